Source: an optimization exercise on an open RTL-to-GDS flow (aim: small area). Production flows keep margins and buffers that such runs may drop.
RTL that was checked went through simulation tests only; none was proved equivalent to the original.
Runs are listed by start time; runs that overlapped did not see each other's results, and the first one shown may already differ from the original design.
Not every run is shown, and edits may drop behaviour that the tests do not exercise.
For runs 1 and 2, only the layout was checked, not whether the RTL still works.
Power and IR drop assume default switching activity.

==> design.v <==
module carfield_region_guard #(
  parameter int unsigned NumRegions = 8,
  parameter int unsigned AddrWidth  = 48,
  parameter int unsigned CntWidth   = 16
) (
  input  logic                 clk_i,
  input  logic                 rst_ni,
  input  logic                 cfg_valid_i,
  input  logic                 cfg_write_i,
  input  logic [7:0]           cfg_addr_i,
  input  logic [63:0]          cfg_wdata_i,
  output logic                 cfg_rvalid_o,
  output logic [63:0]          cfg_rdata_o,
  output logic                 cfg_err_o,
  input  logic                 chk_valid_i,
  output logic                 chk_ready_o,
  input  logic [AddrWidth-1:0] chk_addr_i,
  input  logic                 chk_write_i,
  output logic                 res_valid_o,
  input  logic                 res_ready_i,
  output logic                 res_allow_o,
  output logic [4:0]           res_region_o,
  output logic                 irq_o
);
  localparam logic [7:0] IdxCtrl = 8'(2 * NumRegions);
  localparam logic [7:0] IdxFa   = IdxCtrl + 8'd1;
  localparam logic [7:0] IdxSt   = IdxCtrl + 8'd2;
  logic [AddrWidth-1:0]  r_base [NumRegions];
  logic [AddrWidth-1:0]  r_size [NumRegions];
  logic                  r_en;
  logic                  r_lock;
  logic [AddrWidth-1:0]  r_faddr;
  logic                  r_fvalid;
  logic                  r_fwrite;
  logic [CntWidth-1:0]   r_cnt;
  logic                  r_cfg_rvalid;
  logic [63:0]           r_cfg_rdata;
  logic                  r_cfg_err;
  logic                  r_res_valid;
  logic                  r_res_allow;
  logic [4:0]            r_res_region;
  logic [NumRegions-1:0] w_hit;
  logic                  w_any;
  logic [4:0]            w_idx;
  logic                  w_acc;
  logic                  w_fault;
  logic                  w_wr;
  logic                  w_err;
  logic                  w_clr;
  logic                  w_ctrl_we;
  logic [NumRegions-1:0] w_base_we;
  logic [NumRegions-1:0] w_size_we;
  logic [63:0]           w_rdata;
  logic [CntWidth-1:0]   w_cnt_base;
  logic                  w_fv_base;
  logic                  w_unused;
  assign w_unused = ^cfg_wdata_i;
  always_comb begin
    w_hit = '0;
    w_idx = '0;
    for (int i = 0; i < int'(NumRegions); i++) begin
      w_hit[i] = (r_size[i] != '0)
        && (chk_addr_i >= r_base[i])
        && (({1'b0, chk_addr_i} - {1'b0, r_base[i]})
            < {1'b0, r_size[i]});
    end
    for (int i = int'(NumRegions) - 1; i >= 0; i--) begin
      if (w_hit[i]) w_idx = 5'(i);
    end
  end
  assign w_any   = |w_hit;
  assign w_acc   = chk_valid_i && chk_ready_o;
  assign w_fault = w_acc && r_en && !w_any;
  assign w_wr    = cfg_valid_i && cfg_write_i;
  always_comb begin
    w_err     = 1'b0;
    w_clr     = 1'b0;
    w_ctrl_we = 1'b0;
    w_base_we = '0;
    w_size_we = '0;
    w_rdata   = '0;
    for (int i = 0; i < int'(NumRegions); i++) begin
      if (cfg_addr_i == 8'(2 * i)) begin
        w_rdata      = 64'(r_base[i]);
        w_base_we[i] = w_wr && !r_lock;
        w_err        = w_wr && r_lock;
      end
      if (cfg_addr_i == 8'(2 * i + 1)) begin
        w_rdata      = 64'(r_size[i]);
        w_size_we[i] = w_wr && !r_lock;
        w_err        = w_wr && r_lock;
      end
    end
    if (cfg_addr_i == IdxCtrl) begin
      w_rdata = {62'd0, r_lock, r_en};
      if (w_wr) begin
        w_clr = cfg_wdata_i[2];
        if (r_lock) begin
          w_err = cfg_wdata_i[1:0] != {1'b1, r_en};
        end else begin
          w_ctrl_we = 1'b1;
        end
      end
    end
    if (cfg_addr_i == IdxFa) begin
      w_rdata = 64'(r_faddr);
      w_err   = w_wr;
    end
    if (cfg_addr_i == IdxSt) begin
      w_rdata[CntWidth-1:0] = r_cnt;
      w_rdata[32]           = r_fvalid;
      w_rdata[33]           = r_fwrite;
      w_err                 = w_wr;
    end
    if (cfg_addr_i > IdxSt) w_err = 1'b1;
  end
  assign w_cnt_base = w_clr ? '0 : r_cnt;
  assign w_fv_base  = w_clr ? 1'b0 : r_fvalid;
  always_ff @(posedge clk_i or negedge rst_ni) begin
    if (!rst_ni) begin
      for (int i = 0; i < int'(NumRegions); i++) begin
        r_base[i] <= '0;
        r_size[i] <= '0;
      end
      r_en   <= 1'b0;
      r_lock <= 1'b0;
    end else begin
      for (int i = 0; i < int'(NumRegions); i++) begin
        if (w_base_we[i]) r_base[i] <= cfg_wdata_i[AddrWidth-1:0];
        if (w_size_we[i]) r_size[i] <= cfg_wdata_i[AddrWidth-1:0];
      end
      if (w_ctrl_we) begin
        r_en   <= cfg_wdata_i[0];
        r_lock <= cfg_wdata_i[1];
      end
    end
  end
  always_ff @(posedge clk_i or negedge rst_ni) begin
    if (!rst_ni) begin
      r_faddr  <= '0;
      r_fvalid <= 1'b0;
      r_fwrite <= 1'b0;
      r_cnt    <= '0;
    end else if (w_fault) begin
      r_cnt    <= (&w_cnt_base) ? w_cnt_base
                                : w_cnt_base + CntWidth'(1);
      r_fvalid <= 1'b1;
      if (!w_fv_base) begin
        r_faddr  <= chk_addr_i;
        r_fwrite <= chk_write_i;
      end
    end else if (w_clr) begin
      r_faddr  <= '0;
      r_fvalid <= 1'b0;
      r_fwrite <= 1'b0;
      r_cnt    <= '0;
    end
  end
  always_ff @(posedge clk_i or negedge rst_ni) begin
    if (!rst_ni) begin
      r_cfg_rvalid <= 1'b0;
      r_cfg_rdata  <= '0;
      r_cfg_err    <= 1'b0;
    end else begin
      r_cfg_rvalid <= cfg_valid_i;
      r_cfg_err    <= cfg_valid_i && w_err;
      r_cfg_rdata  <= (cfg_valid_i && !cfg_write_i && !w_err)
                      ? w_rdata : '0;
    end
  end
  always_ff @(posedge clk_i or negedge rst_ni) begin
    if (!rst_ni) begin
      r_res_valid  <= 1'b0;
      r_res_allow  <= 1'b0;
      r_res_region <= '0;
    end else if (w_acc) begin
      r_res_valid  <= 1'b1;
      r_res_allow  <= !r_en || w_any;
      r_res_region <= r_en ? w_idx : '0;
    end else if (res_ready_i) begin
      r_res_valid  <= 1'b0;
    end
  end
  assign chk_ready_o  = !r_res_valid || res_ready_i;
  assign res_valid_o  = r_res_valid;
  assign res_allow_o  = r_res_allow;
  assign res_region_o = r_res_region;
  assign cfg_rvalid_o = r_cfg_rvalid;
  assign cfg_rdata_o  = r_cfg_rdata;
  assign cfg_err_o    = r_cfg_err;
  assign irq_o        = r_fvalid;
endmodule
==> run.sh <==
#!/bin/bash
# synth_recipe.tcl (not shown) runs the flow's synth.tcl, then flattens the netlist and writes it again
# the make line also repeats each setting of config.mk as NAME=value (left out here)
make -C /OpenROAD-flow-scripts/flow DESIGN_CONFIG=/design/flow/config.mk WORK_HOME=/design/flow/orfs CLKGATE_MAP_FILE= SYNTH_SCRIPT=/design/flow/synth_recipe.tcl finish
==> config.mk <==
export PLATFORM = sky130hd
export DESIGN_NAME = carfield_region_guard
export DESIGN_NICKNAME = carfield_region_guard
export VERILOG_FILES = /design/flow/design.v
export SDC_FILE = /design/flow/constraint.sdc
export NUM_CORES = 4
export LEC_CHECK = 0
export CAP_MARGIN = 20
export CORE_MARGIN = 2
export CORE_UTILIZATION = 40
export SLEW_MARGIN = 20
==> constraint.sdc <==
create_clock -name core_clock -period 10.0 [get_ports {clk_i}]
set_input_delay 2.0000 -clock core_clock [delete_from_list [all_inputs] [get_ports {clk_i}]]
set_output_delay 2.0000 -clock core_clock [all_outputs]
set_load 0.01 [all_outputs]
==> run summary, run 1 <==
status=no timing/DRC/antenna violations; multi-input logic area=41800 sq um; FP Rows=151; Pleak=36.0 nW; post-route minimum period=9220 ps; root buffer cell=clkbuf_16; worst skew pair latency=750 ps; Detailed Place HPWL=225 mm; number of synthesized flops with an enable pin=0; Core Area=170000 sq um; combinational power share=19.7%; Max clock buf depth=3; Req. time, crit path=10640 ps; RR Startpoint=r_base[3][1]$_DFFE_PN0P_; Int Pwr=6.92 mW; first-pass GRT wire length=402 mm; hold path depth=2; FFs w/ async S/R, synth=100%; setup_tns=0 ps; PostCTS Resize Cnt=0; initial antenna violation count=18; clock skew=35.9 ps; syn avg cell area=8.66 sq um; peak supply drop=0.152 mV; DRT iter0 DRCs=7439; Avg WL per Cell=26.9 um; reg2reg path depth=27; worst hold path class=flip-flop to flip-flop; Final Instance Area=77600 sq um; post-route ant nets=0; sequential cell area=22300 sq um; drt total wl=280 mm; CTS Sinks=891; layout cell share with drive strength beyond 1=10.6%; port bufs=167; total gr overflow=0; Synth cell types=91; area share of the largest cell type after synthesis=32.5%; max_cap viols=0; Syn Inst Count=7921; routability cong.=1.01; synth top area cells=dfrtp_1 (32%), ha_1 (14%), mux2_2 (5.7%); Hold-fix buffers, CTS=0; r2r endpoint=r_cnt[6]$_DFF_PN0_; Seq pwr share=38.6%; final critical-path share of the clock period=92.2%; CP startpoint kind=input port; Sw Pwr=3.08 mW; Max Clk Rate=108 MHz; Final nets=8994; Die X-Extent=418 um; PwrDens=129 nW/um^2; cts bufs inserted=108; Syn Std Cell Area=68600 sq um; number of post-CTS setup repair buffers=0; Die Ht=418 um; clock network power share=41.7%; # DRC=0; Crit Path Class=input port to flip-flop; number of global-route vias before repair=60.3k; Rel. slew slack=20.8%; post-synthesis sequential area ratio=32.5%; cell accounting for the most synthesized area=dfrtp_1; Primary FF master, synth=dfrtp_1; Pins Over Slew Limit=0; # fillers=16.6k; CTS tree=done; pin count of the biggest net entering global routing=150; Slew @ Worst Pin=1180 ps; endpoints failing setup=0; min-delay src=r_res_allow$_DFFE_PN0P_; Via density=6.01; vias=62.6k; r2r setup slk=2320 ps; Post-Place Cell Area=73800 sq um; Layout area overhead=13.1%; RSZ-0062 raised after global routing=no; # IOs=202; worst setup path end=r_cnt[6]$_DFF_PN0_; drt pass-1 iters=10; Die ar.=175000 sq um; Max FO, Critical Path=13; Reg clk slew, reported paths=60 ps; Synth warnings=3; Worst EP arrival=9860 ps; H-tree depth=3; Synth Register Bits=891; Sw Share=30.8%; GRT Total Usage=31.2%; Crit. End Element=flip-flop; Final Hold Viols=0; Initial Util=40.4%; Worst Setup SP=chk_addr_i[1]
kinds of logic after synthesis:
logic type               share of synthesized area [%]
AO/OA/AOI/OAI                                     23.3
AND/OR/NAND/NOR                                   12.8
buffers and inverters                             7.00
flip-flops                                        32.5
adder cells (fa/ha/maj)                           14.1
multiplexers                                      5.80
XOR/XNOR                                          4.51
other                                          0.00547
through the flow:
step | hold slack, ps | std cells | power [mW] | worst slack (ps) | util, %
global route | 516 | 10411 | 10.4 | 329 | 45.7
global placement | 471 | 10206 | 5.83 | 63.2 | 43.5
finish | 488 | 10416 | 10.0 | 783 | 45.7
detailed placement | 469 | 10206 | 5.85 | 79.1 | 43.5
floorplan | 450 | 7938 | 5.09 | 2150 | -
CTS | 495 | 10406 | 10.0 | 853 | 45.6
registers in the layout, summed over array words and instances (netlist names):
signal / cells
r_fwrite: 1
r_fvalid: 1
r_cfg_err: 1
r_cfg_rdata: 48
r_size: 384
r_en: 1
r_base: 384
r_faddr: 48
r_res_allow: 1
r_cfg_rvalid: 1
r_cnt: 16
r_lock: 1
r_res_valid: 1
r_res_region: 3
worst max-delay path, cell delays in order:
cell and delay (ps):
clkdlybuf4s50_1 710, ha_1 320, nor2b_1 150, o31a_1 280, o311ai_0 750, a21oi_1 320, nor3_1 250, o21ai_0 250
a2111oi_0 760, or3_1 260, nor2_1 90, a311oi_1 320, xnor2_1 120, ha_1 280, nand3_1 90, nor2_1 160
nand4_1 170, nor3_1 210, inv_1 80, a2111oi_0 350, buf_4 180, nor3_1 60, o2bb2ai_2 300, buf_4 280
nor2_1 640, a31oi_1 180, a31o_2 250
worst min path at each step:
| stage | to |
|---|---|
| floorplan | r_cfg_rdata[19]$_DFF_PN0_ |
| global placement | r_cfg_rdata[34]$_DFF_PN0_ |
| detailed placement | r_cfg_rdata[31]$_DFF_PN0_ |
| CTS | r_cfg_rdata[31]$_DFF_PN0_ |
| global route | r_faddr[1]$_DFFE_PN0P_ |
| finish | r_res_allow$_DFFE_PN0P_ |
routing by layer:
layer  up-vias  share of wire [%]  GRT usage, %  routed length, um
li1      29012                  -             -                  -
met5         -             0.0046             0                 13
met3       453                8.1          4.54              22600
met2      2600                 43          48.1             121000
met4         2                5.3          13.8              14800
met1     30506                 43          43.3             122000
cell type report:
class / instances / share of cell area (%)
multi-input cells: 5795 / 53.9
flip-flops and latches: 891 / 28.7
repair buffers: 411 / 4.67
inverters: 891 / 4.31
clock buffers: 158 / 4.10
well taps: 2218 / 3.58
clock inverters: 42 / 0.665
diodes: 10 / 0.0323
synthesized netlist by cell type, types with 116 or more instances:
master and count:
inv_1 891, nand3_1 132, clkbuf_1 286, dfrtp_1 891, a222oi_1 117, a21o_1 277, nor4_1 116, mux2_2 348
nor2_1 317, o21ai_0 733, nand2_1 732, nand4_1 168, a21oi_1 536, xnor2_1 242, ha_1 761
placed cells by master, fill, tap and decap left out, types with 27 or more instances in the layout:
cell | netlist | final
a22oi_1 | 75 | 75
o21ai_0 | 733 | 733
ha_1 | 761 | 761
a22o_1 | 51 | 51
nand2b_1 | 53 | 53
dfrtp_1 | 891 | 891
nand2_1 | 732 | 723
a31oi_1 | 89 | 89
clkdlybuf4s50_1 | 0 | 166
nor3_1 | 82 | 77
clkbuf_8 | 0 | 27
a21o_1 | 277 | 277
a222oi_1 | 117 | 117
buf_4 | 19 | 235
xnor2_1 | 242 | 242
inv_1 | 891 | 891
mux2_2 | 348 | 348
clkbuf_16 | 0 | 109
nor2_1 | 317 | 298
a211o_1 | 27 | 27
a211oi_1 | 60 | 60
a21oi_1 | 536 | 536
o22ai_1 | 27 | 27
nor4_1 | 116 | 111
o211ai_1 | 43 | 43
xor2_1 | 111 | 111
o21a_1 | 63 | 63
o21bai_1 | 86 | 85
a221oi_1 | 61 | 61
nand4_1 | 168 | 168
and3_1 | 54 | 52
nor2b_1 | 65 | 65
nand3_1 | 132 | 132
power by group through the flow:
stage,Clock (mW),Sequential (mW),Combinational (mW)
detailed placement,0,3.92,1.93
CTS,4.21,3.86,1.94
floorplan,0,3.86,1.23
finish,4.17,3.86,1.97
global placement,0,3.92,1.91
global route,4.36,3.87,2.17
==> inputs of run 2 (changes only) <==
==> design.v (replaced) <==
module carfield_region_guard #(
  parameter int unsigned NumRegions = 8,
  parameter int unsigned AddrWidth  = 48,
  parameter int unsigned CntWidth   = 16
) (
  input  logic                 clk_i,
  input  logic                 rst_ni,
  input  logic                 cfg_valid_i,
  input  logic                 cfg_write_i,
  input  logic [7:0]           cfg_addr_i,
  input  logic [63:0]          cfg_wdata_i,
  output logic                 cfg_rvalid_o,
  output logic [63:0]          cfg_rdata_o,
  output logic                 cfg_err_o,
  input  logic                 chk_valid_i,
  output logic                 chk_ready_o,
  input  logic [AddrWidth-1:0] chk_addr_i,
  input  logic                 chk_write_i,
  output logic                 res_valid_o,
  input  logic                 res_ready_i,
  output logic                 res_allow_o,
  output logic [4:0]           res_region_o,
  output logic                 irq_o
);
  localparam int unsigned AW = AddrWidth;
  logic [AW-1:0]         r_base [NumRegions];
  logic [AW:0]           r_end  [NumRegions];
  logic [NumRegions-1:0] r_v;
  logic                  r_en;
  logic                  r_lock;
  logic [AW-1:0]         r_faddr;
  logic                  r_fvalid;
  logic                  r_fwrite;
  logic [CntWidth-1:0]   r_cnt;
  logic                  r_cfg_rvalid;
  logic [AW-1:0]         r_cfg_rdata;
  logic                  r_cfg_err;
  logic                  r_res_valid;
  logic                  r_res_allow;
  logic [4:0]            r_res_region;
  logic [NumRegions-1:0] w_hit;
  logic                  w_any;
  logic [4:0]            w_idx;
  logic                  w_acc;
  logic                  w_fault;
  logic                  w_wr;
  logic                  w_win;
  logic                  w_is_size;
  logic [NumRegions-1:0] w_sel;
  logic [NumRegions-1:0] w_win_we;
  logic [AW-1:0]         w_b;
  logic [AW:0]           w_e;
  logic [AW-1:0]         w_s;
  logic [AW-1:0]         w_wd;
  logic [AW-1:0]         w_nb;
  logic [AW:0]           w_ne;
  logic                  w_ctrl;
  logic                  w_err;
  logic                  w_clr;
  logic                  w_ctrl_we;
  logic [AW-1:0]         w_rdata;
  logic [CntWidth-1:0]   w_cnt_base;
  logic                  w_fv_base;
  function automatic logic ge(input logic [AW:0] a, input logic [AW:0] b);
    logic c;
    c = 1'b1;
    for (int k = 0; k <= int'(AW); k++) c = (a[k] & ~b[k]) | (c & (a[k] | ~b[k]));
    ge = c;
  endfunction
  always_comb begin
    w_idx = '0;
    for (int i = 0; i < int'(NumRegions); i++) begin
      w_hit[i] = r_v[i] && ge({1'b0, chk_addr_i}, {1'b0, r_base[i]})
              && !ge({1'b0, chk_addr_i}, r_end[i]);
    end
    for (int i = int'(NumRegions) - 1; i >= 0; i--) begin
      if (w_hit[i]) w_idx = 5'(i);
    end
  end
  assign w_any   = |w_hit;
  assign w_acc   = chk_valid_i && chk_ready_o;
  assign w_fault = w_acc && r_en && !w_any;
  assign w_wr      = cfg_valid_i && cfg_write_i;
  assign w_win     = cfg_addr_i[7:4] == 4'd0;
  assign w_is_size = cfg_addr_i[0];
  assign w_wd      = cfg_wdata_i[AW-1:0];
  always_comb begin
    w_b = '0;
    w_e = '0;
    for (int i = 0; i < int'(NumRegions); i++) begin
      w_sel[i]    = w_win && (cfg_addr_i[3:1] == 3'(i));
      w_win_we[i] = w_sel[i] && w_wr && !r_lock;
      if (w_sel[i] && r_v[i]) begin
        w_b = w_b | r_base[i];
        w_e = w_e | r_end[i];
      end
    end
  end
  assign w_s  = AW'(w_e - {1'b0, w_b});
  assign w_nb = w_is_size ? w_b : w_wd;
  assign w_ne = {1'b0, w_wd} + {1'b0, (w_is_size ? w_b : w_s)};
  assign w_ctrl = cfg_addr_i == 8'd16;
  assign w_clr  = w_wr && w_ctrl && cfg_wdata_i[2];
  assign w_ctrl_we = w_wr && w_ctrl && !r_lock;
  always_comb begin
    w_err   = 1'b0;
    w_rdata = '0;
    if (w_win) begin
      w_rdata = w_is_size ? w_s : w_b;
      w_err   = w_wr && r_lock;
    end
    if (w_ctrl) begin
      w_rdata = {46'd0, r_lock, r_en};
      w_err   = w_wr && r_lock && (cfg_wdata_i[1:0] != {1'b1, r_en});
    end
    if (cfg_addr_i == 8'd17) begin
      w_rdata = r_fvalid ? r_faddr : '0;
      w_err   = w_wr;
    end
    if (cfg_addr_i == 8'd18) begin
      w_rdata[CntWidth-1:0] = r_cnt;
      w_rdata[32]           = r_fvalid;
      w_rdata[33]           = r_fvalid && r_fwrite;
      w_err                 = w_wr;
    end
    if (cfg_addr_i > 8'd18) w_err = 1'b1;
  end
  assign w_cnt_base = w_clr ? '0 : r_cnt;
  assign w_fv_base  = w_clr ? 1'b0 : r_fvalid;
  always_ff @(posedge clk_i) begin
    for (int i = 0; i < int'(NumRegions); i++) begin
      if (w_win_we[i]) begin
        r_base[i] <= w_nb;
        r_end[i]  <= w_ne;
      end
    end
  end
  always_ff @(posedge clk_i or negedge rst_ni) begin
    if (!rst_ni) begin
      r_v    <= '0;
      r_en   <= 1'b0;
      r_lock <= 1'b0;
    end else begin
      r_v <= r_v | w_win_we;
      if (w_ctrl_we) begin
        r_en   <= cfg_wdata_i[0];
        r_lock <= cfg_wdata_i[1];
      end
    end
  end
  always_ff @(posedge clk_i) begin
    if (w_fault && !w_fv_base) begin
      r_faddr  <= chk_addr_i;
      r_fwrite <= chk_write_i;
    end
  end
  always_ff @(posedge clk_i or negedge rst_ni) begin
    if (!rst_ni) begin
      r_fvalid <= 1'b0;
      r_cnt    <= '0;
    end else if (w_fault) begin
      r_cnt    <= (&w_cnt_base) ? w_cnt_base
                                : w_cnt_base + CntWidth'(1);
      r_fvalid <= 1'b1;
    end else if (w_clr) begin
      r_fvalid <= 1'b0;
      r_cnt    <= '0;
    end
  end
  always_ff @(posedge clk_i or negedge rst_ni) begin
    if (!rst_ni) begin
      r_cfg_rvalid <= 1'b0;
      r_cfg_rdata  <= '0;
      r_cfg_err    <= 1'b0;
    end else begin
      r_cfg_rvalid <= cfg_valid_i;
      r_cfg_err    <= cfg_valid_i && w_err;
      r_cfg_rdata  <= (cfg_valid_i && !cfg_write_i && !w_err)
                      ? w_rdata : '0;
    end
  end
  always_ff @(posedge clk_i or negedge rst_ni) begin
    if (!rst_ni) begin
      r_res_valid  <= 1'b0;
      r_res_allow  <= 1'b0;
      r_res_region <= '0;
    end else if (w_acc) begin
      r_res_valid  <= 1'b1;
      r_res_allow  <= !r_en || w_any;
      r_res_region <= r_en ? w_idx : '0;
    end else if (res_ready_i) begin
      r_res_valid  <= 1'b0;
    end
  end
  assign chk_ready_o  = !r_res_valid || res_ready_i;
  assign res_valid_o  = r_res_valid;
  assign res_allow_o  = r_res_allow;
  assign res_region_o = r_res_region;
  assign cfg_rvalid_o = r_cfg_rvalid;
  assign cfg_rdata_o  = {16'd0, r_cfg_rdata};
  assign cfg_err_o    = r_cfg_err;
  assign irq_o        = r_fvalid;
endmodule
==> run summary, run 2 <==
status=no timing/DRC/antenna violations; Max FO, Critical Path=13 (unchanged); total gr overflow=0 (unchanged); Die ar.=131000 sq um (-25%); Avg WL per Cell=31.0 um (+15%); cts bufs inserted=103 (-4.6%); Via density=6.54 (+8.9%); Largest Register=r_end; first-pass GRT wire length=304 mm (-24%); Initial Util=40.3% (-0.080 points); Crit. End Element=flip-flop; endpoints failing setup=0 (unchanged); CP startpoint kind=input port; Synth Register Bits=907 (+1.8%); total chip power=9.15 mW (-8.5%); Max clock buf depth=3 (unchanged); max FFs per register=392; FP Rows=131 (-13%); most frequent cell on the critical path=buf_4; synth top area cells=edfxtp_1 (48%), a22oi_1 (5.7%), dfrtp_1 (4.0%); Worst EP arrival=10230 ps (+370 ps); syn avg cell area=10.8 sq um (+25%); worst hold path class=flip-flop to flip-flop; routability cong.=0.960 (-5.4%); worst skew pair latency=730 ps (-20 ps); most frequent cell after synthesis=edfxtp_1; Die Ht=362 um (-13%); PwrDens=149 nW/um^2 (+16%); # IOs=202 (unchanged); CTS tree=done; Synth warnings=3 (unchanged); Core Util, Final=48.1% (+2.4 points); DRT iter0 DRCs=7600 (+2.2%); post-synthesis sequential area ratio=52.2% (+20 points); H-tree depth=3 (unchanged); Final Hold Viols=0 (unchanged); Primary FF master, synth=edfxtp_1; Max Clk Rate=102 MHz (-5.6%); Commonest cells post-synth=edfxtp_1 (825), a22oi_1 (393), nor2_1 (310), a21oi_1 (303), nand2_1 (232); Syn Std Cell Area=51400 sq um (-25%); Top Registers=r_end: 392 flops, r_base: 384 flops; pin count of the biggest net entering global routing=99 (-34%); max_cap viols=0 (unchanged); Pins Over Slew Limit=0 (unchanged); post-route ant nets=0 (unchanged); final critical-path share of the clock period=97.6% (+5.4 points); Slew @ Worst Pin=1250 ps (+71.0 ps); number of global-route vias before repair=42.4k (-30%); setup_tns=0 ps (unchanged); layout cell share with drive strength beyond 1=14.4% (+3.8 points); Die X-Extent=362 um (-13%); Syn Inst Count=4739 (-40%); most frequent cells in the layout=edfxtp_1 (825), buf_4 (453), a22oi_1 (393), a21oi_1 (300), nor2_1 (299); Reg clk slew, reported paths=60 ps (about the same); commonest non-fill, non-tap cell in the layout=edfxtp_1; CTS Sinks=907 (+1.8%); port bufs=167 (unchanged); area share of the largest cell type after synthesis=48.2% (+16 points); peak supply drop=0.136 mV (-11%); Pleak=21.6 nW (-40%); hold path depth=2 (unchanged); number of synthesized flops with an enable pin=825 (+825); post-route minimum period=9760 ps (+544 ps); reg2reg path depth=39 (+44%); dpl cells=6739 (-34%); Crit Path Class=input port to flip-flop; critical path's slowest cell=or4_4; Synth cell types=96 (+5.5%); # DRC=0 (unchanged); clock skew=35.7 ps (-0.195 ps); CP peak stage delay=620 ps (-140 ps); GRT Total Usage=31.7% (+0.51 points); initial antenna violation count=13 (-5); Detailed Place HPWL=155 mm (-31%); drt pass-1 iters=10 (unchanged); Layout area overhead=19.3%; Core Area=128000 sq um (-25%); Final nets=5419 (-40%); root buffer cell=clkbuf_16; Req. time, crit path=10470 ps (-170 ps); cell accounting for the most synthesized area=edfxtp_1; Rel. slew slack=14.5% (-6.2 points); FFs w/ async S/R, synth=9.04% (-91 points); Non-Filler Instances=6943 (-33%); vias=45.4k (-27%); drt total wl=215 mm (-23%)
## run 2: cell count changes in the layout (fill, tap and decap cells not counted), moves of 218 or more
cell      change
edfxtp_1    +825
dfrtp_1     -809
inv_1       -710
ha_1        -670
o21ai_0     -506
nand2_1     -493
mux2_2      -348
a22oi_1     +318
a21oi_1     -236
buf_4       +218
## run 2: kinds of logic after synthesis
kind of cell / share of synthesized area [%]
mux: 1.09
xor+xnor: 1.53
other cells: 0.00729
compound gates: 23.2
flops: 52.2
simple gates: 11.9
fa+ha+maj: 6.17
buf+inv: 3.94
## run 2: metrics by stage
stage | area, sq um | hold WS [ps] | worst slack [ps]
after floorplan | 51500 | 436 | 7.98
after global placement | 57600 | 480 | -1050
after detailed placement | 57600 | 487 | -1070
after CTS | 61000 | 500 | 18.3
after global routing | 61300 | 549 | -40.0
final | 61300 | 486 | 239
## run 2: worst paths after layout
path / startpoint / end / slack [ps]
worst max-delay path: cfg_addr_i[3] / r_end[3][45]$_DFFE_PP_ / 240
worst min-delay path: r_res_region[2]$_DFFE_PN0P_ / r_res_region[2]$_DFFE_PN0P_ / 490
worst max register to register: r_v[6]$_DFF_PN0_ / r_end[3][45]$_DFFE_PP_ / 1990
worst min register to register: r_res_region[2]$_DFFE_PN0P_ / r_res_region[2]$_DFFE_PN0P_ / 490
max in group asynchronous: rst_ni / r_cfg_rdata[22]$_DFF_PN0_ / 7840
min in group asynchronous: rst_ni / r_res_valid$_DFFE_PN0P_ / 1120
## run 2: what timing repair did
item,4_1_cts,5_1_grt
setup buffers,2,9
pin swaps,1,15
resized for setup,12,46
endpoints found under the setup margin,32,80
hold buffers,0,0
## run 2: metal layers
layer,vias to the layer above,global-route usage (%),part of all wire [%]
met5,-,0,0.047
met4,16,11.6,3.9
met3,441,8.71,13
met2,3122,47.1,43
met1,22289,44.1,40
li1,19549,-,-
## run 2: cell type report
type | instances | area [sq um]
clock inverter | 62 | 573
fill | 11569 | 66200
sequential | 907 | 26800
antenna | 3 | 7.51
inverter | 199 | 749
clock buffer | 127 | 2790
timing repair buffer | 635 | 5330
tap | 1662 | 2080
multi-input combinational | 3348 | 23000
## run 2: power by group
part           leakage [nW]  internal (mW)  switching [mW]
Combinational          11.3          0.393           0.679
Sequential             8.61           4.22        0.000539
Clock                  1.64           2.19            1.67
Total                  21.6           6.80            2.35
## run 2: critical path, delay by kind of cell
family	cells	cell delay [ps]
and+or+nand+nor	7	2000
buffers and inverters	11	2050
muxes	1	120
AOI/OAI and AO/OA	17	3180
adders and majority gates	2	650
xor gates and xnor gates	2	220
==> inputs of run 3 (changes only) <==
--- a/design.v
+++ b/design.v
@@ -151,3 +151,3 @@
   always_ff @(posedge clk_i) begin
-    if (w_fault && !w_fv_base) begin
+    if (!w_fv_base) begin
       r_faddr  <= chk_addr_i;
==> run summary, run 3 <==
CP peak stage delay=500 ps (-120 ps); RSZ-0062 raised after global routing=no; FFs w/ async S/R, synth=9.04% (unchanged); Die Ht=363 um (+0.24%); first-pass GRT wire length=308 mm (+1.3%); Syn Inst Count=4818 (+1.7%); vias=46.0k (+1.4%); Slew @ Worst Pin=1350 ps (+98.3 ps); Non-Filler Instances=6941 (-0.029%); H-tree depth=3 (unchanged); cell accounting for the most synthesized area=edfxtp_1; Sw Share=25.7% (about the same); Top Registers=r_end: 392 flops, r_base: 384 flops; most frequent cells in the layout=edfxtp_1 (825), a22oi_1 (388), buf_4 (365), nor2_1 (329), a21oi_1 (318); endpoints failing setup=0 (unchanged); area share of the largest cell type after synthesis=48.0% (-0.23 points); FP Rows=131 (unchanged); Core Area=128000 sq um (+0.26%); most frequent cell on the critical path=buf_4; # DRC=0 (unchanged); post-synthesis sequential area ratio=51.9% (-0.25 points); Initial Util=40.4% (+0.089 points); GRT Total Usage=32.2% (+0.45 points); Via density=6.63 (+1.4%); Pins Over Slew Limit=0 (unchanged); routability cong.=0.957 (-0.30%); pin count of the biggest net entering global routing=99 (unchanged); Rel. slew slack=7.82% (-6.7 points); number of global-route vias before repair=42.2k (-0.59%); # fillers=11.7k (+0.88%); Detailed Place HPWL=159 mm (+2.8%); Largest Register=r_end; peak supply drop=0.134 mV (-1.8%); PwrDens=152 nW/um^2 (+1.9%); Synth Register Bits=907 (unchanged); Seq pwr share=45.7% (-0.4 points); sequential cell area=26800 sq um (unchanged); post-route minimum period=9480 ps (-277 ps); synth top area cells=edfxtp_1 (48%), a22oi_1 (5.6%), dfrtp_1 (4.0%); Synth warnings=3 (unchanged); root buffer cell=clkbuf_16; initial antenna violation count=7 (-6); Sw Pwr=2.38 mW (+0.91%); Commonest cells post-synth=edfxtp_1 (825), a22oi_1 (388), nor2_1 (337), a21oi_1 (318), o21ai_0 (246); Max Clk Rate=105 MHz (+2.9%); most frequent cell after synthesis=edfxtp_1; layout cell share with drive strength beyond 1=11.6% (-2.8 points); drt total wl=218 mm (+1.5%); setup_tns=0 ps (unchanged); Worst EP arrival=9970 ps (-260 ps); port bufs=167 (unchanged); number of synthesized flops with an enable pin=825 (unchanged); Req. time, crit path=10490 ps (+20 ps); cts bufs inserted=104 (+0.97%); DRT iter0 DRCs=8511 (+12%); Layout area overhead=17.7%; drt pass-1 iters=9 (-1); max_cap viols=0 (unchanged); syn avg cell area=10.7 sq um (-1.2%); critical path's slowest cell=clkdlybuf4s50_1; Syn Std Cell Area=51700 sq um (+0.48%); total gr overflow=0 (unchanged); Crit Path Class=input port to flip-flop; Primary FF master, synth=edfxtp_1; Final Hold Viols=0 (unchanged); multi-input logic area=23000 sq um (about the same); Int Pwr=6.87 mW (+1.0%); Post-Place Cell Area=57200 sq um (-0.73%); CTS Sinks=907 (unchanged); # IOs=202 (unchanged); Max FO, Critical Path=25 (+12); post-route ant nets=0 (unchanged); worst skew pair latency=760 ps (+30 ps); WHS=480 ps (-5.32 ps); dpl cells=6740 (+0.015%); Avg WL per Cell=31.4 um (+1.5%); Crit. End Element=flip-flop; Final nets=5411 (-0.15%); Max clock buf depth=3 (unchanged); final critical-path share of the clock period=94.8% (-2.8 points); Synth cell types=91 (-5.2%); Core Util, Final=47.5% (-0.56 points); max FFs per register=392 (unchanged); CTS tree=done; CP startpoint kind=input port; clock skew=39.9 ps (+4.25 ps); clock network power share=43.1% (+0.9 points); Die X-Extent=363 um (+0.24%); Final Instance Area=60800 sq um (-0.91%); combinational power share=11.2% (-0.5 points); Reg clk slew, reported paths=60 ps (about the same); Die ar.=132000 sq um (+0.47%); Pleak=21.3 nW (-1.6%); status=no timing/DRC/antenna violations; worst hold path class=flip-flop to flip-flop; commonest non-fill, non-tap cell in the layout=edfxtp_1
run 3: changes by cell type after synthesis, moves of 11 or more:
cell      before  now
inv_1        181  209
nor2b_1      134  152
o211ai_1      40   29
nand4_1       46   60
a21oi_1      303  318
o21ai_0      230  246
a21o_1        60   46
nor2_1       310  337
buf_2         38   11
buf_6          1   14
inv_2         16    2
run 3: metal layers:
| metal | up-vias | share of wire (%) | track usage, % |
|---|---|---|---|
| met5 | - | 0.027 | 0 |
| met4 | 8 | 5.6 | 16.2 |
| met3 | 516 | 12 | 6.59 |
| met2 | 3343 | 42 | 47.2 |
| met1 | 22589 | 40 | 45.0 |
| li1 | 19592 | - | - |
run 3: layout make-up:
class | count | share of cell area, %
inverters | 222 | 1.37
diodes | 3 | 0.0123
multi-input cells | 3410 | 37.8
clock inverters | 62 | 1.03
clock buffers | 134 | 4.71
well taps | 1662 | 3.42
flip-flops and latches | 907 | 44.1
repair buffers | 541 | 7.53
run 3: cell families (layout without fill, tap and decap cells):
family / after synthesis / count (layout) / share of synthesized area (%)
AO/OA/AOI/OAI: 1713 / 1713 / 22.9
XOR/XNOR: 92 / 92 / 1.56
adder cells (fa/ha/maj): 278 / 278 / 5.90
buffers and inverters: 518 / 959 / 4.14
flip-flops: 907 / 907 / 51.9
multiplexers: 65 / 65 / 1.26
other: 1 / 21 / 0.00726
AND/OR/NAND/NOR: 1244 / 1244 / 12.3
run 3: stage by stage:
stage                     power [mW]  worst slack (ps)
after floorplan                 4.83              12.4
after global placement          5.29              -637
after detailed placement        5.30              -598
after CTS                       9.22               188
after global routing            9.46              60.0
final                           9.24               516
run 3: worst max-delay path: cells and delay by family:
| kind | cells | cell delay [ps] |
|---|---|---|
| multiplexers | 1 | 120 |
| AND/OR/NAND/NOR | 9 | 2040 |
| adder cells (fa/ha/maj) | 2 | 580 |
| XOR/XNOR | 2 | 440 |
| AO/OA/AOI/OAI | 13 | 2680 |
| buffers and inverters | 9 | 2060 |
run 3: worst paths after layout:
kind	start	end	slack [ps]	cells after the start
max	cfg_addr_i[5]	r_end[3][47]$_DFFE_PP_	520	36
min	r_res_region[2]$_DFFE_PN0P_	r_res_region[2]$_DFFE_PN0P_	480	2
max reg2reg	r_v[7]$_DFF_PN0_	r_end[3][47]$_DFFE_PP_	2290	35
min reg2reg	r_res_region[2]$_DFFE_PN0P_	r_res_region[2]$_DFFE_PN0P_	480	2
max in group asynchronous	rst_ni	r_cfg_rdata[30]$_DFF_PN0_	7980	2
min in group asynchronous	rst_ni	r_res_region[1]$_DFFE_PN0P_	1050	1
run 3: timing repair:
item / in CTS / in global routing
gates resized for setup: 0 / 13
setup buffers: 0 / 1
setup endpoints to repair: 0 / 32
hold buffers: 0 / 0
run 3: power by group through the flow:
stage                     registers (mW)  clock network, mW  logic, mW
after floorplan                     4.30                  0      0.521
after global placement              4.31                  0      0.985
final                               4.23               3.99       1.03
after detailed placement            4.31                  0      0.991
after CTS                           4.23               3.99      0.997
after global routing                4.23               4.14       1.09
==> inputs of run 4 (changes only) <==
--- a/config.mk
+++ b/config.mk
@@ -10,2 +10,3 @@
 export CORE_UTILIZATION = 40
+export CTS_BUF_LIST = sky130_fd_sc_hd__clkbuf_4 sky130_fd_sc_hd__clkbuf_8
 export SLEW_MARGIN = 20
==> run summary, run 4 <==
vias=46.3k (+0.55%); Pleak=21.2 nW (about the same); H-tree depth=4 (+1); Rel. slew slack=-0.192% (-8.0 points); Slew @ Worst Pin=1460 ps (+117 ps); Syn Inst Count=4818 (unchanged); Adder-Cell Fraction of Synth Area=5.90% (unchanged); # IOs=202 (unchanged); post-route minimum period=9470 ps (-17.9 ps); XOR/XNOR Fraction of Synth Area=1.56% (unchanged); area share of the largest cell type after synthesis=48.0% (unchanged); port bufs=167 (unchanged); FFs w/ async S/R, synth=9.04% (unchanged); clock skew=52.3 ps (+12.3 ps); mux cell area share after synthesis=1.26% (unchanged); Pins Over Slew Limit=1 (+1); Final Instance Area=60500 sq um (-0.52%); Syn Std Cell Area=51700 sq um (unchanged); commonest non-fill, non-tap cell in the layout=edfxtp_1; critical path's slowest cell=clkdlybuf4s50_1; CP startpoint kind=input port; FP Rows=131 (unchanged); CTS Sinks=907 (unchanged); Final nets=5463 (+0.96%); Req. time, crit path=10610 ps (+120 ps); total chip power=8.85 mW (-4.3%); Worst EP arrival=10070 ps (+100 ps); Die X-Extent=363 um (unchanged); most frequent cell on the critical path=buf_4; r2r setup slk=2140 ps (-150 ps); Non-Filler Instances=7038 (+1.4%); synth top area cells=edfxtp_1 (48%), a22oi_1 (5.6%), dfrtp_1 (4.0%); Max clock buf depth=3 (unchanged); syn avg cell area=10.7 sq um (unchanged); most frequent cells in the layout=edfxtp_1 (825), a22oi_1 (388), buf_4 (365), nor2_1 (329), a21oi_1 (318); PwrDens=146 nW/um^2 (-3.8%); routability cong.=0.957 (unchanged); CP peak stage delay=480 ps (-20 ps); hold endpoint=r_res_region[2]$_DFFE_PN0P_; Commonest cells post-synth=edfxtp_1 (825), a22oi_1 (388), nor2_1 (337), a21oi_1 (318), o21ai_0 (246); Avg WL per Cell=31.1 um (-0.97%); GRT Total Usage=32.3% (+0.15 points); Final Hold Viols=0 (unchanged); post-synthesis compound-gate area fraction=22.9% (unchanged); drt total wl=219 mm (+0.41%); root buffer cell=clkbuf_8; worst hold path class=flip-flop to flip-flop; Core Area=128000 sq um (unchanged); Crit Path Class=input port to flip-flop; status=failed layout checks; Primary FF master, synth=edfxtp_1; max_cap viols=1 (+1); max FFs per register=392 (unchanged); Max Clk Rate=106 MHz (+0.19%); final critical-path share of the clock period=94.7% (-0.18 points); Max FO, Critical Path=23 (-8.0%); layout cell share with drive strength beyond 1=13.0% (+1.4 points); RR Startpoint=r_v[7]$_DFF_PN0_; post-route ant nets=0 (unchanged); number of synthesized flops with an enable pin=825 (unchanged); Largest Register=r_end; Layout area overhead=17.1%; Synth cell types=91 (unchanged); min-delay src=r_res_region[2]$_DFFE_PN0P_; WHS=480 ps (-0.0720 ps); # fillers=11.8k (+0.84%); SO Viols=max-capacitance violations, max-slew violations; dpl cells=6740 (unchanged); Die ar.=132000 sq um (unchanged); total gr overflow=0 (unchanged); post-synthesis sequential area ratio=51.9% (unchanged); Die Ht=363 um (unchanged); peak supply drop=0.0802 mV (-40%); most frequent cell after synthesis=edfxtp_1; largest family of logic cells by synthesized area=compound AO/OA/AOI/OAI gates; simple-gate portion of the synthesized area=12.3% (unchanged); first-pass GRT wire length=309 mm (+0.30%); Synth Register Bits=907 (unchanged); number of post-CTS setup repair buffers=0 (unchanged); worst skew pair latency=920 ps (+160 ps); endpoints failing setup=0 (unchanged); Initial Util=40.4% (unchanged); DRT iter0 DRCs=8071 (-5.2%); initial antenna violation count=7 (unchanged); pre-CTS setup slack=-598 ps (unchanged); worst setup margin=534 ps (+17.9 ps); number of global-route vias before repair=42.6k (+1.0%); Post-Place Cell Area=57200 sq um (unchanged); Crit. End Element=flip-flop; Via density=6.58 (-0.84%); Synth warnings=3 (unchanged); cts bufs inserted=157 (+51%); r2r endpoint=r_end[5][45]$_DFFE_PP_; cell accounting for the most synthesized area=edfxtp_1; Top Registers=r_end: 392 flops, r_base: 384 flops; reg2reg path depth=34 (-2.9%); Detailed Place HPWL=159 mm (unchanged); pin count of the biggest net entering global routing=99 (unchanged); Reg clk slew, reported paths=60 ps (about the same); # DRC=0 (unchanged); CTS tree=done; drt pass-1 iters=9 (unchanged); hold path depth=2 (unchanged)
==> run 4: cell count changes in the layout (fill, tap and decap cells not counted), sizes merged <==
cell / before / now
clkinvlp: 9 / 3
clkinv: 50 / 78
clkbuf: 136 / 209
inv: 215 / 217
diode: 3 / 6
bufinv: 10 / 8
buf: 374 / 373
==> run 4: through the flow <==
stage	util (%)	TNS, ps
floorplan	-	0
global placement	44.7	-13080
detailed placement	44.7	-11240
CTS	47.3	0
global route	47.3	-13.6
finish	47.3	0
==> run 4: area by class of cell <==
| cell class | instances | area [sq um] | share of cell area, % |
|---|---|---|---|
| multi-input cells | 3410 | 22900 | 37.9 |
| diodes | 6 | 15.0 | 0.0248 |
| flip-flops and latches | 907 | 26800 | 44.4 |
| repair buffers | 540 | 4560 | 7.55 |
| clock buffers | 207 | 2610 | 4.31 |
| well taps | 1662 | 2080 | 3.44 |
| clock inverters | 84 | 619 | 1.02 |
| inverters | 222 | 835 | 1.38 |
==> run 4: cell families after synthesis <==
| group | count (synthesis) |
|---|---|
| buffers and inverters | 518 |
| XOR/XNOR | 92 |
| AO/OA/AOI/OAI | 1713 |
| other | 1 |
| multiplexers | 65 |
| adder cells (fa/ha/maj) | 278 |
| flip-flops | 907 |
| AND/OR/NAND/NOR | 1244 |
==> run 4: layer usage <==
| layer | GRT usage (%) | vias to the layer above | wire length (um) |
|---|---|---|---|
| li1 | - | 19721 | - |
| met1 | 44.9 | 22693 | 88100 |
| met2 | 47.1 | 3346 | 92300 |
| met3 | 7.25 | 534 | 25900 |
| met4 | 16.9 | 6 | 12700 |
| met5 | 0 | - | 39 |
==> run 4: timing repair <==
| item | 4_1_cts | 5_1_grt |
|---|---|---|
| gates resized for setup | 0 | 5 |
| endpoints found under the setup margin | 0 | 16 |
| hold buffers | 0 | 0 |
==> run 4: how the worst max path moves through the flow <==
stage             startpoint                endpoint  slack (ps)  cells after the start
2_1_floorplan  cfg_addr_i[5]  r_end[0][47]$_DFFE_PP_          10                     34
5_1_grt        cfg_addr_i[5]  r_end[6][45]$_DFFE_PP_          -4                     39
3_5_place_dp   cfg_addr_i[5]  r_end[0][47]$_DFFE_PP_        -600                     36
3_3_place_gp   cfg_addr_i[5]  r_end[3][47]$_DFFE_PP_        -640                     36
6_report       cfg_addr_i[5]  r_end[5][45]$_DFFE_PP_         530                     37
4_1_cts        cfg_addr_i[5]  r_end[6][47]$_DFFE_PP_         370                     36
==> run 4: critical path, delay by kind of cell <==
family | cells | cell delay (ps)
buffers and inverters | 11 | 2150
AOI/OAI and AO/OA | 12 | 2670
and+or+nand+nor | 9 | 1930
muxes | 1 | 120
adders and majority gates | 2 | 580
xor gates and xnor gates | 2 | 560
==> run 4: power breakdown <==
part	total (mW)	internal [mW]	switching, mW
clock network	3.59	1.92	1.68
registers	4.23	4.22	0.00449
logic	1.03	0.357	0.669
==> inputs of run 5 (changes only) <==
--- a/config.mk
+++ b/config.mk
@@ -9,4 +9,3 @@
 export CORE_MARGIN = 2
-export CORE_UTILIZATION = 40
-export CTS_BUF_LIST = sky130_fd_sc_hd__clkbuf_4 sky130_fd_sc_hd__clkbuf_8
+export CORE_UTILIZATION = 60
 export SLEW_MARGIN = 20
==> run summary, run 5 <==
pin count of the biggest net entering global routing=70 (-29%); # DRC=0 (unchanged); FFs w/ async S/R, synth=9.04% (unchanged); max layer used=met5; worst skew pair latency=710 ps (-210 ps); Die ar.=88500 sq um (-33%); GRT Total Usage=45.5% (+13 points); first-pass GRT wire length=296 mm (-4.3%); FP Rows=107 (-18%); Synth Register Bits=907 (unchanged); worst hold path class=flip-flop to flip-flop; vias=46.5k (+0.40%); Final Hold Viols=0 (unchanged); area share of the largest cell type after synthesis=48.0% (unchanged); commonest non-fill, non-tap cell in the layout=edfxtp_1; Final nets=5435 (-0.51%); endpoints failing setup=0 (unchanged); Largest Register=r_end; Avg WL per Cell=32.0 um (+2.7%); post-route minimum period=9740 ps (+277 ps); Rel. slew slack=13.1% (+13 points); Slew @ Worst Pin=1270 ps (-194 ps); met3 routed WL=31.3 mm (+21%); Reg clk slew, reported paths=60 ps (about the same); Via density=7.22 (+9.8%); CTS Sinks=907 (unchanged); Top Registers=r_end: 392 flops, r_base: 384 flops; Core Area=85300 sq um (-33%); synth top area cells=edfxtp_1 (48%), a22oi_1 (5.6%), dfrtp_1 (4.0%); Max Clk Rate=103 MHz (-2.8%); critical path's slowest cell=clkdlybuf4s50_1; met1 wire length=74.7 mm (-15%); max_cap viols=0 (-1); WHS=489 ps (+8.49 ps); Commonest cells post-synth=edfxtp_1 (825), a22oi_1 (388), nor2_1 (337), a21oi_1 (318), o21ai_0 (246); CTS tree=done; min-delay src=r_faddr[47]$_DFFE_PN_; Max FO, Critical Path=8 (-65%); layout cell share with drive strength beyond 1=11.8% (-1.2 points); cell accounting for the most synthesized area=edfxtp_1; hold path depth=2 (unchanged); Pleak=21.3 nW (about the same); number of global-route vias before repair=43.1k (+1.3%); status=no timing/DRC/antenna violations; r2r endpoint=r_end[6][48]$_DFFE_PP_; Die X-Extent=297 um (-18%); Synth warnings=3 (unchanged); drt pass-1 iters=10 (+1); Req. time, crit path=10540 ps (-70 ps); Layout area overhead=16.2%; DRT iter0 DRCs=9062 (+12%); root buffer cell=clkbuf_16; Crit. End Element=flip-flop; Hold-fix buffers, CTS=0 (unchanged); clock skew=32.6 ps (-19.7 ps); # fillers=6492 (-45%); # IOs=202 (unchanged); r2r setup slk=2010 ps (-130 ps); Worst EP arrival=10280 ps (+210 ps); Primary FF master, synth=edfxtp_1; CP top delay family=compound AO/OA/AOI/OAI gates; cts bufs inserted=98 (-38%); most frequent cell on the critical path=buf_4; final critical-path share of the clock period=97.4% (+2.8 points); Synth cell types=91 (unchanged); multi-input logic area=22900 sq um (about the same); most frequent cell after synthesis=edfxtp_1; wire length on met2=85.8 mm (-7.1%); Detailed Place HPWL=147 mm (-7.5%); Syn Std Cell Area=51700 sq um (unchanged); H-tree depth=3 (-1); initial antenna violation count=7 (unchanged); worst path bufs/invs=12 (+1); port bufs=167 (unchanged); PwrDens=148 nW/um^2 (+0.89%); syn avg cell area=10.7 sq um (unchanged); CP peak stage delay=550 ps (+70 ps); Pins Over Slew Limit=0 (-1); hold endpoint=r_cfg_rdata[47]$_DFF_PN0_; max FFs per register=392 (unchanged); Max clock buf depth=3 (unchanged); number of synthesized flops with an enable pin=825 (unchanged); RR Startpoint=r_v[3]$_DFF_PN0_; setup_tns=0 ps (unchanged); post-synthesis sequential area ratio=51.9% (unchanged); peak supply drop=0.146 mV (+82%); post-route ant nets=0 (unchanged); dpl cells=6248 (-7.3%); most frequent cells in the layout=edfxtp_1 (825), buf_4 (394), a22oi_1 (388), nor2_1 (329), a21oi_1 (318); Crit Path Class=input port to flip-flop; CP startpoint kind=input port; routability cong.=0.990 (+3.5%); Initial Util=60.6% (+20 points); Non-Filler Instances=6438 (-8.5%); sequential cell area=26800 sq um (unchanged); Die Ht=297 um (-18%); drt total wl=206 mm (-6.1%); Syn Inst Count=4818 (unchanged); total gr overflow=0 (unchanged); reg2reg path depth=35 (+2.9%)
-- run 5: cell counts after synthesis --
No cell type changed its count.
-- run 5: how the worst max path moves through the flow --
| stage | startpoint | end | depth (start not counted) | slack [ps] |
|---|---|---|---|---|
| final | cfg_addr_i[3] | r_end[6][48]$_DFFE_PP_ | 39 | 260 |
| after floorplan | cfg_addr_i[5] | r_end[0][47]$_DFFE_PP_ | 34 | 10 |
| after global placement | cfg_addr_i[5] | r_end[0][47]$_DFFE_PP_ | 40 | -490 |
| after detailed placement | cfg_addr_i[5] | r_end[2][47]$_DFFE_PP_ | 39 | -580 |
| after global routing | cfg_addr_i[3] | r_end[4][47]$_DFFE_PP_ | 43 | -130 |
| after CTS | cfg_addr_i[5] | r_end[4][47]$_DFFE_PP_ | 40 | 60 |
-- run 5: kinds of logic after synthesis --
logic type	after synthesis	synth area share (%)
other	1	0.00726
XOR/XNOR	92	1.56
AND/OR/NAND/NOR	1244	12.3
AO/OA/AOI/OAI	1713	22.9
adder cells (fa/ha/maj)	278	5.90
multiplexers	65	1.26
flip-flops	907	51.9
buffers and inverters	518	4.14
-- run 5: area by class of cell --
type / instances / area share [%]
inverter: 222 / 1.39
antenna: 3 / 0.0125
timing repair buffer: 571 / 8.06
sequential: 907 / 44.7
multi-input combinational: 3410 / 38.2
tap: 1144 / 2.39
clock inverter: 53 / 0.701
clock buffer: 128 / 4.52
-- run 5: per-stage QoR --
step | util [%] | area, sq um | setup WS, ps | power (mW)
5_1_grt | 70.4 | 60000 | -127 | 9.04
3_3_place_gp | 66.5 | 56700 | -490 | 5.24
3_5_place_dp | 66.5 | 56700 | -579 | 5.26
4_1_cts | 70.2 | 59900 | 63.4 | 8.80
2_1_floorplan | - | 51700 | 12.4 | 4.83
6_report | 70.4 | 60000 | 258 | 8.86
-- run 5: per-layer routing --
layer | vias up | GRT usage, %
met5 | - | 0
met3 | 670 | 14.2
met2 | 4072 | 65.4
met4 | 12 | 24.8
met1 | 22074 | 61.4
li1 | 19657 | -
-- run 5: where the power goes --
part / internal (mW) / switching [mW] / total [mW]
sequential: 4.22 / 0.00370 / 4.23
clock: 2.02 / 1.61 / 3.63
combinational: 0.359 / 0.647 / 1.01
-- run 5: what timing repair did --
| action | 4_1_cts | 5_1_grt |
|---|---|---|
| resized for setup | 0 | 16 |
| endpoints found under the setup margin | 0 | 32 |
| setup buffers | 0 | 5 |
-- run 5: worst min-delay path, stage by stage, from the launching register on --
cell and delay (ps):
edfxtp_1 320, a31oi_1 60, o21ai_0 70
==> inputs of run 6 (changes only) <==
==> flow/run.sh (new file) <==
#!/bin/bash
# Own layout flow: the standard flow (standard.sh), with these changes:
#  - synthesis is the standard synthesis script, but its ABC step maps the
#    logic with flow/area.abc (area-oriented mapping at a 6 ns target)
#    in place of ORFS's speed script; registers are mapped as before;
#  - the port buffers are the smallest buffer, sky130_fd_sc_hd__buf_1.
# Each tool's output is in orfs/logs/ (ORFS's per-step logs) and make.log.
set -euo pipefail
W=$(pwd)
F=$W/flow
cat > "$W/own_synth.tcl" <<T
proc abc {args} {
  set i [lsearch -exact \$args -script]
  if {\$i >= 0} { lset args [expr {\$i + 1}] $F/area.abc }
  puts "own flow: abc \$args"
  yosys abc {*}\$args
}
source $W/synth_recipe.tcl
T
bash "$W/standard.sh" SYNTH_SCRIPT="$W/own_synth.tcl" \
  BUFFER_PORTS_ARGS="-buffer_cell sky130_fd_sc_hd__buf_1" finish \
  > "$W/make.log" 2>&1
==> flow/area.abc (new file) <==
strash
dch
map -D 6000
buffer -c
upsize -c -D 6000
dnsize -c -D 6000
stime -c
==> standard.sh (new file) <==
#!/bin/bash
# synth_recipe.tcl (not shown) runs the flow's synth.tcl, then flattens the netlist and writes it again
# the make line also repeats each setting of config.mk as NAME=value (left out here)
make -C /OpenROAD-flow-scripts/flow DESIGN_CONFIG=/design/flow/config.mk WORK_HOME=/design/flow/orfs CLKGATE_MAP_FILE= SYNTH_SCRIPT=/design/flow/synth_recipe.tcl "${@:-finish}"
--- a/config.mk
+++ b/config.mk
@@ -9,3 +9,7 @@
 export CORE_MARGIN = 2
-export CORE_UTILIZATION = 60
+export CORE_UTILIZATION = 40
+export CTS_BUF_LIST = sky130_fd_sc_hd__clkbuf_16
+export CTS_CLUSTER_DIAMETER = 100
+export CTS_CLUSTER_SIZE = 20
+export SETUP_SLACK_MARGIN = 0.05
 export SLEW_MARGIN = 20
removed: run.sh
==> run summary, run 6 <==
status=no timing/DRC/antenna violations; Crit. End Element=flip-flop; drt pass-1 iters=8 (-2); most frequent cells in the layout=edfxtp_1 (825), buf_4 (516), inv_1 (489), a21oi_1 (463), nand2_1 (448); H-tree depth=2 (-1); peak supply drop=0.139 mV (-4.3%); area share of the largest cell type after synthesis=52.2% (+4.2 points); simple-gate portion of the synthesized area=7.63% (-4.7 points); Max clock buf depth=3 (unchanged); Synth cell types=58 (-36%); dpl cells=6588 (+5.4%); initial antenna violation count=10 (+3); CP startpoint kind=input port; r2r setup slk=1590 ps (-420 ps); total gr overflow=0 (unchanged); Hold-fix buffers, CTS=0 (unchanged); FP Rows=126 (+18%); WHS=513 ps (+24.0 ps); Reg clk slew, reported paths=90 ps (+30 ps); most frequent cell after synthesis=edfxtp_1; Syn Std Cell Area=47500 sq um (-8.1%); GR Util met3=4.84% (-9.4 points); Max Clk Rate=104 MHz (+1.3%); GRT Total Usage=28.5% (-17 points); post-route minimum period=9610 ps (-129 ps); Post-Place Cell Area=53000 sq um (-6.6%); Synth warnings=3 (unchanged); Primary FF master, synth=edfxtp_1; pin count of the biggest net entering global routing=98 (+40%); syn avg cell area=10.2 sq um (-4.6%); CP peak stage delay=440 ps (-110 ps); endpoints failing setup=0 (unchanged); reg2reg path depth=51 (+46%); Non-Filler Instances=6726 (+4.5%); mux cell area share after synthesis=0.0211% (-1.2 points); final critical-path share of the clock period=96.1% (-1.3 points); routing usage on met2=45.3% (-20 points); Initial Util=40.3% (-20 points); worst skew pair latency=700 ps (about the same); Adder-Cell Fraction of Synth Area=2.72% (-3.2 points); worst setup path end=r_end[2][45]$_DFFE_PP_; Via density=6.19 (-14%); met1 usage=39.5% (-22 points); PwrDens=158 nW/um^2 (+7.3%); # DRC=0 (unchanged); Pleak=21.5 nW (+1.0%); gr busiest metal=met2; Pins Over Slew Limit=0 (unchanged); # IOs=202 (unchanged); root buffer cell=clkbuf_16; max FFs per register=392 (unchanged); Largest Register=r_end; clock skew=34.2 ps (+1.68 ps); post-route ant nets=0 (unchanged); RR Startpoint=r_base[2][1]$_DFFE_PP_; critical path's slowest cell=or4_4; routability cong.=0.961 (-2.9%); max_cap viols=0 (unchanged); Synth Register Bits=907 (unchanged); Die Ht=349 um (+17%); XOR/XNOR Fraction of Synth Area=1.96% (+0.40 points); CTS tree=done; Avg WL per Cell=26.7 um (-16%); Slew @ Worst Pin=1090 ps (-186 ps); Die X-Extent=349 um (+17%); cts bufs inserted=54 (-45%); worst hold path class=flip-flop to flip-flop; DRT iter0 DRCs=5579 (-38%); drt total wl=180 mm (-13%); r2r endpoint=r_cnt[13]$_DFF_PN0_; Detailed Place HPWL=127 mm (-14%); first-pass GRT wire length=260 mm (-12%); vias=41.6k (-10%); Req. time, crit path=10450 ps (-90 ps); commonest non-fill, non-tap cell in the layout=edfxtp_1; Commonest cells post-synth=edfxtp_1 (825), a21oi_1 (501), nand2_1 (467), inv_1 (464), o21ai_0 (382); Worst Setup SP=cfg_addr_i[6]; layout cell share with drive strength beyond 1=16.3% (+4.5 points); largest family of logic cells by synthesized area=compound AO/OA/AOI/OAI gates; Max FO, Critical Path=8 (unchanged); Die ar.=121000 sq um (+37%); synth top area cells=edfxtp_1 (52%), a21oi_1 (5.3%), dfrtp_1 (4.3%); post-synthesis sequential area ratio=56.5% (+4.6 points); CTS Sinks=907 (unchanged); Layout area overhead=17.7%; post-synthesis compound-gate area fraction=25.0% (+2.1 points); port bufs=167 (unchanged); Rel. slew slack=27.4% (+14 points); setup_tns=0 ps (unchanged); number of global-route vias before repair=40.0k (-7.3%); Top Registers=r_end: 392 flops, r_base: 384 flops; cell accounting for the most synthesized area=edfxtp_1; number of synthesized flops with an enable pin=825 (unchanged); Final nets=5366 (-1.3%); Worst EP arrival=10060 ps (-220 ps); Crit Path Class=input port to flip-flop; Syn Inst Count=4642 (-3.7%); Final Instance Area=55900 sq um (-6.9%); FFs w/ async S/R, synth=9.04% (unchanged); Final Hold Viols=0 (unchanged); Core Area=118000 sq um (+38%); RSZ-0062 raised after global routing=yes
## run 6: area by class of cell
class                           instances  area (sq um)
Multi-Input combinational cell       2990         18800
Tap cell                             1536          1920
Fill cell                           10863         62100
Clock inverter                         43           234
Clock buffer                           58          1450
Antenna cell                            4          10.0
Sequential cell                       907         26800
Timing Repair Buffer                  701          4810
Inverter                              487          1840
## run 6: worst min-delay path by stage
stage / from / to / slack (ps) / depth (start not counted)
2_1_floorplan: r_v[3]$_DFF_PN0_ / r_v[3]$_DFF_PN0_ / 440 / 2
3_3_place_gp: r_res_allow$_DFFE_PN0P_ / r_res_allow$_DFFE_PN0P_ / 480 / 1
3_5_place_dp: r_res_allow$_DFFE_PN0P_ / r_res_allow$_DFFE_PN0P_ / 490 / 1
4_1_cts: r_res_allow$_DFFE_PN0P_ / r_res_allow$_DFFE_PN0P_ / 510 / 1
5_1_grt: r_res_allow$_DFFE_PN0P_ / r_res_allow$_DFFE_PN0P_ / 530 / 1
6_report: r_res_allow$_DFFE_PN0P_ / r_res_allow$_DFFE_PN0P_ / 510 / 1
## run 6: critical path: cells and delay by family
family	cells	cell delay [ps]
compound gates	18	2520
simple gates	23	2870
buf+inv	15	1750
fa+ha+maj	2	620
xor+xnor	2	280
## run 6: logic make-up (layout without fill, tap and decap cells)
family	Yosys count	after routing
AND/OR/NAND/NOR	891	891
XOR/XNOR	106	106
other	1	22
buffers and inverters	762	1289
multiplexers	1	1
AO/OA/AOI/OAI	1871	1871
adder cells (fa/ha/maj)	103	103
flip-flops	907	907
## run 6: power by group
part | leakage [nW] | switching (mW) | total, mW | internal (mW)
registers | 8.57 | 0.0357 | 4.48 | 4.45
logic | 12.0 | 1.20 | 1.91 | 0.707
clock network | 0.949 | 1.37 | 2.45 | 1.09
## run 6: what timing repair did
item,in CTS,in global routing
gates cloned,0,1
setup endpoints to repair,44,142
gates resized for setup,11,211
setup buffers,3,30
pin swaps,2,74
endpoints found under the hold margin,0,0
## run 6: routing by layer
layer  routed length [um]  vias up
met5                   27        -
met2                81800     2396
li1                     -    18516
met4                 6230        4
met3                17300      356
met1                74400    20352
## run 6: metrics by stage
stage	util, %	power [mW]	worst slack, ps
6_report	47.4	8.85	387
5_1_grt	47.4	9.13	-128
4_1_cts	46.5	8.70	64.8
3_5_place_dp	44.9	6.28	-1110
3_3_place_gp	44.9	6.25	-1100
2_1_floorplan	-	5.44	96.9
==> inputs of run 7 (changes only) <==
--- a/design.v
+++ b/design.v
@@ -69,2 +69,11 @@
   endfunction
+  function automatic logic [AW:0] add(input logic [AW:0] x, input logic [AW:0] y,
+                                      input logic ci);
+    logic c;
+    c = ci;
+    for (int k = 0; k <= int'(AW); k++) begin
+      add[k] = x[k] ^ y[k] ^ c;
+      c      = (x[k] & y[k]) | (c & (x[k] | y[k]));
+    end
+  endfunction
   always_comb begin
@@ -98,5 +107,5 @@
   end
-  assign w_s  = AW'(w_e - {1'b0, w_b});
+  assign w_s  = AW'(add(w_e, ~{1'b0, w_b}, 1'b1));
   assign w_nb = w_is_size ? w_b : w_wd;
-  assign w_ne = {1'b0, w_wd} + {1'b0, (w_is_size ? w_b : w_s)};
+  assign w_ne = add({1'b0, w_wd}, {1'b0, (w_is_size ? w_b : w_s)}, 1'b0);
   assign w_ctrl = cfg_addr_i == 8'd16;
--- a/flow/run.sh
+++ b/flow/run.sh
@@ -3,5 +3,6 @@
 #  - synthesis is the standard synthesis script, but its ABC step maps the
-#    logic with flow/area.abc (area-oriented mapping at a 6 ns target)
+#    logic with flow/area.abc (area-oriented mapping at a 6.5 ns target)
 #    in place of ORFS's speed script; registers are mapped as before;
-#  - the port buffers are the smallest buffer, sky130_fd_sc_hd__buf_1.
+#  - the port buffers are the smallest buffer, sky130_fd_sc_hd__buf_1;
+#  - no adder cells: ADDER_MAP_FILE is empty, so adders reach ABC as gates.
 # Each tool's output is in orfs/logs/ (ORFS's per-step logs) and make.log.
@@ -20,3 +21,3 @@
 bash "$W/standard.sh" SYNTH_SCRIPT="$W/own_synth.tcl" \
-  BUFFER_PORTS_ARGS="-buffer_cell sky130_fd_sc_hd__buf_1" finish \
+  BUFFER_PORTS_ARGS="-buffer_cell sky130_fd_sc_hd__buf_1" ADDER_MAP_FILE= finish \
   > "$W/make.log" 2>&1
==> flow/area.abc (replaced) <==
strash
dch
map -D 6500
buffer -c
upsize -c -D 6500
dnsize -c -D 6500
stime -c
==> run summary, run 7 <==
status=no timing/DRC/antenna violations; setup_tns=0 ps (unchanged); Die ar.=122000 sq um (+0.34%); final critical-path share of the clock period=96.7% (+0.60 points); drt pass-1 iters=6 (-2); Die Ht=349 um (+0.17%); Post-Place Cell Area=52200 sq um (-1.6%); most frequent cell after synthesis=edfxtp_1; Synth warnings=3 (unchanged); Avg WL per Cell=25.0 um (-6.3%); CP top delay family=compound AO/OA/AOI/OAI gates; Commonest cells post-synth=edfxtp_1 (825), inv_1 (638), nand2_1 (496), a21oi_1 (422), o21ai_0 (362); Final nets=5367 (+0.019%); Max Clk Rate=103 MHz (-0.62%); Primary FF master, synth=edfxtp_1; worst path bufs/invs=7 (-8); Slew @ Worst Pin=1260 ps (+175 ps); # DRC=0 (unchanged); Detailed Place HPWL=118 mm (-6.9%); Die X-Extent=349 um (+0.17%); Rel. slew slack=15.1% (-12 points); post-route ant nets=0 (unchanged); Syn Inst Count=4846 (+4.4%); most frequent cell on the critical path=a21oi_1; Largest Register=r_end; area share of the largest cell type after synthesis=52.0% (-0.18 points); Synth Register Bits=907 (unchanged); drt total wl=171 mm (-5.0%); FFs w/ async S/R, synth=9.04% (unchanged); total gr overflow=0 (unchanged); initial antenna violation count=7 (-3); first-pass GRT wire length=247 mm (-5.0%); Final Hold Viols=0 (unchanged); Syn Std Cell Area=47600 sq um (+0.35%); commonest non-fill, non-tap cell in the layout=edfxtp_1; Core Area=118000 sq um (+0.13%); max_cap viols=0 (unchanged); CP startpoint kind=input port; Max clock buf depth=3 (unchanged); number of global-route vias before repair=38.9k (-2.7%); cts bufs inserted=52 (-3.7%); CTS Sinks=907 (unchanged); endpoints failing setup=0 (unchanged); vias=41.7k (+0.089%); FP Rows=126 (unchanged); RSZ-0062 raised after global routing=yes; Pins Over Slew Limit=0 (unchanged); total chip power=7.93 mW (-10%); peak supply drop=0.132 mV (-5.1%); Pleak=21.6 nW (+0.61%); GRT Total Usage=26.8% (-1.7 points); number of synthesized flops with an enable pin=825 (unchanged); layout cell share with drive strength beyond 1=18.4% (+2.1 points); cell accounting for the most synthesized area=edfxtp_1; pin count of the biggest net entering global routing=86 (-12%); CP peak stage delay=310 ps (-130 ps); Via density=6.11 (-1.3%); clock skew=25.0 ps (-9.25 ps); Initial Util=40.4% (+0.087 points); H-tree depth=2 (unchanged); post-route minimum period=9670 ps (+59.6 ps); Top Registers=r_end: 392 flops, r_base: 384 flops; routability cong.=0.928 (-3.5%); Layout area overhead=18.0%; synth top area cells=edfxtp_1 (52%), inv_1 (5.0%), a21oi_1 (4.4%); post-synthesis sequential area ratio=56.3% (-0.20 points); worst skew pair latency=690 ps (about the same); Req. time, crit path=10590 ps (+140 ps); root buffer cell=clkbuf_16; Max FO, Critical Path=8 (unchanged); Worst EP arrival=10260 ps (+200 ps); most frequent cells in the layout=edfxtp_1 (825), inv_1 (665), nand2_1 (463), buf_4 (409), a21oi_1 (396); max FFs per register=392 (unchanged); Final Instance Area=56200 sq um (+0.62%); syn avg cell area=9.83 sq um (-3.9%); Crit Path Class=input port to flip-flop; Crit. End Element=flip-flop; Hold-fix buffers, CTS=0 (unchanged); PwrDens=141 nW/um^2 (-11%); CTS tree=done; DRT iter0 DRCs=5502 (-1.4%); critical path's slowest cell=o211ai_1; WHS=517 ps (+4.87 ps); # IOs=202 (unchanged); port bufs=167 (unchanged); Synth cell types=70 (+21%); worst hold path class=flip-flop to flip-flop; Reg clk slew, reported paths=90 ps (about the same)
run 7: cell types whose count changed in the layout (fill, tap and decap cells not counted), moves of 30 or more:
cell,previous run,this run
nand3_1,52,157
xor2_1,75,45
a221oi_2,28,65
inv_1,489,665
a221oi_1,147,92
a21oi_1,463,396
nand3_2,9,85
buf_4,516,409
o221ai_2,12,62
a22oi_1,243,145
nand2_2,16,48
o21ai_0,347,251
ha_1,94,0
o21ai_1,64,131
run 7: worst paths after layout:
path	startpoint	endpoint	slack, ps	depth (start not counted)
max	chk_addr_i[0]	r_cnt[15]$_DFF_PN0_	330	55
min	r_res_region[0]$_DFFE_PN0P_	r_res_region[0]$_DFFE_PN0P_	520	2
max reg2reg	r_base[3][1]$_DFFE_PP_	r_cnt[15]$_DFF_PN0_	1630	64
min reg2reg	r_res_region[0]$_DFFE_PN0P_	r_res_region[0]$_DFFE_PN0P_	520	2
max in group asynchronous	rst_ni	r_fvalid$_DFF_PN0_	7380	2
min in group asynchronous	rst_ni	r_cfg_rdata[9]$_DFF_PN0_	1370	1
run 7: logic make-up after synthesis:
family	share of synthesized area, %
AO/OA/AOI/OAI	23.6
AND/OR/NAND/NOR	10.9
buffers and inverters	7.77
flip-flops	56.3
XOR/XNOR	1.34
adder cells (fa/ha/maj)	0.0840
other	0.00787
run 7: repair_timing:
| action | CTS | global route |
|---|---|---|
| resized for setup | 29 | 470 |
| endpoints found under the setup margin | 38 | 129 |
| setup buffers | 1 | 52 |
| pin swaps | 6 | 160 |
| cloned | 1 | 4 |
run 7: layout make-up:
cell class | count | area (sq um)
fillers | 10902 | 61900
flip-flops and latches | 907 | 26800
inverters | 653 | 2470
diodes | 1 | 2.50
multi-input cells | 3019 | 19200
clock buffers | 53 | 1330
clock inverters | 44 | 194
well taps | 1536 | 1920
repair buffers | 607 | 4280
run 7: per-stage QoR:
step                setup slack (ps)  util (%)  std cells
finish                           327      47.6       6820
global route                    -169      47.6       6820
CTS                             53.6      45.6       6763
detailed placement              -900      44.2       6664
global placement                -989      44.2       6664
floorplan                       1390         -       4863
run 7: where the power goes:
group / switching [mW] / leakage (nW) / internal [mW]
sequential: 0.0141 / 8.55 / 4.30
combinational: 0.843 / 12.2 / 0.473
clock: 1.33 / 0.878 / 0.972
run 7: worst min-delay path: stages, from the launching register on:
cell	delay, ps
dfrtp_1	360
nand2_1	60
o21ai_0	70
run 7: layer usage:
| layer | part of all wire [%] | track usage, % |
|---|---|---|
| met4 | 2.6 | 7.57 |
| met1 | 43 | 38.9 |
| met3 | 10 | 4.58 |
| met5 | 0.023 | 0 |
| met2 | 44 | 41.0 |
==> inputs of run 8 (changes only) <==
--- a/flow/run.sh
+++ b/flow/run.sh
@@ -3,6 +3,8 @@
 #  - synthesis is the standard synthesis script, but its ABC step maps the
-#    logic with flow/area.abc (area-oriented mapping at a 6.5 ns target)
+#    logic with flow/area.abc (area-oriented mapping at a 4.5 ns target)
 #    in place of ORFS's speed script; registers are mapped as before;
 #  - the port buffers are the smallest buffer, sky130_fd_sc_hd__buf_1;
-#  - no adder cells: ADDER_MAP_FILE is empty, so adders reach ABC as gates.
+#  - no adder cells: ADDER_MAP_FILE is empty, so adders reach ABC as gates;
+#  - global placement keeps none of its timing-driven buffering
+#    (GPL_KEEP_OVERFLOW=0); later repair steps buffer as needed.
 # Each tool's output is in orfs/logs/ (ORFS's per-step logs) and make.log.
@@ -21,3 +23,3 @@
 bash "$W/standard.sh" SYNTH_SCRIPT="$W/own_synth.tcl" \
-  BUFFER_PORTS_ARGS="-buffer_cell sky130_fd_sc_hd__buf_1" ADDER_MAP_FILE= finish \
+  BUFFER_PORTS_ARGS="-buffer_cell sky130_fd_sc_hd__buf_1" ADDER_MAP_FILE= GPL_KEEP_OVERFLOW=0 finish \
   > "$W/make.log" 2>&1
==> flow/area.abc (replaced) <==
strash
dch
map -D 4500
buffer -c
upsize -c -D 4500
dnsize -c -D 4500
stime -c
==> run summary, run 8 <==
WHS=516 ps (-1.52 ps); worst skew pair latency=700 ps (about the same); peak supply drop=0.145 mV (+9.7%); Reg clk slew, reported paths=90 ps (about the same); CTS Sinks=907 (unchanged); Hold-fix buffers, CTS=0 (unchanged); routability cong.=0.924 (-0.46%); FP Rows=128 (+1.6%); Synth cell types=70 (unchanged); Final nets=5315 (-0.97%); cell accounting for the most synthesized area=edfxtp_1; PwrDens=141 nW/um^2 (-0.26%); drt pass-1 iters=7 (+1); layout cell share with drive strength beyond 1=6.63% (-12 points); CP peak stage delay=500 ps (+190 ps); Initial Util=40.2% (-0.16 points); syn avg cell area=9.57 sq um (-2.7%); Max clock buf depth=3 (unchanged); Slew @ Worst Pin=1080 ps (-182 ps); sequential cell area=26800 sq um (about the same); root buffer cell=clkbuf_16; post-route ant nets=0 (unchanged); Final Hold Viols=0 (unchanged); total chip power=7.67 mW (-3.2%); pin count of the biggest net entering global routing=84 (-2.3%); most frequent cell on the critical path=o21ai_0; max FFs per register=392 (unchanged); worst hold path class=flip-flop to flip-flop; CP startpoint kind=input port; synth top area cells=edfxtp_1 (51%), inv_1 (5.1%), nand2_1 (4.4%); Synth warnings=3 (unchanged); first-pass GRT wire length=259 mm (+4.8%); commonest non-fill, non-tap cell in the layout=edfxtp_1; drt total wl=178 mm (+4.4%); status=no timing/DRC/antenna violations; Crit. End Element=flip-flop; # IOs=202 (unchanged); RSZ-0062 raised after global routing=no; most frequent cell after synthesis=edfxtp_1; number of global-route vias before repair=39.6k (+1.7%); Detailed Place HPWL=128 mm (+8.4%); final critical-path share of the clock period=96.5% (-0.25 points); Pleak=20.9 nW (-3.2%); GRT Total Usage=27.3% (+0.50 points); DRT iter0 DRCs=5825 (+5.9%); initial antenna violation count=6 (-1); r2r setup slk=1440 ps (-190 ps); Core Area=121000 sq um (+2.8%); Max FO, Critical Path=15 (+7); Worst EP arrival=10210 ps (-50 ps); post-synthesis sequential area ratio=55.0% (-1.3 points); Synth Register Bits=907 (unchanged); Die ar.=125000 sq um (+2.4%); Worst Setup SP=chk_addr_i[3]; total gr overflow=0 (unchanged); Top Registers=r_end: 392 flops, r_base: 384 flops; vias=42.4k (+1.8%); critical path's slowest cell=o2111a_2; post-route minimum period=9650 ps (-24.6 ps); H-tree depth=2 (unchanged); worst setup path end=r_cnt[9]$_DFF_PN0_; endpoints failing setup=0 (unchanged); most frequent cells in the layout=edfxtp_1 (825), inv_1 (696), nand2_1 (572), nand3_1 (398), a21oi_1 (376); max_cap viols=0 (unchanged); Largest Register=r_end; number of synthesized flops with an enable pin=825 (unchanged); # DRC=0 (unchanged); Primary FF master, synth=edfxtp_1; Die Ht=353 um (+1.2%); Crit Path Class=input port to flip-flop; Pins Over Slew Limit=0 (unchanged); reg2reg path depth=56 (-13%); r2r endpoint=r_end[3][48]$_DFFE_PP_; Avg WL per Cell=26.0 um (+3.8%); Commonest cells post-synth=edfxtp_1 (825), inv_1 (665), nand2_1 (577), nand3_1 (412), a21oi_1 (377); Syn Std Cell Area=48800 sq um (+2.4%); Syn Inst Count=5101 (+5.3%); CTS tree=done; Req. time, crit path=10560 ps (-30 ps); clock skew=36.2 ps (+11.2 ps); multi-input logic area=18600 sq um (-3.1%); # fillers=11.5k (+5.8%); Rel. slew slack=28.1% (+13 points); Via density=6.18 (+1.2%); area share of the largest cell type after synthesis=50.8% (-1.2 points); Die X-Extent=353 um (+1.2%); RR Startpoint=r_v[3]$_DFF_PN0_; Max Clk Rate=104 MHz (+0.25%); port bufs=167 (unchanged); FFs w/ async S/R, synth=9.04% (unchanged); Layout area overhead=11.8%; cts bufs inserted=52 (unchanged)
[run 8: what timing repair did]
| action | in CTS | in global routing |
|---|---|---|
| setup buffers | 16 | 28 |
| gates resized for setup | 22 | 70 |
| hold endpoints to repair | 0 | 0 |
| pin swaps | 8 | 11 |
| gates cloned | 3 | 6 |
| setup endpoints to repair | 122 | 105 |
[run 8: per-layer routing]
metal,global-route usage (%),share of wire (%),up-vias
met2,43.2,45,2261
met5,0,0.019,-
li1,-,-,19099
met1,38.4,42,20684
met4,9.09,3.5,4
met3,3.93,9.3,350
[run 8: kinds of logic after synthesis]
kind of cell / after synthesis / synth area share [%]
AOI/OAI and AO/OA: 1708 / 22.6
xor gates and xnor gates: 56 / 1.01
adders and majority gates: 4 / 0.0821
buffers and inverters: 987 / 7.83
DFF: 907 / 55.0
other: 1 / 0.00769
and+or+nand+nor: 1438 / 13.5
[run 8: metrics by stage]
step                TNS [ps]  std cells  util (%)  instance area (sq um)  setup WS [ps]
finish                     0       6856      44.9                  54500            352
CTS                        0       6820      44.5                  54000           87.5
global route               0       6855      44.9                  54500           1.50
floorplan                  0       5118         -                  48900           2310
global placement    -5936190       6622      41.5                  50300          -8320
detailed placement   -188040       6705      43.0                  52200          -1800
[run 8: cell type report]
class	instances	share of cell area (%)
Sequential cell	907	49.2
Multi-Input combinational cell	3227	34.1
Timing Repair Buffer	296	5.08
Inverter	699	5.03
Tap cell	1625	3.73
Clock buffer	54	2.48
Clock inverter	42	0.340
Timing Repair inverter	5	0.0642
Antenna cell	1	0.00459
[run 8: worst max-delay path, delay by kind of cell]
family | cells | cell delay (ps)
AO/OA/AOI/OAI | 38 | 6610
buffers and inverters | 3 | 1020
AND/OR/NAND/NOR | 4 | 540
[run 8: how the worst min path moves through the flow]
stage	cells after the start	endpoint	slack, ps	from
6_report	2	r_res_region[2]$_DFFE_PN0P_	520	r_res_region[2]$_DFFE_PN0P_
5_1_grt	2	r_res_region[2]$_DFFE_PN0P_	550	r_res_region[2]$_DFFE_PN0P_
4_1_cts	2	r_res_region[2]$_DFFE_PN0P_	510	r_res_region[2]$_DFFE_PN0P_
3_5_place_dp	2	r_res_region[2]$_DFFE_PN0P_	490	r_res_region[2]$_DFFE_PN0P_
3_3_place_gp	2	r_res_region[2]$_DFFE_PN0P_	490	r_res_region[2]$_DFFE_PN0P_
2_1_floorplan	2	r_cfg_rdata[7]$_DFF_PN0_	480	r_faddr[7]$_DFFE_PN_
[run 8: where the power goes]
part | switching, mW | total [mW] | internal [mW]
logic | 0.754 | 1.03 | 0.278
registers | 0.0197 | 4.31 | 4.29
clock network | 1.34 | 2.33 | 0.987

==> afterwards: timing with drivers on the ports <==
The results above use ideal ports. As a check the final layouts listed here were re-extracted and re-timed, cells and wires unchanged.
Step 1, drivers: a clkbuf_16 drives clk_i and a buf_2 each remaining input, both assumed.
Step 2 adds t to the input delays and takes it off the output delays; t is the mean of the earliest and latest rising clock arrival at the registers after step 1. Input paths then give back, and output paths get back, about the clock's delay inside the block.
Three values: ideal, step 1, step 2; two values: the first two.
| run | t (ns) | setup slack, ns | clock arrival spread, ns | slew at the worst register clock pin (ns) |
|---|---|---|---|---|
| run 1 | 0.816 | 0.783 / 0.841 / 0.025 | 0.036 / 0.036 | 0.07 / 0.07 |
| run 2 | 0.795 | 0.239 / 0.294 / -0.501 | 0.035 / 0.035 | 0.07 / 0.07 |
| run 3 | 0.818 | 0.516 / 0.563 / -0.255 | 0.040 / 0.040 | 0.07 / 0.07 |
| run 4 | 0.970 | 0.534 / 0.577 / -0.393 | 0.054 / 0.055 | 0.07 / 0.07 |
| run 5 | 0.766 | 0.258 / 0.298 / -0.469 | 0.035 / 0.035 | 0.07 / 0.07 |
| run 6 | 0.760 | 0.387 / 0.434 / -0.326 | 0.036 / 0.036 | 0.10 / 0.10 |
| run 7 | 0.746 | 0.327 / 0.353 / -0.394 | 0.025 / 0.025 | 0.10 / 0.10 |
| run 8 | 0.756 | 0.352 / 0.398 / -0.358 | 0.036 / 0.036 | 0.10 / 0.10 |
The setup slack of run 4, which loses most, moves by +0.043 ns with the drivers and by -0.927 ns with both steps.
